From an optimization exercise on the open Yosys and OpenROAD flow, aimed at small area; shortcuts taken in it are not production practice.
Where RTL was checked, it was by simulation tests only, not by an equivalence proof against the original.
The runs stand in the order in which they began. Some may have run side by side, so a run need not build on the results above it, and the first need not be the original design.
The series may have gaps, and a smaller design here may also do less where the tests do not look.
The RTL of runs 1, 3 and 4 was laid out without a check of its function.
The flow treats the clock pin as an ideal source, which a real chip does not have.
No activity file was given, so power comes from the tool's default toggle rates.

$ cat design/flow/config.mk
export PLATFORM = sky130hd
export DESIGN_NAME = ho2mx_rx_splitter
export DESIGN_NICKNAME = ho2mx_rx_splitter
export VERILOG_FILES = /design/flow/design.v
export SDC_FILE = /design/flow/constraint.sdc
export NUM_CORES = 4
export LEC_CHECK = 0
export CAP_MARGIN = 20
export CORE_AREA = 5 5 675 675
export DIE_AREA = 0 0 680 680
export SLEW_MARGIN = 20
$ cat design/flow/run.sh
#!/bin/bash
# synth_recipe.tcl (not shown) runs the flow's synth.tcl, then flattens the netlist and writes it again
# the make line also repeats each setting of config.mk as NAME=value (left out here)
make -C /OpenROAD-flow-scripts/flow DESIGN_CONFIG=/design/flow/config.mk WORK_HOME=/design/flow/orfs CLKGATE_MAP_FILE= SYNTH_SCRIPT=/design/flow/synth_recipe.tcl finish
$ cat design/flow/design.v
module ho2mx_rx_skid #(
    parameter int DATA_W = 512,
    parameter int USER_W = 10,
    parameter int CNT_W  = 32
) (
    input  logic                clk,
    input  logic                rst,
    input  logic                enq,
    input  logic [DATA_W-1:0]   in_data,
    input  logic [DATA_W/8-1:0] in_keep,
    input  logic                in_last,
    input  logic [USER_W-1:0]   in_user,
    output logic [1:0]          cnt,
    output logic                out_valid,
    input  logic                out_ready,
    output logic [DATA_W-1:0]   out_data,
    output logic [DATA_W/8-1:0] out_keep,
    output logic                out_last,
    output logic [USER_W-1:0]   out_user,
    output logic [CNT_W-1:0]    pkt_cnt
);
    localparam int KEEP_W = DATA_W / 8;
    localparam int ENT_W  = DATA_W + KEEP_W + 1 + USER_W;
    logic [ENT_W-1:0] ent0_q, ent0_d, ent1_q, ent1_d, in_ent_s;
    logic [1:0]       cnt_q, cnt_d;
    logic [CNT_W-1:0] pkt_cnt_q, pkt_cnt_d;
    logic             deq_s;
    always_comb begin
        in_ent_s  = {in_last, in_user, in_keep, in_data};
        deq_s     = (cnt_q != 2'd0) && out_ready;
        ent0_d    = ent0_q;
        ent1_d    = ent1_q;
        cnt_d     = cnt_q;
        case ({enq, deq_s})
            2'b10: begin
                if (cnt_q == 2'd0) begin
                    ent0_d = in_ent_s;
                end else begin
                    ent1_d = in_ent_s;
                end
                cnt_d = cnt_q + 2'd1;
            end
            2'b01: begin
                ent0_d = ent1_q;
                cnt_d  = cnt_q - 2'd1;
            end
            2'b11: begin
                if (cnt_q == 2'd1) begin
                    ent0_d = in_ent_s;
                end else begin
                    ent0_d = ent1_q;
                    ent1_d = in_ent_s;
                end
            end
            default: begin
                cnt_d = cnt_q;
            end
        endcase
        if (deq_s && ent0_q[ENT_W-1]) begin
            pkt_cnt_d = pkt_cnt_q + {{(CNT_W-1){1'b0}}, 1'b1};
        end else begin
            pkt_cnt_d = pkt_cnt_q;
        end
    end
    always_ff @(posedge clk or posedge rst) begin
        if (rst) begin
            ent0_q    <= {ENT_W{1'b0}};
            ent1_q    <= {ENT_W{1'b0}};
            cnt_q     <= 2'd0;
            pkt_cnt_q <= {CNT_W{1'b0}};
        end else begin
            ent0_q    <= ent0_d;
            ent1_q    <= ent1_d;
            cnt_q     <= cnt_d;
            pkt_cnt_q <= pkt_cnt_d;
        end
    end
    assign cnt       = cnt_q;
    assign out_valid = (cnt_q != 2'd0);
    assign out_data  = ent0_q[DATA_W-1:0];
    assign out_keep  = ent0_q[DATA_W +: KEEP_W];
    assign out_user  = ent0_q[DATA_W+KEEP_W +: USER_W];
    assign out_last  = ent0_q[ENT_W-1];
    assign pkt_cnt   = pkt_cnt_q;
endmodule
module ho2mx_rx_splitter #(
    parameter int DATA_W = 512,
    parameter int USER_W = 10,
    parameter int CNT_W  = 32
) (
    input  logic                  clk,
    input  logic                  rst,
    input  logic                  in_tvalid,
    output logic                  in_tready,
    input  logic [DATA_W-1:0]     in_tdata,
    input  logic [DATA_W/8-1:0]   in_tkeep,
    input  logic                  in_tlast,
    input  logic [USER_W-1:0]     in_tuser_vendor,
    output logic                  req_tvalid,
    input  logic                  req_tready,
    output logic [DATA_W-1:0]     req_tdata,
    output logic [DATA_W/8-1:0]   req_tkeep,
    output logic                  req_tlast,
    output logic [USER_W-1:0]     req_tuser_vendor,
    output logic                  cpl_tvalid,
    input  logic                  cpl_tready,
    output logic [DATA_W-1:0]     cpl_tdata,
    output logic [DATA_W/8-1:0]   cpl_tkeep,
    output logic                  cpl_tlast,
    output logic [USER_W-1:0]     cpl_tuser_vendor,
    output logic [CNT_W-1:0]      req_pkt_cnt,
    output logic [CNT_W-1:0]      cpl_pkt_cnt
);
    localparam logic ROUTE_REQ = 1'b1;
    localparam logic ROUTE_CPL = 1'b0;
    logic       sop_q, sop_d, route_q, route_d;
    logic       is_req_s, eff_route_s, in_tready_s, accept_s, enq_req_s, enq_cpl_s;
    logic [1:0] req_cnt_s, cpl_cnt_s;
    always_comb begin
        is_req_s    = in_tvalid && (in_tdata[28:24] == 5'b00000);
        eff_route_s = sop_q ? is_req_s : route_q;
        if (eff_route_s == ROUTE_REQ) begin
            in_tready_s = !rst && (req_cnt_s != 2'd2);
        end else begin
            in_tready_s = !rst && (cpl_cnt_s != 2'd2);
        end
        accept_s  = in_tvalid && in_tready_s;
        enq_req_s = accept_s && (eff_route_s == ROUTE_REQ);
        enq_cpl_s = accept_s && (eff_route_s == ROUTE_CPL);
        sop_d     = accept_s ? in_tlast : sop_q;
        route_d   = (accept_s && sop_q) ? is_req_s : route_q;
    end
    always_ff @(posedge clk or posedge rst) begin
        if (rst) begin
            sop_q   <= 1'b1;
            route_q <= ROUTE_CPL;
        end else begin
            sop_q   <= sop_d;
            route_q <= route_d;
        end
    end
    assign in_tready = in_tready_s;
    ho2mx_rx_skid #(.DATA_W(DATA_W), .USER_W(USER_W), .CNT_W(CNT_W)) u_req_skid (
        .clk       (clk),
        .rst       (rst),
        .enq       (enq_req_s),
        .in_data   (in_tdata),
        .in_keep   (in_tkeep),
        .in_last   (in_tlast),
        .in_user   (in_tuser_vendor),
        .cnt       (req_cnt_s),
        .out_valid (req_tvalid),
        .out_ready (req_tready),
        .out_data  (req_tdata),
        .out_keep  (req_tkeep),
        .out_last  (req_tlast),
        .out_user  (req_tuser_vendor),
        .pkt_cnt   (req_pkt_cnt)
    );
    ho2mx_rx_skid #(.DATA_W(DATA_W), .USER_W(USER_W), .CNT_W(CNT_W)) u_cpl_skid (
        .clk       (clk),
        .rst       (rst),
        .enq       (enq_cpl_s),
        .in_data   (in_tdata),
        .in_keep   (in_tkeep),
        .in_last   (in_tlast),
        .in_user   (in_tuser_vendor),
        .cnt       (cpl_cnt_s),
        .out_valid (cpl_tvalid),
        .out_ready (cpl_tready),
        .out_data  (cpl_tdata),
        .out_keep  (cpl_tkeep),
        .out_last  (cpl_tlast),
        .out_user  (cpl_tuser_vendor),
        .pkt_cnt   (cpl_pkt_cnt)
    );
endmodule
$ cat design/flow/constraint.sdc
create_clock -name core_clock -period 5.0 [get_ports {clk}]
set_input_delay 1.0000 -clock core_clock [delete_from_list [all_inputs] [get_ports {clk}]]
set_output_delay 1.0000 -clock core_clock [all_outputs]
set_load 0.01 [all_outputs]
==> impl_metrics.py, run 1 <==
metrics = {
    "finish": {
        "nets": 10400,
        "final_cell_area_um2": 133000,
        "syn_to_final_growth_pct": 36.4,
        "drive_gt1_share_pct": 15.1,
        "final_cells": 16000,
    },
    "clock_network": {
        "postCtsSetupBuffers": 0,
        "cts_buffer_depth": 4,
        "cts.repair.resized": 0,
        "clk_pin_slew_worst_paths_ns": 0.05,
        "insertion_delay_ns": 0.90,
        "holdBufCountCts": 0,
        "cts_sinks": 2418,
        "cts_max_level": 5,
        "cts_tree": "done",
        "root_buffer": "clkbuf_16",
        "cts_buffers": 282,
    },
    "floorplanning": {
        "core_um2": 448000,
        "pin_count": 1833,
        "row_count": 246,
        "die_width_um": 680,
        "chipHeight_um": 680,
        "start_util_pct": 21.8,
        "dieArea_um2": 462000,
    },
    "timing": {
        "clock_skew_ns": 0.0601,
        "slew_violations": 0,
        "tightestPinTransition_ns": 0.961,
        "grt_setup_unrepaired": "no",
        "clock.fmax_mhz": 232,
        "period_share_pct": 86.3,
        "fin_crit_ns": 4.31,
        "finalHoldViolCount": 0,
        "tns_ns": 0,
        "relSlewSlack_pct": 35.9,
        "worst_slack_ns": 0.687,
        "setup_viol_count_final": 0,
    },
    "route": {
        "wl_met1_um": 175000,
        "ant_nets": 0,
        "first_pass_iters": 7,
        "met2WireLength_um": 191000,
        "drt_wl_total_um": 431000,
        "viasPerCell": 4.69,
        "drc": 0,
        "routed.top_layer": "met5",
        "routedWlPerCell_um": 26.9,
        "vias": 75000,
        "drt-initial-drc-count": 6445,
        "met3_length_um": 45600,
    },
    "setup_path": {
        "crit_fanout": 5,
        "cp.arrival_ns": 3.31,
        "worstSetupPathType": "primary input to primary output",
        "end_kind": "primary output",
        "worstPathRequired_ns": 4.00,
        "worstSetupStartpointType": "primary input",
        "r2r_cells": 10,
    },
    "synth": {
        "synth.most_common_cell": "dfrtp_1",
        "ys_seq_area_share_pct": 62.0,
        "synth_cell_type_count": 40,
        "async_flop_share_pct": 100,
        "netlist_area_um2": 97600,
        "yosysWarnings": 2,
        "synth.top_cell.area_share_pct": 62.0,
        "syn_avg_cell_area_um2": 12.2,
        "synthCells": 8022,
        "synth_flop_cell": "dfrtp_1",
        "synth.area.top_cells": "dfrtp_1 62%, a22oi_1 9.0%, mux2_2 9.0%",
        "synth_edf_count": 0,
        "synth_largest_area_cell": "dfrtp_1",
        "synth_common_cells": "2417 x dfrtp_1, 1191 x nor2_1, 1178 x a21oi_1",
        "ys_ff_latch": 2418,
        "syn_nets": 8626,
    },
    "pwr": {
        "swShare_pct": 37.7,
        "p_seq_share_pct": 37.5,
        "power.internal_uw": 56000,
        "p_switching_uw": 33900,
        "irDropWorstVdd_v": 0.000358,
        "comb_power_share_pct": 39.3,
        "p_leak_uw": 0.0556,
        "p_clk_share_pct": 23.2,
        "p_per_area_nw_per_um2": 676,
    },
    "grt": {
        "grt_pass1_vias": 72800,
        "grt_start_max_net_pins": 164,
        "grt_usage_pct": 17.8,
        "antenna_found_initial": 65,
        "grt.overflow.total": 0,
        "grt_pass1_wl_um": 594000,
    },
    "status": {
        "status": "no timing/DRC/antenna violations",
    },
    "placed_design": {
        "dp.cells": 15500,
        "place.gp.congestion": 0.914,
        "port_buffers": 1832,
        "place_ws_ns": 0.419,
        "dpl-instance-area_um2": 124000,
        "hpwl_um": 329000,
    },
    "worst_hold_path": {
        "min_path_type": "register to register",
        "holdPathStages": 1,
    },
    "flow_run": {
        "max_cap_violations": 0,
    },
}
registers in the layout, summed over array words and instances, names as in the netlist, 2 cells and up:
register	cells
u_cpl_skid.ent1_q	587
u_cpl_skid.pkt_cnt_q	32
u_req_skid.pkt_cnt_q	32
u_req_skid.ent1_q	587
u_req_skid.cnt_q	2
u_cpl_skid.cnt_q	2
u_req_skid.ent0_q	587
u_cpl_skid.ent0_q	587
logic make-up after synthesis:
group,share of synthesized area [%]
mux,13.5
xor+xnor,0.592
buf+inv,3.27
fa+ha+maj,0.154
compound gates,15.2
flops,62.0
simple gates,5.26
cells in the final DEF, fill, tap and decap left out, types with 10 or more instances in the layout:
master,instances
a21oi_1,1178
buf_4,209
mux2_2,776
clkbuf_16,284
bufinv_16,10
ha_1,12
buf_12,91
nand4_1,13
xor2_1,15
inv_1,19
dfrtp_1,2417
clkbuf_8,60
xnor2_1,51
nand2_1,40
diode_2,46
nand3_1,29
clkdlybuf4s50_1,1832
clkinv_8,10
inv_6,10
a22oi_1,1174
mux2_1,398
clkinv_2,30
clkbuf_1,77
nor2_1,1189
power groups by stage:
stage          sequential (uW)  combinational [uW]  clock [uW]
6_report                 33800               35300       20900
5_1_grt                  34600               37700       22200
3_3_place_gp             33700               35100           0
4_1_cts                  33700               35700       21400
3_5_place_dp             33900               35500           0
2_1_floorplan            34900               13300           0
path summary, 6_finish.rpt:
path                                                         start                                 end  slack, ns
worst max-delay path                                  in_tdata[27]                           in_tready       0.69
worst min-delay path            u_cpl_skid.ent1_q[138]$_DFFE_PP0P_  u_cpl_skid.ent1_q[138]$_DFFE_PP0P_       0.49
worst max register to register     u_req_skid.cnt_q[0]$_DFFE_PP0P_  u_req_skid.ent1_q[257]$_DFFE_PP0P_       1.50
worst min register to register  u_cpl_skid.ent1_q[138]$_DFFE_PP0P_  u_cpl_skid.ent1_q[138]$_DFFE_PP0P_       0.49
max in group asynchronous                                      rst  u_cpl_skid.ent0_q[275]$_DFFE_PP0P_       2.53
min in group asynchronous                                      rst  u_req_skid.ent1_q[537]$_DFFE_PP0P_       0.85
layout make-up:
type / instances / area, um2
antenna: 46 / 115
clock buffer: 421 / 8220
clock inverter: 82 / 1060
fill: 46000 / 315000
inverter: 20 / 78.8
multi-input combinational: 4931 / 33900
sequential: 2418 / 60500
tap: 5952 / 7450
timing repair buffer: 2132 / 21700
critical path, cell delays in order:
cell and delay, ns:
clkdlybuf4s50_1 0.63, nor4_4 0.38, a41o_1 0.38, nor2_1 0.07, nor3_1 0.19, clkdlybuf4s50_1 0.66
routing by layer:
metal	up-vias	GRT usage (%)
met5	-	0
met4	18	7.24
met1	38900	22.8
li1	32500	-
met2	2918	26.9
met3	590	6.93
stage by stage:
stage / hold WS (ns) / util (%) / power [uW]
floorplan: 0.451 / - / 48200
global placement: 0.462 / 27.6 / 68800
detailed placement: 0.471 / 27.6 / 69400
CTS: 0.485 / 29.7 / 90700
global route: 0.497 / 29.7 / 94500
finish: 0.488 / 29.7 / 89900
==> run 2: changes to the inputs <==
==> design/flow/design.v (replaced) <==
module ho2mx_rx_skid #(
    parameter int DATA_W = 512,
    parameter int USER_W = 10,
    parameter int CNT_W  = 32
) (
    input  logic                clk,
    input  logic                rst,
    input  logic                enq,
    input  logic [DATA_W-1:0]   in_data,
    input  logic [DATA_W/8-1:0] in_keep,
    input  logic                in_last,
    input  logic [USER_W-1:0]   in_user,
    output logic                full,
    output logic                out_valid,
    input  logic                out_ready,
    output logic [DATA_W-1:0]   out_data,
    output logic [DATA_W/8-1:0] out_keep,
    output logic                out_last,
    output logic [USER_W-1:0]   out_user,
    output logic [CNT_W-1:0]    pkt_cnt
);
    localparam int KEEP_W = DATA_W / 8;
    localparam int ENT_W  = DATA_W + KEEP_W + 1 + USER_W;
    logic [ENT_W-1:0] ent0_q, ent1_q, in_ent_s;
    logic             v0_q, v1_q;    
    logic [CNT_W-1:0] pkt_cnt_q;
    logic             deq_s, ld0_in_s, ld0_e1_s, ld1_s;
    assign in_ent_s = {in_last, in_user, in_keep, in_data};
    assign deq_s    = v0_q && out_ready;
    assign ld0_e1_s = deq_s && v1_q;
    assign ld0_in_s = !v0_q || (out_ready && !v1_q);
    assign ld1_s    = !v1_q;    
    always_ff @(posedge clk) begin
        if (ld0_in_s) begin
            ent0_q <= in_ent_s;
        end else if (ld0_e1_s) begin
            ent0_q <= ent1_q;
        end
        if (ld1_s) begin
            ent1_q <= in_ent_s;
        end
    end
    always_ff @(posedge clk or posedge rst) begin
        if (rst) begin
            v0_q      <= 1'b0;
            v1_q      <= 1'b0;
            pkt_cnt_q <= {CNT_W{1'b0}};
        end else begin
            v0_q <= enq || v1_q || (v0_q && !out_ready);
            v1_q <= v0_q && (v1_q ? !out_ready : (enq && !out_ready));
            if (deq_s && ent0_q[ENT_W-1]) begin
                pkt_cnt_q <= pkt_cnt_q + {{(CNT_W-1){1'b0}}, 1'b1};
            end
        end
    end
    assign full      = v1_q;
    assign out_valid = v0_q;
    assign out_data  = ent0_q[DATA_W-1:0];
    assign out_keep  = ent0_q[DATA_W +: KEEP_W];
    assign out_user  = ent0_q[DATA_W+KEEP_W +: USER_W];
    assign out_last  = ent0_q[ENT_W-1];
    assign pkt_cnt   = pkt_cnt_q;
endmodule
module ho2mx_rx_splitter #(
    parameter int DATA_W = 512,
    parameter int USER_W = 10,
    parameter int CNT_W  = 32
) (
    input  logic                  clk,
    input  logic                  rst,
    input  logic                  in_tvalid,
    output logic                  in_tready,
    input  logic [DATA_W-1:0]     in_tdata,
    input  logic [DATA_W/8-1:0]   in_tkeep,
    input  logic                  in_tlast,
    input  logic [USER_W-1:0]     in_tuser_vendor,
    output logic                  req_tvalid,
    input  logic                  req_tready,
    output logic [DATA_W-1:0]     req_tdata,
    output logic [DATA_W/8-1:0]   req_tkeep,
    output logic                  req_tlast,
    output logic [USER_W-1:0]     req_tuser_vendor,
    output logic                  cpl_tvalid,
    input  logic                  cpl_tready,
    output logic [DATA_W-1:0]     cpl_tdata,
    output logic [DATA_W/8-1:0]   cpl_tkeep,
    output logic                  cpl_tlast,
    output logic [USER_W-1:0]     cpl_tuser_vendor,
    output logic [CNT_W-1:0]      req_pkt_cnt,
    output logic [CNT_W-1:0]      cpl_pkt_cnt
);
    logic sop_q, route_q;
    logic eff_req_s, accept_s, enq_req_s, enq_cpl_s, req_full_s, cpl_full_s;
    assign eff_req_s = sop_q ? (in_tdata[28:24] == 5'b00000) : route_q;
    assign in_tready = !rst && (eff_req_s ? !req_full_s : !cpl_full_s);
    assign accept_s  = in_tvalid && in_tready;
    assign enq_req_s = accept_s && eff_req_s;
    assign enq_cpl_s = accept_s && !eff_req_s;
    always_ff @(posedge clk or posedge rst) begin
        if (rst) begin
            sop_q   <= 1'b1;
            route_q <= 1'b0;
        end else if (accept_s) begin
            sop_q   <= in_tlast;
            route_q <= eff_req_s;
        end
    end
    ho2mx_rx_skid #(.DATA_W(DATA_W), .USER_W(USER_W), .CNT_W(CNT_W)) u_req_skid (
        .clk       (clk),
        .rst       (rst),
        .enq       (enq_req_s),
        .in_data   (in_tdata),
        .in_keep   (in_tkeep),
        .in_last   (in_tlast),
        .in_user   (in_tuser_vendor),
        .full      (req_full_s),
        .out_valid (req_tvalid),
        .out_ready (req_tready),
        .out_data  (req_tdata),
        .out_keep  (req_tkeep),
        .out_last  (req_tlast),
        .out_user  (req_tuser_vendor),
        .pkt_cnt   (req_pkt_cnt)
    );
    ho2mx_rx_skid #(.DATA_W(DATA_W), .USER_W(USER_W), .CNT_W(CNT_W)) u_cpl_skid (
        .clk       (clk),
        .rst       (rst),
        .enq       (enq_cpl_s),
        .in_data   (in_tdata),
        .in_keep   (in_tkeep),
        .in_last   (in_tlast),
        .in_user   (in_tuser_vendor),
        .full      (cpl_full_s),
        .out_valid (cpl_tvalid),
        .out_ready (cpl_tready),
        .out_data  (cpl_tdata),
        .out_keep  (cpl_tkeep),
        .out_last  (cpl_tlast),
        .out_user  (cpl_tuser_vendor),
        .pkt_cnt   (cpl_pkt_cnt)
    );
endmodule
==> run 2 against run 1 <==
  * Still clean
  * Global-route usage shrank 2.8 points
  * Final cell count fell by 24%
  * First-iteration DRC count shrank 36%
  * Clock power is 6% lower
  * Clock skew down 0.0078 ns
  * Count of clock-buffer cells in the layout down 93
  * Fmax decreased by 5.1%
  * Synthesized cell count decreased by 51%
  * Wire length down 15%
  * Critical path depth stayed put
  * Total power down 39%
  * Critical path type unchanged
  * Critical endpoint unchanged
==> impl_metrics.py, run 2 <==
metrics = {
    "synth": {
        "synth.area.top_cells": "edfxtp_1 81%, mux2_2 15%, dfrtp_1 2.0%",
        "synth_common_cells": "2348 x edfxtp_1, 1176 x mux2_2, 126 x buf_2",
        "syn_avg_cell_area_um2": 22.3,
        "syn_nets": 4523,
        "async_flop_share_pct": 2.89,
        "ys_seq_area_share_pct": 82.5,
        "synth_cell_type_count": 33,
        "synth.top_cell.area_share_pct": 80.5,
        "synth_largest_area_cell": "edfxtp_1",
        "ys_ff_latch": 2418,
        "synth_edf_count": 2348,
        "netlist_area_um2": 87500,
        "yosysWarnings": 2,
        "synthCells": 3929,
        "synth.most_common_cell": "edfxtp_1",
        "synth_flop_cell": "edfxtp_1",
    },
    "setup_path": {
        "worstSetupStartpointType": "primary input",
        "crit_start": "in_tdata[26]",
        "worstSetupEndpoint": "in_tready",
        "slowest_delay_ns": 0.60,
        "end_kind": "primary output",
        "r2r_slack_ns": 2.20,
        "crit_fanout": 5,
        "r2r-start": "u_req_skid.v1_q$_DFF_PP0_",
        "reg2reg_to": "u_req_skid.ent1_q[407]$_DFFE_PN_",
        "crit_path_top_delay_cell": "clkdlybuf4s50_1",
        "cpMostUsedCell": "clkdlybuf4s50_1",
        "r2r_cells": 3,
        "cp.arrival_ns": 3.55,
        "crit_family": "buffers and inverters",
        "crit_buf_inv": 2,
        "worstSetupPathType": "primary input to primary output",
        "worstPathCellList": "clkdlybuf4s50_1, or4b_4, o31ai_1, o21ai_0, a21oi_1, clkdlybuf4s50_1",
        "worstPathRequired_ns": 4.00,
        "cp.depth": 6,
    },
    "grt": {
        "grt.overflow.total": 0,
        "grt_pass1_vias": 48400,
        "antenna_found_initial": 70,
        "grt_pass1_wl_um": 470000,
        "grt_start_max_net_pins": 128,
        "grt_usage_pct": 15.0,
    },
    "clock_network": {
        "root_buffer": "clkbuf_16",
        "postCtsSetupBuffers": 0,
        "cts_max_level": 5,
        "insertion_delay_ns": 0.91,
        "cts_tree": "done",
        "cts.repair.resized": 0,
        "cts_sinks": 2418,
        "cts_buffers": 275,
        "holdBufCountCts": 0,
        "cts_buffer_depth": 4,
        "clk_pin_slew_worst_paths_ns": 0.06,
    },
    "placed_design": {
        "hpwl_um": 284000,
        "place_ws_ns": 0.447,
        "dpl-instance-area_um2": 114000,
        "place.gp.congestion": 0.917,
        "port_buffers": 1832,
    },
    "timing": {
        "finalHoldViolCount": 0,
        "fin_crit_ns": 4.55,
        "grt_setup_unrepaired": "no",
        "tns_ns": 0,
        "worst_slack_ns": 0.453,
        "clock_skew_ns": 0.0523,
        "setup_viol_count_final": 0,
        "tightestPinTransition_ns": 1.06,
        "slew_violations": 0,
        "relSlewSlack_pct": 29.6,
        "clock.fmax_mhz": 220,
        "period_share_pct": 90.9,
    },
    "route": {
        "first_pass_iters": 5,
        "viasPerCell": 3.92,
        "drc": 0,
        "vias": 48000,
        "ant_nets": 0,
        "drt-initial-drc-count": 4098,
        "drt_wl_total_um": 366000,
        "routedWlPerCell_um": 29.9,
    },
    "pwr": {
        "p_seq_share_pct": 47.9,
        "comb_power_share_pct": 16.0,
        "p_per_area_nw_per_um2": 444,
        "swShare_pct": 26.2,
        "irDropWorstVdd_v": 0.000280,
        "p_clk_share_pct": 36.1,
        "power.internal_uw": 40200,
        "p_leak_uw": 0.0431,
        "power_uw": 54500,
        "p_switching_uw": 14300,
    },
    "status": {
        "status": "no timing/DRC/antenna violations",
    },
    "flow_run": {
        "max_cap_violations": 0,
    },
    "floorplanning": {
        "die_width_um": 680,
        "chipHeight_um": 680,
        "pin_count": 1833,
        "row_count": 246,
        "start_util_pct": 19.5,
        "core_um2": 448000,
        "dieArea_um2": 462000,
    },
    "finish": {
        "final_util_pct": 27.4,
        "nets": 6618,
        "mostFrequentLayoutCells": "2348 x edfxtp_1, 1828 x clkdlybuf4s50_1, 1176 x mux2_2",
        "drive_gt1_share_pct": 27.2,
        "n_fill_cell": 44700,
        "syn_to_final_growth_pct": 40.2,
        "final_cell_area_um2": 123000,
        "layout_commonest_cell": "edfxtp_1",
    },
    "worst_hold_path": {
        "min_path_type": "primary input to asynchronous set/reset pin",
    },
}
-- run 2: cell count changes after synthesis, moves of 25 or more --
cell	previous run	this run
mux2_2	776	1176
dfrtp_1	2417	69
nand2_1	42	17
edfxtp_1	0	2348
nor2_1	1191	9
buf_2	306	126
buf_4	67	6
mux2_1	398	1
clkbuf_1	254	3
a22oi_1	1174	0
a21oi_1	1178	3
-- run 2: area by class of cell --
cell class / instances / area (um2) / area share, %
clock buffer: 328 / 7180 / 5.85
tap: 5952 / 7450 / 6.07
clock inverter: 166 / 1500 / 1.22
antenna: 41 / 103 / 0.0836
timing repair buffer: 1953 / 19600 / 16.0
inverter: 7 / 35.0 / 0.0285
multi-input combinational: 1369 / 14600 / 11.9
sequential: 2418 / 72300 / 58.9
-- run 2: kinds of logic (layout without fill, tap and decap cells) --
family          after synthesis  count (layout)  synth area share [%]
buf+inv                     142            2454                 0.815
flops                      2418            2418                  82.5
xor+xnor                     62              62                 0.620
compound gates               10              10                0.0643
fa+ha+maj                     2               2                0.0286
simple gates                117             117                 0.783
other cells                   0              41                     0
mux                        1178            1178                  15.2
-- run 2: stage by stage --
step / hold slack, ns / std cells
6_report: 0.476 / 12200
2_1_floorplan: 0.482 / 3929
3_5_place_dp: 0.473 / 11700
4_1_cts: 0.354 / 12200
3_3_place_gp: 0.464 / 11700
5_1_grt: 0.451 / 12200
-- run 2: routing by layer --
layer | global-route usage [%] | share of wire, %
met1 | 17.4 | 38
met2 | 24.3 | 47
met3 | 7.02 | 12
met4 | 5.04 | 3.5
met5 | 0 | 0.048
-- run 2: how the worst min path moves through the flow --
stage,to,slack (ns)
finish,route_q$_DFFE_PP0N_,0.48
global route,route_q$_DFFE_PP0N_,0.45
CTS,u_cpl_skid.pkt_cnt_q[3]$_DFFE_PP0P_,0.35
detailed placement,u_cpl_skid.pkt_cnt_q[31]$_DFFE_PP0P_,0.47
global placement,u_cpl_skid.pkt_cnt_q[31]$_DFFE_PP0P_,0.46
floorplan,route_q$_DFFE_PP0N_,0.48
-- run 2: power groups by stage --
stage	clock [uW]	combinational [uW]	sequential [uW]
2_1_floorplan	0	2090	27000
3_3_place_gp	0	8820	26500
3_5_place_dp	0	8860	26500
4_1_cts	20200	8920	26100
5_1_grt	21000	9100	26300
6_report	19700	8710	26100
==> run 3: changes to the inputs <==
--- a/design/flow/design.v
+++ b/design/flow/design.v
@@ -24,21 +24,18 @@
     logic [ENT_W-1:0] ent0_q, ent1_q, in_ent_s;
     logic             v0_q, v1_q;    
     logic [CNT_W-1:0] pkt_cnt_q;
-    logic             deq_s, ld0_in_s, ld0_e1_s, ld1_s;
+    logic             deq_s, ld0_in_s, ld0_e1_s, ld1_s, hold0_s, hold1_s;
     assign in_ent_s = {in_last, in_user, in_keep, in_data};
     assign deq_s    = v0_q && out_ready;
     assign ld0_e1_s = deq_s && v1_q;
     assign ld0_in_s = !v0_q || (out_ready && !v1_q);
     assign ld1_s    = !v1_q;    
+    assign hold0_s  = v0_q && !out_ready;
+    assign hold1_s  = v1_q;
     always_ff @(posedge clk) begin
-        if (ld0_in_s) begin
-            ent0_q <= in_ent_s;
-        end else if (ld0_e1_s) begin
-            ent0_q <= ent1_q;
-        end
-        if (ld1_s) begin
-            ent1_q <= in_ent_s;
-        end
+        ent0_q <= ({ENT_W{ld0_in_s}} & in_ent_s) | ({ENT_W{ld0_e1_s}} & ent1_q)
+                | ({ENT_W{hold0_s}} & ent0_q);
+        ent1_q <= ({ENT_W{ld1_s}} & in_ent_s) | ({ENT_W{hold1_s}} & ent1_q);
     end
     always_ff @(posedge clk or posedge rst) begin
         if (rst) begin
==> design/flow/flow/run.sh (new file) <==
#!/bin/bash
# Standard ORFS layout, with small port buffers and a clock tree built from small clock buffers.
set -euo pipefail
export BUFFER_PORTS_ARGS="-buffer_cell sky130_fd_sc_hd__buf_1"
export CTS_ARGS="-sink_clustering_enable -repair_clock_nets -dont_use_dummy_load -buf_list {sky130_fd_sc_hd__clkbuf_4 sky130_fd_sc_hd__clkbuf_8}"
bash standard.sh > standard_make.log 2>&1
==> design/flow/standard.sh (new file) <==
#!/bin/bash
# synth_recipe.tcl (not shown) runs the flow's synth.tcl, then flattens the netlist and writes it again
# the make line also repeats each setting of config.mk as NAME=value (left out here)
make -C /OpenROAD-flow-scripts/flow DESIGN_CONFIG=/design/flow/config.mk WORK_HOME=/design/flow/orfs CLKGATE_MAP_FILE= SYNTH_SCRIPT=/design/flow/synth_recipe.tcl "${@:-finish}"
--- a/design/flow/config.mk
+++ b/design/flow/config.mk
@@ -5,7 +5,8 @@
 export SDC_FILE = /design/flow/constraint.sdc
 export NUM_CORES = 4
 export LEC_CHECK = 0
+export ABC_AREA = 1
 export CAP_MARGIN = 20
-export CORE_AREA = 5 5 675 675
-export DIE_AREA = 0 0 680 680
+export CORE_AREA = 5 5 455 455
+export DIE_AREA = 0 0 460 460
 export SLEW_MARGIN = 20
removed: design/flow/run.sh
==> run 3 against run 2 <==
  * Synthesized cell count rose by 100%
  * The run now fails in I/O pin placement (3_2_place_iop)
  * Area after synthesis fell by 4.4%
==> impl_metrics.py, run 3 <==
metrics = {
    "synth": {
        "yosysWarnings": 2,
        "synth.most_common_cell": "nand2_1",
        "synth_largest_area_cell": "edfxtp_1",
        "synth_cell_type_count": 36,
        "netlist_area_um2": 83700,
        "syn_avg_cell_area_um2": 10.6,
        "async_flop_share_pct": 2.89,
        "synthCells": 7914,
        "synth.area.top_cells": "edfxtp_1 42%, dfxtp_1 28%, nand2_1 16%",
        "synth_common_cells": "3622 x nand2_1, 1174 x dfxtp_1, 1174 x edfxtp_1",
        "synth.top_cell.area_share_pct": 42.1,
        "synth_edf_count": 1174,
        "ys_seq_area_share_pct": 72.3,
        "synth_flop_cell": "edfxtp_1",
        "ys_ff_latch": 2418,
        "syn_nets": 8508,
    },
    "floorplanning": {
        "start_util_pct": 41.5,
        "die_width_um": 460,
        "row_count": 165,
        "chipHeight_um": 460,
    },
    "status": {
        "lastStage": "I/O pin placement (3_2_place_iop)",
        "status": "stopped before the end",
        "tool.error": "[ERROR PPL-0024] Number of IO pins (1833) exceeds maximum number of available positions (1664). Increase the die perimeter from 1840.00um to 2492.88um.",
    },
}
## run 3: cell count changes after synthesis, sizes merged, moves of 21 or more
| cell | change |
|---|---|
| nand2 | +3610 |
| o211ai | +73 |
| nor2 | +59 |
| inv | +96 |
| edfxtp | -1174 |
| mux2 | -1177 |
| dfxtp | +1174 |
| nor3 | +21 |
| xnor2 | -37 |
| nand3 | +1100 |
| clkbuf | +79 |
| buf | +176 |
## run 3: kinds of logic after synthesis
kind of cell	Yosys count	share of synthesized area (%)
xor gates and xnor gates	43	0.450
buffers and inverters	493	2.70
adders and majority gates	2	0.0299
and+or+nand+nor	4875	23.8
AOI/OAI and AO/OA	83	0.719
DFF	2418	72.3
==> run 4: changes to the inputs <==
--- a/design/flow/config.mk
+++ b/design/flow/config.mk
@@ -7,6 +7,6 @@
 export LEC_CHECK = 0
 export ABC_AREA = 1
 export CAP_MARGIN = 20
-export CORE_AREA = 5 5 455 455
-export DIE_AREA = 0 0 460 460
+export CORE_AREA = 5 5 635 635
+export DIE_AREA = 0 0 640 640
 export SLEW_MARGIN = 20
==> run 4 against run 3 <==
  * Now clean on timing, DRC and antenna
  * Synthesized cell count did not move
  * Area after synthesis did not move
==> impl_metrics.py, run 4 <==
metrics = {
    "timing": {
        "finalHoldViolCount": 0,
        "tightestPinTransition_ns": 1.15,
        "grt_setup_unrepaired": "no",
        "setup_viol_count_final": 0,
        "clock.fmax_mhz": 283,
        "tns_ns": 0,
        "clock_skew_ns": 0.130,
        "period_share_pct": 70.8,
        "worst_slack_ns": 1.46,
        "fin_crit_ns": 3.54,
        "timing.hold.ws_ns": 0.226,
        "relSlewSlack_pct": 23.6,
        "slew_violations": 0,
    },
    "finish": {
        "drive_gt1_share_pct": 6.24,
        "syn_to_final_growth_pct": 22.7,
        "nets": 10500,
        "final_cells": 15200,
        "layout_commonest_cell": "nand2_1",
        "multiInputGateArea_um2": 21000,
        "register_area_um2": 60500,
        "mostFrequentLayoutCells": "3620 x nand2_1, 1812 x buf_1, 1174 x edfxtp_1, 1174 x dfxtp_1, 1127 x nand3_1",
        "n_fill_cell": 42300,
    },
    "worst_hold_path": {
        "min_path_type": "primary input to register",
        "min_from": "in_tdata[199]",
        "holdPathStages": 1,
    },
    "synth": {
        "synth.most_common_cell": "nand2_1",
        "ys_ff_latch": 2418,
        "synth_flop_cell": "edfxtp_1",
        "synth_edf_count": 1174,
        "syn_nets": 8508,
        "synthCells": 7914,
        "synth_largest_area_cell": "edfxtp_1",
        "ys_seq_area_share_pct": 72.3,
        "synth.area.top_cells": "edfxtp_1 42%, dfxtp_1 28%, nand2_1 16%",
        "syn_avg_cell_area_um2": 10.6,
        "synth_common_cells": "3622 x nand2_1, 1174 x dfxtp_1, 1174 x edfxtp_1",
        "synth_cell_type_count": 36,
        "yosysWarnings": 2,
        "async_flop_share_pct": 2.89,
        "synth.top_cell.area_share_pct": 42.1,
        "netlist_area_um2": 83700,
    },
    "floorplanning": {
        "row_count": 231,
        "start_util_pct": 21.2,
        "pin_count": 1833,
        "die_width_um": 640,
        "chipHeight_um": 640,
        "core_um2": 396000,
        "dieArea_um2": 410000,
    },
    "grt": {
        "grt_pass1_wl_um": 511000,
        "grt_usage_pct": 17.5,
        "grt_pass1_vias": 62400,
        "grt.overflow.total": 0,
        "grt_start_max_net_pins": 150,
        "antenna_found_initial": 70,
    },
    "route": {
        "first_pass_iters": 6,
        "drc": 0,
        "ant_nets": 0,
        "drt_wl_total_um": 380000,
        "routedWlPerCell_um": 25.0,
        "drt-initial-drc-count": 6384,
        "viasPerCell": 4.37,
        "vias": 66400,
    },
    "setup_path": {
        "reg2reg_to": "u_cpl_skid.ent0_q[304]$_DFF_P_",
        "crit_fanout": 18,
        "worstSetupPathType": "primary input to primary output",
        "r2r_slack_ns": 2.22,
        "crit_buf_inv": 4,
        "worstSetupStartpointType": "primary input",
        "cp.arrival_ns": 2.54,
        "r2r-start": "u_cpl_skid.v1_q$_DFF_PP0_",
        "r2r_cells": 6,
        "slowest_delay_ns": 0.54,
        "crit_family": "buffers and inverters",
        "worstPathRequired_ns": 4.00,
        "crit_path_top_delay_cell": "dlygate4sd3_1",
        "end_kind": "primary output",
        "worstPathCellList": "dlygate4sd3_1, buf_1, inv_2, nand2_1, nor2_1, buf_1",
        "cpMostUsedCell": "buf_1",
    },
    "clock_network": {
        "cts_buffers": 401,
        "cts_tree": "done",
        "cts_sinks": 2418,
        "cts_buffer_depth": 4,
        "clk_pin_slew_worst_paths_ns": 0.06,
        "holdBufCountCts": 5,
        "cts_max_level": 5,
        "postCtsSetupBuffers": 0,
        "root_buffer": "clkbuf_8",
        "insertion_delay_ns": 1.05,
        "cts.repair.resized": 0,
    },
    "pwr": {
        "power_uw": 42000,
        "p_per_area_nw_per_um2": 409,
        "p_leak_uw": 0.0397,
        "irDropWorstVdd_v": 0.000371,
    },
    "placed_design": {
        "place.gp.congestion": 0.976,
        "port_buffers": 1832,
        "dp.cells": 14800,
        "hpwl_um": 293000,
        "place_ws_ns": 1.84,
    },
    "flow_run": {
        "max_cap_violations": 0,
    },
    "status": {
        "status": "no timing/DRC/antenna violations",
    },
}
## run 4: cell counts after synthesis
Identical to the previous run, type by type.
## run 4: stage by stage
stage	cell area, um2	util (%)
6_report	103000	26.0
5_1_grt	103000	25.9
4_1_cts	103000	25.9
3_5_place_dp	97000	24.5
3_3_place_gp	97000	24.5
2_1_floorplan	84000	-
## run 4: worst register-to-register path, cell delays in order (launching register included)
cell	delay (ns)
dfrtp_1	0.43
clkinvlp_4	0.45
nor2_4	0.72
buf_12	0.37
buf_12	0.47
nand2_1	0.13
nand3_1	0.07
## run 4: routing by layer
metal	up-vias	GRT usage (%)	wire [um]	part of all wire, %
met3	808	6.59	40700	11
li1	30000	-	-	-
met2	3083	28.1	174000	46
met4	30	11.3	28100	7.4
met1	32500	19.6	137000	36
met5	-	0	184	0.048
## run 4: area by class of cell
type	instances	share of cell area, %
sequential	2418	58.9
multi-input combinational	5003	20.4
timing repair buffer	1994	8.38
tap	5242	6.39
clock buffer	401	5.37
inverter	103	0.398
antenna	50	0.122
## run 4: power by group
part	total [uW]	internal, uW	switching (uW)
sequential	23200	22400	790
combinational	4460	1090	3360
clock	14300	7020	7270
total	42000	30500	11400
## run 4: kinds of logic (layout without fill, tap and decap cells)
family	after synthesis	after routing	synth area share (%)
flops	2418	2418	72.3
compound gates	83	83	0.719
xor+xnor	43	43	0.450
fa+ha+maj	2	2	0.0299
buf+inv	493	2498	2.70
other cells	0	50	0
simple gates	4875	4875	23.8
## run 4: worst max-delay path by stage
| stage | cells after the start | endpoint | from |
|---|---|---|---|
| 6_report | 6 | in_tready | rst |
| 4_1_cts | 5 | in_tready | u_req_skid.v1_q$_DFF_PP0_ |
| 5_1_grt | 6 | in_tready | rst |
| 3_3_place_gp | 8 | u_req_skid.ent0_q[79]$_DFF_P_ | req_tready |
| 3_5_place_dp | 8 | u_req_skid.ent0_q[50]$_DFF_P_ | req_tready |
| 2_1_floorplan | 3 | in_tready | u_req_skid.v1_q$_DFF_PP0_ |
==> run 5: changes to the inputs <==
--- a/design/flow/design.v
+++ b/design/flow/design.v
@@ -1,3 +1,27 @@
+module ho2mx_rx_sel3 #(
+    parameter int W = 1
+) (
+    input  logic [W-1:0] a,
+    input  logic         sa,
+    input  logic [W-1:0] b,
+    input  logic         sb,
+    input  logic [W-1:0] c,
+    input  logic         sc,
+    output logic [W-1:0] y
+);
+    assign y = ({W{sa}} & a) | ({W{sb}} & b) | ({W{sc}} & c);
+endmodule
+module ho2mx_rx_sel2 #(
+    parameter int W = 1
+) (
+    input  logic [W-1:0] a,
+    input  logic         sa,
+    input  logic [W-1:0] b,
+    input  logic         sb,
+    output logic [W-1:0] y
+);
+    assign y = ({W{sa}} & a) | ({W{sb}} & b);
+endmodule
 module ho2mx_rx_skid #(
     parameter int DATA_W = 512,
     parameter int USER_W = 10,
@@ -23,28 +47,37 @@
     localparam int ENT_W  = DATA_W + KEEP_W + 1 + USER_W;
     logic [ENT_W-1:0] ent0_q, ent1_q, in_ent_s;
     logic             v0_q, v1_q;    
+    logic             nf_q;          
     logic [CNT_W-1:0] pkt_cnt_q;
     logic             deq_s, ld0_in_s, ld0_e1_s, ld1_s, hold0_s, hold1_s;
     assign in_ent_s = {in_last, in_user, in_keep, in_data};
     assign deq_s    = v0_q && out_ready;
     assign ld0_e1_s = deq_s && v1_q;
     assign ld0_in_s = !v0_q || (out_ready && !v1_q);
-    assign ld1_s    = !v1_q;    
+    assign ld1_s    = nf_q;     
     assign hold0_s  = v0_q && !out_ready;
     assign hold1_s  = v1_q;
+    logic [ENT_W-1:0] ent0_d, ent1_d;
+    ho2mx_rx_sel3 #(.W(ENT_W)) u_sel0 (
+        .a(in_ent_s), .sa(ld0_in_s), .b(ent1_q), .sb(ld0_e1_s), .c(ent0_q), .sc(hold0_s), .y(ent0_d)
+    );
+    ho2mx_rx_sel2 #(.W(ENT_W)) u_sel1 (
+        .a(in_ent_s), .sa(ld1_s), .b(ent1_q), .sb(hold1_s), .y(ent1_d)
+    );
     always_ff @(posedge clk) begin
-        ent0_q <= ({ENT_W{ld0_in_s}} & in_ent_s) | ({ENT_W{ld0_e1_s}} & ent1_q)
-                | ({ENT_W{hold0_s}} & ent0_q);
-        ent1_q <= ({ENT_W{ld1_s}} & in_ent_s) | ({ENT_W{hold1_s}} & ent1_q);
+        ent0_q <= ent0_d;
+        ent1_q <= ent1_d;
     end
     always_ff @(posedge clk or posedge rst) begin
         if (rst) begin
             v0_q      <= 1'b0;
             v1_q      <= 1'b0;
+            nf_q      <= 1'b1;
             pkt_cnt_q <= {CNT_W{1'b0}};
         end else begin
             v0_q <= enq || v1_q || (v0_q && !out_ready);
             v1_q <= v0_q && (v1_q ? !out_ready : (enq && !out_ready));
+            nf_q <= !(v0_q && (v1_q ? !out_ready : (enq && !out_ready)));
             if (deq_s && ent0_q[ENT_W-1]) begin
                 pkt_cnt_q <= pkt_cnt_q + {{(CNT_W-1){1'b0}}, 1'b1};
             end
==> design/flow/flow/run.sh (replaced) <==
#!/bin/bash
# ORFS layout as standard.sh runs it, with three changes:
#  - synthesis maps logic with an area-oriented ABC script (flow/synth.tcl, flow/area.abc);
#  - ports get sky130_fd_sc_hd__buf_1 buffers;
#  - the clock tree uses small clock buffers and no dummy loads.
set -euo pipefail
HERE=$(pwd)
export AREA_ABC_SCRIPT=$HERE/flow/area.abc
export BUFFER_PORTS_ARGS="-buffer_cell sky130_fd_sc_hd__buf_1"
export CTS_ARGS="-sink_clustering_enable -repair_clock_nets -dont_use_dummy_load -buf_list {sky130_fd_sc_hd__clkbuf_8}"
sed "s#SYNTH_SCRIPT=[^ ]*#SYNTH_SCRIPT=$HERE/flow/synth.tcl#" standard.sh > own_standard.sh
grep -q "SYNTH_SCRIPT=$HERE/flow/synth.tcl" own_standard.sh
bash own_standard.sh > make.log 2>&1
==> design/flow/flow/area.abc (new file) <==
&get -n
&st
&dch
&nf -R 1000
&put
==> design/flow/flow/synth.tcl (new file) <==
# synth_recipe.tcl (the standard synthesis), with ABC's mapping script swapped for an
# area-oriented one (flow/area.abc). Everything else, including the flip-flop mapping, is unchanged.
proc synth {args} { yosys synth -nofsm -noshare {*}$args }
proc use_area_abc {n1 n2 op} {
  upvar #0 abc_args a
  set i [lsearch -exact $a -script]
  if { $i >= 0 && [lindex $a [expr {$i + 1}]] ne $::env(AREA_ABC_SCRIPT) } {
    lset a [expr {$i + 1}] $::env(AREA_ABC_SCRIPT)
  }
}
trace add variable ::abc_args write use_area_abc
source $::env(SCRIPTS_DIR)/synth.tcl
# left out here: clear keep_hierarchy, flatten, clean up, hide names made inside functions, write 1_2_yosys.v
==> design/flow/config.mk (replaced) <==
export PLATFORM = sky130hd
export DESIGN_NAME = ho2mx_rx_splitter
export DESIGN_NICKNAME = ho2mx_rx_splitter
export VERILOG_FILES = /design/flow/design.v
export SDC_FILE = /design/flow/constraint.sdc
export NUM_CORES = 4
export LEC_CHECK = 0
export CAP_MARGIN = 20
export CORE_AREA = 5 5 675 675
export DIE_AREA = 0 0 680 680
export SLEW_MARGIN = 20
export SYNTH_HIERARCHICAL = 1
export SYNTH_MINIMUM_KEEP_SIZE = 0
==> run 5 against run 4 <==
  * Sequential power decreased by 3%
  * Global-route usage up 0.17 points
  * Sequential share of layout area is 9.4 points lower
  * Wire length rose by 15%
==> impl_metrics.py, run 5 <==
metrics = {
    "worst_hold_path": {
        "min_path_type": "primary input to register",
    },
    "setup_path": {
        "worstSetupStartpointType": "primary input",
        "r2r_slack_ns": 1.91,
        "worstPathRequired_ns": 4.00,
        "worstSetupPathType": "primary input to primary output",
        "end_kind": "primary output",
        "cp.arrival_ns": 2.77,
        "crit_fanout": 3,
    },
    "synth": {
        "synth_common_cells": "2348 x dfxtp_1, 1180 x clkinv_1, 1174 x a222oi_1, 1174 x a22o_1, 69 x dfrtp_1",
        "synth.top_cell.area_share_pct": 61.3,
        "synth_largest_area_cell": "dfxtp_1",
        "synth_edf_count": 0,
        "synthCells": 6181,
        "syn_avg_cell_area_um2": 12.4,
        "yosysWarnings": 8,
        "ys_seq_area_share_pct": 63.6,
        "netlist_area_um2": 76700,
        "synth_flop_cell": "dfxtp_1",
        "synth.most_common_cell": "dfxtp_1",
        "ys_ff_latch": 2420,
        "synth.area.top_cells": "dfxtp_1 61%, a222oi_1 15%, a22o_1 13%",
        "syn_nets": 6775,
        "synth_cell_type_count": 26,
        "async_flop_share_pct": 2.98,
    },
    "clock_network": {
        "clk_pin_slew_worst_paths_ns": 0.06,
        "root_buffer": "clkbuf_8",
        "cts_buffer_depth": 4,
        "cts_buffers": 403,
        "insertion_delay_ns": 1.09,
        "cts_max_level": 5,
        "cts_tree": "done",
        "cts_sinks": 2420,
    },
    "placed_design": {
        "dpl-instance-area_um2": 92900,
        "dp.cells": 14100,
        "hpwl_um": 334000,
        "place.gp.congestion": 0.954,
        "port_buffers": 1832,
    },
    "pwr": {
        "swShare_pct": 30.9,
        "p_switching_uw": 13700,
        "p_clk_share_pct": 32.6,
        "p_leak_uw": 0.0355,
        "p_seq_share_pct": 50.8,
        "power_uw": 44400,
        "irDropWorstVdd_v": 0.000249,
        "p_per_area_nw_per_um2": 451,
        "comb_power_share_pct": 16.6,
        "power.internal_uw": 30700,
    },
    "route": {
        "vias": 69400,
        "drt-initial-drc-count": 12900,
        "first_pass_iters": 14,
        "viasPerCell": 4.77,
        "drc": 0,
        "routedWlPerCell_um": 30.2,
        "drt_wl_total_um": 439000,
        "ant_nets": 0,
    },
    "finish": {
        "final_cell_area_um2": 98500,
        "mostFrequentLayoutCells": "2348 x dfxtp_1, 1809 x buf_1, 1180 x clkinv_1",
        "syn_to_final_growth_pct": 28.4,
        "drive_gt1_share_pct": 6.98,
        "nets": 9175,
        "layout_commonest_cell": "dfxtp_1",
        "n_fill_cell": 48800,
        "multiInputGateArea_um2": 23500,
        "register_area_um2": 48800,
        "final_cells": 14600,
    },
    "timing": {
        "tightestPinTransition_ns": 1.25,
        "period_share_pct": 75.3,
        "slew_violations": 0,
        "tns_ns": 0,
        "finalHoldViolCount": 0,
        "grt_setup_unrepaired": "no",
        "fin_crit_ns": 3.77,
        "setup_viol_count_final": 0,
        "relSlewSlack_pct": 17.1,
        "clock.fmax_mhz": 266,
        "clock_skew_ns": 0.142,
    },
    "floorplanning": {
        "row_count": 246,
        "dieArea_um2": 462000,
        "core_um2": 448000,
        "chipHeight_um": 680,
        "pin_count": 1833,
        "start_util_pct": 17.1,
        "die_width_um": 680,
    },
    "grt": {
        "grt.overflow.total": 0,
        "grt_pass1_vias": 64400,
        "grt_pass1_wl_um": 578000,
        "grt_start_max_net_pins": 150,
        "grt_usage_pct": 17.7,
        "antenna_found_initial": 50,
    },
    "status": {
        "status": "no timing/DRC/antenna violations",
    },
    "flow_run": {
        "max_cap_violations": 0,
    },
}
-- run 5: cell count changes in the layout (fill, tap and decap cells not counted), sizes merged, moves of 37 or more --
| cell | delta |
|---|---|
| a222oi | +1174 |
| a22o | +1174 |
| clkinv | +1180 |
| dfxtp | +1174 |
| edfxtp | -1174 |
| inv | -101 |
| nand2 | -3599 |
| nand3 | -1108 |
| nor2 | -37 |
| o211ai | -73 |
-- run 5: cells by family after synthesis --
family                   after synthesis  share of synthesized area, %
XOR/XNOR                              62                         0.708
AND/OR/NAND/NOR                      159                          1.05
flip-flops                          2420                          63.6
multiplexers                           4                        0.0571
adder cells (fa/ha/maj)                2                        0.0326
AO/OA/AOI/OAI                       2354                          28.8
buffers and inverters               1180                          5.77
-- run 5: layer usage --
| layer | share of wire [%] | up-vias | track usage (%) |
|---|---|---|---|
| met5 | 0.021 | - | 0 |
| met4 | 5.6 | 14 | 8.58 |
| li1 | - | 29600 | - |
| met2 | 44 | 4224 | 27.1 |
| met1 | 37 | 34900 | 21.0 |
| met3 | 13 | 698 | 8.02 |
-- run 5: power by group through the flow --
stage	combinational, uW	sequential [uW]	clock, uW
after floorplan	3230	23300	0
after global placement	7310	22800	0
after CTS	7390	22500	14900
after detailed placement	7370	22900	0
final	7360	22600	14500
after global routing	7790	22700	15700
-- run 5: what timing repair did --
item / in CTS / in global routing
gates resized for setup: 0 / 0
endpoints found under the hold margin: 16 / 0
hold buffers: 1 / 0
setup buffers: 0 / 0
-- run 5: final timing paths --
| check | cells past startpoint | start | to |
|---|---|---|---|
| worst max-delay path | 6 | rst | in_tready |
| worst min-delay path | 2 | in_tdata[344] | u_req_skid.ent1_q[344]$_DFF_P_ |
| worst max register to register | 6 | u_req_skid.v0_q$_DFF_PP0_ | u_req_skid.ent0_q[286]$_DFF_P_ |
| worst min register to register | 2 | u_req_skid.ent1_q[99]$_DFF_P_ | u_req_skid.ent0_q[99]$_DFF_P_ |
| max in group asynchronous | 4 | rst | u_cpl_skid.pkt_cnt_q[28]$_DFFE_PP0P_ |
| min in group asynchronous | 3 | rst | route_q$_DFFE_PP0P_ |
-- run 5: worst max-delay path, cell delays in order --
cell	delay, ns
dlygate4sd3_1	0.78
buf_1	0.39
clkinv_1	0.22
o21ai_0	0.12
a21oi_1	0.08
buf_1	0.16
-- run 5: final cells by class --
class / count / area share, %
Multi-Input combinational cell: 2581 / 23.9
Tap cell: 5952 / 7.56
Timing Repair Buffer: 1995 / 8.81
Inverter: 1180 / 4.50
Clock buffer: 403 / 5.63
Antenna cell: 21 / 0.0533
Sequential cell: 2420 / 49.6
-- run 5: through the flow --
step,hold WS [ns],setup WS (ns),util (%)
2_1_floorplan,0.436,-39.56,-
3_5_place_dp,0.442,1.69,20.7
6_report,0.252,1.23,22.0
4_1_cts,0.0304,1.16,22.0
5_1_grt,0.0836,1.17,22.0
3_3_place_gp,0.441,1.70,20.7
==> run 6: changes to the inputs <==
--- a/design/flow/flow/run.sh
+++ b/design/flow/flow/run.sh
@@ -7,7 +7,7 @@
 HERE=$(pwd)
 export AREA_ABC_SCRIPT=$HERE/flow/area.abc
 export BUFFER_PORTS_ARGS="-buffer_cell sky130_fd_sc_hd__buf_1"
-export CTS_ARGS="-sink_clustering_enable -repair_clock_nets -dont_use_dummy_load -buf_list {sky130_fd_sc_hd__clkbuf_8}"
+export CTS_ARGS="-sink_clustering_enable -repair_clock_nets -dont_use_dummy_load -buf_list {sky130_fd_sc_hd__clkbuf_4} -sink_clustering_size 8 -sink_clustering_max_diameter 40"
 sed "s#SYNTH_SCRIPT=[^ ]*#SYNTH_SCRIPT=$HERE/flow/synth.tcl#" standard.sh > own_standard.sh
 grep -q "SYNTH_SCRIPT=$HERE/flow/synth.tcl" own_standard.sh
 bash own_standard.sh > make.log 2>&1
==> run 6 against run 5 <==
  * Die area did not move
  * Synthesized cell count did not move
  * Final cell count rose by 3.9%
  * Utilization rose by 0.72 points
  * Flip-flop and latch count did not move
  * Clock power fell by 28%
  * Sequential share of layout area fell by 1.6 points
  * Count of clock-buffer cells in the layout fell by 17
  * Non-clock buffer count rose by 587
  * Worst hold slack improved by 0.045 ns
  * Largest power group unchanged
==> impl_metrics.py, run 6 <==
metrics = {
    "synth": {
        "synth.top_cell.area_share_pct": 61.3,
        "ys_ff_latch": 2420,
        "synthCells": 6181,
        "yosysWarnings": 8,
        "ys_seq_area_share_pct": 63.6,
        "synth_common_cells": "2348 x dfxtp_1, 1180 x clkinv_1, 1174 x a222oi_1, 1174 x a22o_1, 69 x dfrtp_1",
        "async_flop_share_pct": 2.98,
        "netlist_area_um2": 76700,
        "syn_avg_cell_area_um2": 12.4,
        "synth_cell_type_count": 26,
        "synth_edf_count": 0,
        "synth.most_common_cell": "dfxtp_1",
        "synth_largest_area_cell": "dfxtp_1",
        "synth.area.top_cells": "dfxtp_1 61%, a222oi_1 15%, a22o_1 13%",
        "synth_flop_cell": "dfxtp_1",
        "syn_nets": 6775,
    },
    "floorplanning": {
        "dieArea_um2": 462000,
        "pin_count": 1833,
        "die_width_um": 680,
        "core_um2": 448000,
        "row_count": 246,
        "chipHeight_um": 680,
        "start_util_pct": 17.1,
    },
    "setup_path": {
        "worstPathRequired_ns": 4.00,
        "worstSetupPathType": "primary input to primary output",
        "cp.arrival_ns": 3.30,
        "crit_fanout": 3,
        "r2r_cells": 6,
        "worstSetupStartpointType": "primary input",
        "end_kind": "primary output",
    },
    "grt": {
        "grt_pass1_vias": 67800,
        "gr-usage-met3_pct": 8.82,
        "busiest_layer": "met2",
        "grt.overflow.total": 0,
        "grt_pass1_wl_um": 587000,
        "grt_usage_pct": 17.9,
        "grt_start_max_net_pins": 150,
        "grt_use_met1_pct": 20.5,
        "antenna_found_initial": 38,
        "grt_use_met2_pct": 27.0,
    },
    "pwr": {
        "p_per_area_nw_per_um2": 399,
        "p_leak_uw": 0.0368,
        "irDropWorstVdd_v": 0.000209,
    },
    "finish": {
        "mostFrequentLayoutCells": "2348 x dfxtp_1, 1809 x buf_1, 1180 x clkinv_1",
        "drive_gt1_share_pct": 6.36,
        "n_fill_cell": 48400,
        "final_cells": 15100,
        "syn_to_final_growth_pct": 32.6,
        "multiInputGateArea_um2": 23500,
        "final_cell_area_um2": 102000,
        "layout_commonest_cell": "dfxtp_1",
        "register_area_um2": 48800,
        "nets": 9745,
        "final_util_pct": 22.7,
    },
    "placed_design": {
        "place.gp.congestion": 0.954,
        "dp.cells": 14100,
        "dpl-instance-area_um2": 92900,
        "port_buffers": 1832,
        "hpwl_um": 334000,
    },
    "clock_network": {
        "cts_sinks": 2420,
        "clk_pin_slew_worst_paths_ns": 0.09,
        "root_buffer": "clkbuf_4",
        "cts_buffers": 386,
        "cts_tree": "done",
        "insertion_delay_ns": 1.44,
        "cts_buffer_depth": 4,
        "cts_max_level": 5,
        "postCtsSetupBuffers": 0,
    },
    "timing": {
        "period_share_pct": 86.0,
        "finalHoldViolCount": 0,
        "fin_crit_ns": 4.30,
        "tns_ns": 0,
        "slew_violations": 0,
        "relSlewSlack_pct": 19.9,
        "clock_skew_ns": 0.188,
        "setup_viol_count_final": 0,
        "clock.fmax_mhz": 233,
        "grt_setup_unrepaired": "no",
        "timing.hold.ws_ns": 0.297,
        "tightestPinTransition_ns": 1.21,
    },
    "route": {
        "drt-initial-drc-count": 12900,
        "drc": 0,
        "viasPerCell": 4.76,
        "drt_wl_total_um": 442000,
        "ant_nets": 0,
        "first_pass_iters": 10,
        "vias": 72100,
        "routedWlPerCell_um": 29.2,
    },
    "status": {
        "status": "no timing/DRC/antenna violations",
    },
    "worst_hold_path": {
        "holdPathStages": 2,
        "min_path_type": "primary input to register",
    },
    "flow_run": {
        "max_cap_violations": 0,
    },
}
## run 6: kinds of logic (layout without fill, tap and decap cells)
logic type | Yosys count | after routing | share of synthesized area [%]
adders and majority gates | 2 | 2 | 0.0326
other | 0 | 25 | 0
buffers and inverters | 1180 | 4148 | 5.77
DFF | 2420 | 2420 | 63.6
muxes | 4 | 4 | 0.0571
xor gates and xnor gates | 62 | 62 | 0.708
and+or+nand+nor | 159 | 159 | 1.05
AOI/OAI and AO/OA | 2354 | 2354 | 28.8
## run 6: routing by layer
layer / part of all wire [%] / vias to the layer above
li1: - / 30900
met1: 36 / 35600
met2: 43 / 4703
met3: 14 / 803
met4: 6.6 / 18
met5: 0.029 / -
## run 6: path summary, 6_finish.rpt
check / from / end / slack [ns]
worst min register to register: u_req_skid.ent1_q[582]$_DFF_P_ / u_req_skid.ent0_q[582]$_DFF_P_ / 0.34
min in group asynchronous: rst / u_cpl_skid.pkt_cnt_q[22]$_DFFE_PP0P_ / 0.45
worst min-delay path: in_tdata[138] / u_cpl_skid.ent1_q[138]$_DFF_P_ / 0.30
max in group asynchronous: rst / sop_q$_DFFE_PP1P_ / 3.73
worst max-delay path: rst / in_tready / 0.70
worst max register to register: u_req_skid.v0_q$_DFF_PP0_ / u_req_skid.ent0_q[544]$_DFF_P_ / 1.89
## run 6: metrics by stage
stage	power, uW	setup WS, ns
final	40600	0.700
after global routing	42400	0.620
after CTS	41000	0.576
after detailed placement	30200	1.69
after global placement	30100	1.70
after floorplan	26500	-39.56
## run 6: final cells by class
class	instances	area share, %
sequential	2420	48.0
timing repair buffer	2582	14.3
multi-input combinational	2581	23.1
inverter	1180	4.35
antenna	25	0.0615
tap	5952	7.32
clock buffer	386	2.85
## run 6: repair_timing
item	4_1_cts	5_1_grt
hold buffers	588	0
hold endpoints to repair	2360	0
gates resized for setup	0	0
## run 6: power breakdown
| group | total [uW] | internal, uW | leakage (uW) | switching [uW] |
|---|---|---|---|---|
| clock network | 10400 | 3510 | 0.00178 | 6840 |
| logic | 7770 | 2600 | 0.0143 | 5170 |
| registers | 22500 | 21300 | 0.0208 | 1240 |
| total | 40600 | 27400 | 0.0368 | 13300 |
## run 6: critical path, cell delays in order
cell           delay (ns)
dlygate4sd3_1        0.75
buf_1                0.35
dlygate4sd3_1        0.69
clkinv_1             0.14
o21ai_0              0.10
a21oi_1              0.08
buf_1                0.17
==> run 7: changes to the inputs <==
==> design/flow/flow/run.sh (replaced) <==
#!/bin/bash
# ORFS layout as standard.sh runs it, with three changes:
#  - synthesis maps logic with an area-oriented ABC script (flow/synth.tcl, flow/area.abc);
#  - ports get sky130_fd_sc_hd__buf_1 buffers;
#  - the clock tree uses clkbuf_8 above clusters of at most 10 registers, each driven by a
#    clkbuf_4, and no dummy loads.
set -euo pipefail
HERE=$(pwd)
export AREA_ABC_SCRIPT=$HERE/flow/area.abc
export BUFFER_PORTS_ARGS="-buffer_cell sky130_fd_sc_hd__buf_1"
export CTS_ARGS="-sink_clustering_enable -repair_clock_nets -dont_use_dummy_load -buf_list {sky130_fd_sc_hd__clkbuf_8} -sink_clustering_buffer sky130_fd_sc_hd__clkbuf_4 -sink_clustering_size 10 -sink_clustering_max_diameter 40"
sed "s#SYNTH_SCRIPT=[^ ]*#SYNTH_SCRIPT=$HERE/flow/synth.tcl#" standard.sh > own_standard.sh
grep -q "SYNTH_SCRIPT=$HERE/flow/synth.tcl" own_standard.sh
bash own_standard.sh > make.log 2>&1
==> run 7 against run 6 <==
  * Sequential share of layout area is 2.9 points higher
  * Worst setup slack improved by 0.55 ns
  * Register-to-register slack improved by 0.08 ns
  * First-iteration DRC count decreased by 5.7%
  * Non-clock buffer count shrank 587
  * Total power down 0.94%
  * Fmax increased by 15%
  * Sequential power is essentially flat
  * Utilization down 1.3 points
  * Die area stayed put
  * Critical path depth is 1 lower
  * Worst hold slack worse by 0.043 ns
  * Largest power group unchanged
==> impl_metrics.py, run 7 <==
metrics = {
    "grt": {
        "grt.overflow.total": 0,
        "grt_usage_pct": 17.6,
        "grt_pass1_wl_um": 574000,
        "grt_pass1_vias": 64000,
        "antenna_found_initial": 50,
        "grt_start_max_net_pins": 150,
    },
    "route": {
        "ant_nets": 0,
        "drt-initial-drc-count": 12200,
        "routed.top_layer": "met5",
        "wl_met1_um": 163000,
        "first_pass_iters": 9,
        "drc": 0,
        "vias": 69300,
        "viasPerCell": 4.78,
        "routedWlPerCell_um": 30.1,
        "met3_length_um": 57000,
        "met2WireLength_um": 192000,
        "drt_wl_total_um": 437000,
    },
    "setup_path": {
        "worstSetupPathType": "primary input to primary output",
        "worstPathRequired_ns": 4.00,
        "crit_fanout": 3,
        "slowest_delay_ns": 0.73,
        "worstSetupStartpointType": "primary input",
        "cpMostUsedCell": "buf_1",
        "end_kind": "primary output",
        "crit_path_top_delay_cell": "dlygate4sd3_1",
        "worstPathCellList": "dlygate4sd3_1, buf_1, clkinv_1, o21ai_0, a21oi_1, buf_1",
        "cp.arrival_ns": 2.75,
        "r2r_slack_ns": 1.97,
    },
    "pwr": {
        "p_per_area_nw_per_um2": 420,
        "p_leak_uw": 0.0343,
        "power_uw": 40300,
        "irDropWorstVdd_v": 0.000256,
    },
    "floorplanning": {
        "dieArea_um2": 462000,
        "chipHeight_um": 680,
        "die_width_um": 680,
        "row_count": 246,
        "start_util_pct": 17.1,
        "pin_count": 1833,
        "core_um2": 448000,
    },
    "clock_network": {
        "cts_tree": "done",
        "postCtsSetupBuffers": 0,
        "cts_buffer_depth": 4,
        "root_buffer": "clkbuf_8",
        "cts_sinks": 2420,
        "clk_pin_slew_worst_paths_ns": 0.11,
        "holdBufCountCts": 1,
        "cts_buffers": 356,
        "cts_max_level": 5,
        "insertion_delay_ns": 1.01,
        "cts.repair.resized": 0,
    },
    "finish": {
        "n_fill_cell": 49000,
        "nets": 9128,
        "final_cell_area_um2": 95900,
        "register_area_um2": 48800,
        "syn_to_final_growth_pct": 25.0,
        "mostFrequentLayoutCells": "2348 x dfxtp_1, 1809 x buf_1, 1180 x clkinv_1",
        "layout_commonest_cell": "dfxtp_1",
        "final_cells": 14500,
        "drive_gt1_share_pct": 6.47,
        "multiInputGateArea_um2": 23500,
    },
    "synth": {
        "synth.top_cell.area_share_pct": 61.3,
        "syn_nets": 6775,
        "synth_largest_area_cell": "dfxtp_1",
        "synth_edf_count": 0,
        "ys_ff_latch": 2420,
        "synth_cell_type_count": 26,
        "synth_common_cells": "2348 x dfxtp_1, 1180 x clkinv_1, 1174 x a222oi_1, 1174 x a22o_1, 69 x dfrtp_1",
        "synth_flop_cell": "dfxtp_1",
        "netlist_area_um2": 76700,
        "synth.most_common_cell": "dfxtp_1",
        "yosysWarnings": 8,
        "ys_seq_area_share_pct": 63.6,
        "syn_avg_cell_area_um2": 12.4,
        "synthCells": 6181,
        "async_flop_share_pct": 2.98,
        "synth.area.top_cells": "dfxtp_1 61%, a222oi_1 15%, a22o_1 13%",
    },
    "timing": {
        "slew_violations": 0,
        "setup_viol_count_final": 0,
        "relSlewSlack_pct": 16.8,
        "period_share_pct": 75.1,
        "grt_setup_unrepaired": "no",
        "fin_crit_ns": 3.75,
        "clock.fmax_mhz": 266,
        "finalHoldViolCount": 0,
        "tns_ns": 0,
        "timing.hold.ws_ns": 0.254,
        "tightestPinTransition_ns": 1.25,
        "clock_skew_ns": 0.108,
    },
    "placed_design": {
        "hpwl_um": 334000,
        "port_buffers": 1832,
        "place.gp.congestion": 0.954,
        "dp.cells": 14100,
        "dpl-instance-area_um2": 92900,
    },
    "worst_hold_path": {
        "min_path_type": "primary input to register",
    },
    "status": {
        "status": "no timing/DRC/antenna violations",
    },
    "flow_run": {
        "max_cap_violations": 0,
    },
}
## run 7: through the flow
step	util, %	setup WS [ns]
final	21.4	1.25
after CTS	21.4	1.16
after floorplan	-	-39.56
after detailed placement	20.7	1.69
after global routing	21.4	1.21
after global placement	20.7	1.70
## run 7: report_power, final
part | switching, uW | internal (uW) | total, uW
combinational | 5050 | 2290 | 7340
sequential | 1230 | 21300 | 22500
clock | 6790 | 3610 | 10400
## run 7: layer usage
layer / track usage (%) / vias to the layer above
li1: - / 29600
met1: 21.0 / 34600
met2: 27.1 / 4301
met3: 7.73 / 716
met4: 8.43 / 14
met5: 0 / -
## run 7: cell families after synthesis
family	count (synthesis)	share of synthesized area, %
compound gates	2354	28.8
flops	2420	63.6
fa+ha+maj	2	0.0326
simple gates	159	1.05
mux	4	0.0571
buf+inv	1180	5.77
xor+xnor	62	0.708
## run 7: worst paths after layout
kind                                                start                                  end  cells past startpoint
setup / recovery                                      rst                            in_tready                      6
hold / removal                              in_tdata[344]       u_req_skid.ent0_q[344]$_DFF_P_                      3
setup reg to reg                u_req_skid.v0_q$_DFF_PP0_       u_req_skid.ent0_q[544]$_DFF_P_                      6
hold reg to reg            u_cpl_skid.ent1_q[250]$_DFF_P_       u_cpl_skid.ent0_q[250]$_DFF_P_                      2
max in group asynchronous                             rst  u_cpl_skid.pkt_cnt_q[0]$_DFFE_PP0P_                      4
min in group asynchronous                             rst                  route_q$_DFFE_PP0P_                      3
## run 7: final cells by class
cell class | count | area share, %
sequential | 2420 | 50.9
multi-input combinational | 2581 | 24.5
timing repair buffer | 1995 | 9.05
tap | 5952 | 7.77
inverter | 1180 | 4.62
clock buffer | 356 | 3.03
antenna | 21 | 0.0548
## run 7: critical path: cells and delay by family
family                 cells  cell delay [ns]
AOI/OAI and AO/OA          2             0.20
buffers and inverters      4             1.53
==> run 8: changes to the inputs <==
--- a/design/flow/config.mk
+++ b/design/flow/config.mk
@@ -5,9 +5,9 @@
 export SDC_FILE = /design/flow/constraint.sdc
 export NUM_CORES = 4
 export LEC_CHECK = 0
-export CAP_MARGIN = 20
+export CAP_MARGIN = 5
 export CORE_AREA = 5 5 675 675
 export DIE_AREA = 0 0 680 680
-export SLEW_MARGIN = 20
+export SLEW_MARGIN = 5
 export SYNTH_HIERARCHICAL = 1
 export SYNTH_MINIMUM_KEEP_SIZE = 0
==> run 8 against run 7 <==
  * Final area did not move
  * Worst setup slack did not move
  * Largest power group unchanged
  * Die area stayed put
  * Largest cell class unchanged
  * Flip-flop and latch count is the same
  * Utilization unchanged
  * Critical path depth is the same
  * Synthesized cell count did not move
  * Fmax stayed put
  * Still clean on timing, DRC and antenna
==> impl_metrics.py, run 8 <==
metrics = {
    "setup_path": {
        "crit_buf_inv": 4,
        "crit_path_top_delay_cell": "dlygate4sd3_1",
        "worstSetupStartpointType": "primary input",
        "crit_family": "buffers and inverters",
        "worstSetupPathType": "primary input to primary output",
        "worstPathRequired_ns": 4.00,
        "end_kind": "primary output",
        "cpMostUsedCell": "buf_1",
        "crit_fanout": 3,
        "slowest_delay_ns": 0.73,
        "worstPathCellList": "dlygate4sd3_1, buf_1, clkinv_1, o21ai_0, a21oi_1, buf_1",
        "cp.arrival_ns": 2.75,
    },
    "clock_network": {
        "cts_sinks": 2420,
        "cts_max_level": 5,
        "cts_buffers": 356,
        "clk_pin_slew_worst_paths_ns": 0.11,
        "cts_buffer_depth": 4,
        "cts_tree": "done",
        "root_buffer": "clkbuf_8",
        "insertion_delay_ns": 1.01,
    },
    "timing": {
        "worst_slack_ns": 1.25,
        "setup_viol_count_final": 0,
        "period_share_pct": 75.1,
        "finalHoldViolCount": 0,
        "clock_skew_ns": 0.108,
        "tns_ns": 0,
        "tightestPinTransition_ns": 1.25,
        "fin_crit_ns": 3.75,
        "slew_violations": 0,
        "clock.fmax_mhz": 266,
        "relSlewSlack_pct": 16.8,
        "grt_setup_unrepaired": "no",
    },
    "grt": {
        "grt_start_max_net_pins": 150,
        "grt_pass1_wl_um": 574000,
        "grt_usage_pct": 17.6,
        "grt_pass1_vias": 64000,
        "antenna_found_initial": 50,
        "grt.overflow.total": 0,
    },
    "route": {
        "first_pass_iters": 9,
        "met3_length_um": 57000,
        "ant_nets": 0,
        "wl_met1_um": 163000,
        "routed.top_layer": "met5",
        "viasPerCell": 4.78,
        "met2WireLength_um": 192000,
        "drt_wl_total_um": 437000,
        "vias": 69300,
        "drt-initial-drc-count": 12200,
        "drc": 0,
        "routedWlPerCell_um": 30.1,
    },
    "flow_run": {
        "max_cap_violations": 0,
    },
    "synth": {
        "netlist_area_um2": 76700,
        "yosysWarnings": 8,
        "synth.top_cell.area_share_pct": 61.3,
        "synth_flop_cell": "dfxtp_1",
        "synth.most_common_cell": "dfxtp_1",
        "synth.area.top_cells": "dfxtp_1 61%, a222oi_1 15%, a22o_1 13%",
        "synth_largest_area_cell": "dfxtp_1",
        "synth_cell_type_count": 26,
        "synth_common_cells": "2348 x dfxtp_1, 1180 x clkinv_1, 1174 x a222oi_1, 1174 x a22o_1, 69 x dfrtp_1",
        "syn_nets": 6775,
        "syn_avg_cell_area_um2": 12.4,
        "async_flop_share_pct": 2.98,
        "ys_ff_latch": 2420,
        "ys_seq_area_share_pct": 63.6,
        "synthCells": 6181,
        "synth_edf_count": 0,
    },
    "placed_design": {
        "port_buffers": 1832,
        "place.gp.congestion": 0.954,
        "dpl-instance-area_um2": 92900,
        "place_ws_ns": 1.69,
        "hpwl_um": 334000,
    },
    "floorplanning": {
        "die_width_um": 680,
        "chipHeight_um": 680,
        "dieArea_um2": 462000,
        "start_util_pct": 17.1,
        "row_count": 246,
        "core_um2": 448000,
        "pin_count": 1833,
    },
    "finish": {
        "syn_to_final_growth_pct": 25.0,
        "final_cell_area_um2": 95900,
        "drive_gt1_share_pct": 6.47,
        "layout_commonest_cell": "dfxtp_1",
        "nets": 9128,
        "mostFrequentLayoutCells": "2348 x dfxtp_1, 1809 x buf_1, 1180 x clkinv_1",
        "final_util_pct": 21.4,
    },
    "pwr": {
        "p_leak_uw": 0.0343,
        "p_per_area_nw_per_um2": 420,
        "power_uw": 40300,
        "irDropWorstVdd_v": 0.000256,
    },
    "worst_hold_path": {
        "min_path_type": "primary input to register",
    },
    "status": {
        "status": "no timing/DRC/antenna violations",
    },
}
-- run 8: final cells by class --
| cell class | instances | area, um2 |
|---|---|---|
| Antenna cell | 21 | 52.6 |
| Multi-Input combinational cell | 2581 | 23500 |
| Clock buffer | 356 | 2900 |
| Fill cell | 49000 | 352000 |
| Timing Repair Buffer | 1995 | 8680 |
| Inverter | 1180 | 4430 |
| Tap cell | 5952 | 7450 |
| Sequential cell | 2420 | 48800 |
-- run 8: cell families after synthesis --
| group | synth area share (%) |
|---|---|
| AND/OR/NAND/NOR | 1.05 |
| AO/OA/AOI/OAI | 28.8 |
| buffers and inverters | 5.77 |
| adder cells (fa/ha/maj) | 0.0326 |
| flip-flops | 63.6 |
| multiplexers | 0.0571 |
| XOR/XNOR | 0.708 |
-- run 8: per-stage QoR --
step                hold slack (ns)  std cells
floorplan                     0.436       6181
global placement              0.441      14100
detailed placement            0.442      14100
CTS                          0.0303      14500
global route                  0.111      14500
finish                        0.254      14500
-- run 8: worst min-delay path: stages --
cell and delay (ns):
buf_1 0.15, a222oi_1 0.12, clkinv_1 0.05
-- run 8: worst paths after layout --
check / start / endpoint / slack, ns / depth (start not counted)
hold reg to reg: u_cpl_skid.ent1_q[250]$_DFF_P_ / u_cpl_skid.ent0_q[250]$_DFF_P_ / 0.38 / 2
setup reg to reg: u_req_skid.v0_q$_DFF_PP0_ / u_req_skid.ent0_q[544]$_DFF_P_ / 1.97 / 6
setup / recovery: rst / in_tready / 1.25 / 6
min in group asynchronous: rst / route_q$_DFFE_PP0P_ / 0.77 / 3
hold / removal: in_tdata[344] / u_req_skid.ent0_q[344]$_DFF_P_ / 0.25 / 3
max in group asynchronous: rst / u_cpl_skid.pkt_cnt_q[0]$_DFFE_PP0P_ / 3.41 / 4
-- run 8: layer usage --
layer	GRT usage [%]	vias up
met4	8.43	14
li1	-	29600
met1	21.0	34600
met3	7.73	716
met2	27.1	4301
met5	0	-
-- run 8: what timing repair did --
item	4_1_cts	5_1_grt
gates resized for setup	0	0
endpoints found under the hold margin	13	0
hold buffers	1	0
setup buffers	0	0
-- run 8: report_power, final --
part | internal, uW | total [uW] | switching, uW
logic | 2290 | 7340 | 5050
registers | 21300 | 22500 | 1230
clock network | 3610 | 10400 | 6790
total | 27200 | 40300 | 13100
==> run 9: changes to the inputs <==
--- a/design/flow/config.mk
+++ b/design/flow/config.mk
@@ -5,9 +5,10 @@
 export SDC_FILE = /design/flow/constraint.sdc
 export NUM_CORES = 4
 export LEC_CHECK = 0
-export CAP_MARGIN = 5
+export CAP_MARGIN = 20
 export CORE_AREA = 5 5 675 675
 export DIE_AREA = 0 0 680 680
-export SLEW_MARGIN = 5
+export PLACE_DENSITY = 0.75
+export SLEW_MARGIN = 20
 export SYNTH_HIERARCHICAL = 1
 export SYNTH_MINIMUM_KEEP_SIZE = 0
==> run 9 against run 8 <==
  * Still clean on timing, DRC and antenna
  * Wire length up 3.6%
  * Total power fell by 0.17%
  * Synthesized cell count is the same
  * Combinational power is 3% higher
  * Worst setup slack worse by 0.71 ns
  * Clock skew decreased by 0.013 ns
  * Worst hold slack gained 0.011 ns
  * Critical path type unchanged
==> impl_metrics.py, run 9 <==
metrics = {
    "route": {
        "drc": 0,
        "first_pass_iters": 13,
        "vias": 70600,
        "met3_length_um": 76500,
        "viasPerCell": 4.87,
        "routedWlPerCell_um": 31.1,
        "met2WireLength_um": 194000,
        "wl_met1_um": 152000,
        "ant_nets": 0,
        "routed.top_layer": "met5",
        "drt-initial-drc-count": 14700,
        "drt_wl_total_um": 452000,
    },
    "worst_hold_path": {
        "min_path_type": "primary input to register",
        "min_from": "in_tdata[473]",
        "holdPathStages": 2,
        "holdPathEnd": "u_req_skid.ent1_q[473]$_DFF_P_",
    },
    "setup_path": {
        "reg2reg_to": "u_cpl_skid.ent0_q[362]$_DFF_P_",
        "cpMostUsedCell": "buf_1",
        "crit_path_top_delay_cell": "a21oi_1",
        "worstSetupPathType": "primary input to primary output",
        "crit_family": "simple AND/OR/NAND/NOR gates",
        "worstPathCellList": "buf_1, or4_1, nor2_1, buf_4, mux2i_1, a21oi_1, buf_1",
        "cp.depth": 7,
        "worstSetupStartpointType": "primary input",
        "r2r_slack_ns": 2.08,
        "end_kind": "primary output",
        "r2r_cells": 6,
        "worstPathRequired_ns": 4.00,
        "crit_start": "in_tdata[25]",
        "crit_buf_inv": 3,
        "cp.arrival_ns": 3.47,
        "slowest_delay_ns": 0.64,
        "crit_fanout": 5,
        "r2r-start": "u_cpl_skid.v0_q$_DFF_PP0_",
    },
    "finish": {
        "syn_to_final_growth_pct": 25.0,
        "nets": 9111,
        "drive_gt1_share_pct": 6.44,
        "final_cells": 14500,
        "mostFrequentLayoutCells": "2348 x dfxtp_1, 1796 x buf_1, 1180 x clkinv_1",
        "layout_commonest_cell": "dfxtp_1",
        "final_util_pct": 21.4,
    },
    "timing": {
        "clock_skew_ns": 0.0953,
        "period_share_pct": 89.3,
        "grt_setup_unrepaired": "no",
        "tightestPinTransition_ns": 1.25,
        "relSlewSlack_pct": 17.0,
        "finalHoldViolCount": 0,
        "fin_crit_ns": 4.47,
        "setup_viol_count_final": 0,
        "worst_slack_ns": 0.533,
        "tns_ns": 0,
        "slew_violations": 0,
        "clock.fmax_mhz": 224,
    },
    "clock_network": {
        "clk_pin_slew_worst_paths_ns": 0.10,
        "cts_buffer_depth": 4,
        "root_buffer": "clkbuf_8",
        "cts_buffers": 338,
        "cts_sinks": 2420,
        "cts_max_level": 5,
        "cts_tree": "done",
        "cts.repair.resized": 0,
        "insertion_delay_ns": 1.00,
    },
    "grt": {
        "grt.overflow.total": 0,
        "grt_pass1_vias": 64600,
        "grt_usage_pct": 18.2,
        "antenna_found_initial": 74,
        "grt_start_max_net_pins": 139,
        "grt_pass1_wl_um": 588000,
    },
    "synth": {
        "synth_cell_type_count": 26,
        "yosysWarnings": 8,
        "ys_seq_area_share_pct": 63.6,
        "synth_largest_area_cell": "dfxtp_1",
        "synth.top_cell.area_share_pct": 61.3,
        "synth_common_cells": "2348 x dfxtp_1, 1180 x clkinv_1, 1174 x a222oi_1, 1174 x a22o_1, 69 x dfrtp_1",
        "netlist_area_um2": 76700,
        "synth_flop_cell": "dfxtp_1",
        "synth.area.top_cells": "dfxtp_1 61%, a222oi_1 15%, a22o_1 13%",
        "synth.most_common_cell": "dfxtp_1",
        "async_flop_share_pct": 2.98,
        "synthCells": 6181,
        "ys_ff_latch": 2420,
        "syn_avg_cell_area_um2": 12.4,
        "syn_nets": 6775,
        "synth_edf_count": 0,
    },
    "pwr": {
        "p_leak_uw": 0.0343,
        "p_per_area_nw_per_um2": 419,
        "irDropWorstVdd_v": 0.000401,
    },
    "floorplanning": {
        "row_count": 246,
        "core_um2": 448000,
        "dieArea_um2": 462000,
        "start_util_pct": 17.1,
        "pin_count": 1833,
        "chipHeight_um": 680,
        "die_width_um": 680,
    },
    "flow_run": {
        "max_cap_violations": 0,
    },
    "placed_design": {
        "hpwl_um": 354000,
        "place.gp.congestion": 0.942,
        "port_buffers": 1832,
        "place_ws_ns": 0.477,
        "dp.cells": 14100,
    },
    "status": {
        "status": "no timing/DRC/antenna violations",
    },
}
run 9: cell counts after synthesis:
Identical to the previous run, type by type.
run 9: cells by family after synthesis:
| group | share of synthesized area, % |
|---|---|
| buffers and inverters | 5.77 |
| adders and majority gates | 0.0326 |
| DFF | 63.6 |
| AOI/OAI and AO/OA | 28.8 |
| xor gates and xnor gates | 0.708 |
| and+or+nand+nor | 1.05 |
| muxes | 0.0571 |
run 9: worst max-delay path by stage:
| stage | endpoint | slack, ns |
|---|---|---|
| CTS | in_tready | 0.47 |
| detailed placement | in_tready | 0.48 |
| finish | in_tready | 0.53 |
| global route | in_tready | 0.53 |
| floorplan | u_cpl_skid.ent0_q[0]$_DFF_P_ | -39.56 |
| global placement | in_tready | 0.44 |
run 9: repair_timing:
| action | in CTS | in global routing |
|---|---|---|
| setup buffers | 0 | 0 |
| endpoints found under the hold margin | 38 | 0 |
| hold buffers | 1 | 0 |
run 9: area by class of cell:
class	count	area (um2)
fillers	48500	352000
flip-flops and latches	2420	48800
multi-input cells	2581	23500
repair buffers	1996	8790
well taps	5952	7450
inverters	1180	4430
clock buffers	338	2770
diodes	51	128
run 9: worst reg2reg max path, delay by kind of cell (launching register included):
kind	cells	cell delay, ns
simple gates	1	0.35
compound gates	1	0.42
flops	1	0.75
buf+inv	4	1.35
run 9: metrics by stage:
stage / total power (uW) / hold slack (ns) / cell area, um2
finish: 40200 / 0.265 / 95900
floorplan: 26500 / 0.436 / 76700
CTS: 40400 / 0.0523 / 95800
detailed placement: 30400 / 0.443 / 93000
global route: 41800 / 0.139 / 95900
global placement: 30200 / 0.440 / 93000
run 9: layer usage:
metal,up-vias,GRT usage (%)
li1,29700,-
met1,35000,19.8
met2,5031,27.2
met3,931,11.3
met4,36,10.1
met5,-,0
run 9: power breakdown:
group	total [uW]	internal (uW)	switching, uW	leakage, uW
Clock	10100	3450	6670	0.00165
Sequential	22500	21300	1250	0.0208
Combinational	7540	2300	5240	0.0119
==> run 10: changes to the inputs <==
--- a/design/flow/design.v
+++ b/design/flow/design.v
@@ -1,16 +1,3 @@
-module ho2mx_rx_sel3 #(
-    parameter int W = 1
-) (
-    input  logic [W-1:0] a,
-    input  logic         sa,
-    input  logic [W-1:0] b,
-    input  logic         sb,
-    input  logic [W-1:0] c,
-    input  logic         sc,
-    output logic [W-1:0] y
-);
-    assign y = ({W{sa}} & a) | ({W{sb}} & b) | ({W{sc}} & c);
-endmodule
 module ho2mx_rx_sel2 #(
     parameter int W = 1
 ) (
@@ -49,20 +36,19 @@
     logic             v0_q, v1_q;    
     logic             nf_q;          
     logic [CNT_W-1:0] pkt_cnt_q;
-    logic             deq_s, ld0_in_s, ld0_e1_s, ld1_s, hold0_s, hold1_s;
+    logic             deq_s, take0_s, hold0_s, ld1_s, hold1_s;
     assign in_ent_s = {in_last, in_user, in_keep, in_data};
     assign deq_s    = v0_q && out_ready;
-    assign ld0_e1_s = deq_s && v1_q;
-    assign ld0_in_s = !v0_q || (out_ready && !v1_q);
-    assign ld1_s    = nf_q;     
     assign hold0_s  = v0_q && !out_ready;
+    assign take0_s  = !v0_q || out_ready;
     assign hold1_s  = v1_q;
+    assign ld1_s    = nf_q;
     logic [ENT_W-1:0] ent0_d, ent1_d;
-    ho2mx_rx_sel3 #(.W(ENT_W)) u_sel0 (
-        .a(in_ent_s), .sa(ld0_in_s), .b(ent1_q), .sb(ld0_e1_s), .c(ent0_q), .sc(hold0_s), .y(ent0_d)
-    );
     ho2mx_rx_sel2 #(.W(ENT_W)) u_sel1 (
         .a(in_ent_s), .sa(ld1_s), .b(ent1_q), .sb(hold1_s), .y(ent1_d)
+    );
+    ho2mx_rx_sel2 #(.W(ENT_W)) u_sel0 (
+        .a(ent1_d), .sa(take0_s), .b(ent0_q), .sb(hold0_s), .y(ent0_d)
     );
     always_ff @(posedge clk) begin
         ent0_q <= ent0_d;
--- a/design/flow/config.mk
+++ b/design/flow/config.mk
@@ -8,7 +8,6 @@
 export CAP_MARGIN = 20
 export CORE_AREA = 5 5 675 675
 export DIE_AREA = 0 0 680 680
-export PLACE_DENSITY = 0.75
 export SLEW_MARGIN = 20
 export SYNTH_HIERARCHICAL = 1
 export SYNTH_MINIMUM_KEEP_SIZE = 0
==> run 10 against run 9 <==
  * Worst hold slack worse by 0.040 ns
  * Clock power hardly changed
  * Sequential share of layout area grew 3.6 points
==> impl_metrics.py, run 10 <==
metrics = {
    "synth": {
        "yosysWarnings": 8,
        "syn_avg_cell_area_um2": 14.1,
        "synth_edf_count": 0,
        "synth_common_cells": "2348 x a22o_1, 2348 x dfxtp_1, 69 x dfrtp_1",
        "synth_flop_cell": "dfxtp_1",
        "synth_cell_type_count": 25,
        "async_flop_share_pct": 2.98,
        "synth.top_cell.area_share_pct": 66.4,
        "synthCells": 5013,
        "synth.area.top_cells": "dfxtp_1 66%, a22o_1 29%, dfrtp_1 2.4%",
        "synth_largest_area_cell": "dfxtp_1",
        "ys_ff_latch": 2420,
        "ys_seq_area_share_pct": 68.9,
        "syn_nets": 5607,
        "netlist_area_um2": 70800,
    },
    "pwr": {
        "p_per_area_nw_per_um2": 444,
        "p_leak_uw": 0.0338,
        "irDropWorstVdd_v": 0.000282,
    },
    "timing": {
        "period_share_pct": 73.9,
        "grt_setup_unrepaired": "no",
        "tightestPinTransition_ns": 1.19,
        "relSlewSlack_pct": 21.2,
        "clock.fmax_mhz": 271,
        "fin_crit_ns": 3.69,
        "setup_viol_count_final": 0,
        "tns_ns": 0,
        "finalHoldViolCount": 0,
        "slew_violations": 0,
        "clock_skew_ns": 0.140,
    },
    "setup_path": {
        "r2r_cells": 4,
        "worstSetupPathType": "register to primary output",
        "cp.arrival_ns": 2.69,
        "crit_fanout": 37,
        "end_kind": "primary output",
        "worstSetupStartpointType": "register",
        "worstPathRequired_ns": 4.00,
        "reg2reg_to": "u_req_skid.ent0_q[543]$_DFF_P_",
        "r2r-start": "u_req_skid.v0_q$_DFF_PP0_",
        "r2r_slack_ns": 2.01,
    },
    "finish": {
        "drive_gt1_share_pct": 6.93,
        "mostFrequentLayoutCells": "2348 x a22o_1, 2348 x dfxtp_1, 1807 x buf_1",
        "syn_to_final_growth_pct": 26.6,
        "final_cells": 13300,
        "nets": 7925,
    },
    "clock_network": {
        "clk_pin_slew_worst_paths_ns": 0.11,
        "insertion_delay_ns": 1.07,
        "cts_buffer_depth": 4,
        "postCtsSetupBuffers": 0,
        "holdBufCountCts": 10,
        "cts_buffers": 347,
        "cts_sinks": 2420,
        "cts.repair.resized": 0,
        "root_buffer": "clkbuf_8",
        "cts_tree": "done",
        "cts_max_level": 5,
    },
    "grt": {
        "grt_pass1_vias": 54100,
        "grt.overflow.total": 0,
        "grt_start_max_net_pins": 163,
        "grt_pass1_wl_um": 522000,
        "antenna_found_initial": 57,
        "grt_usage_pct": 16.4,
    },
    "route": {
        "drt-initial-drc-count": 5089,
        "drc": 0,
        "viasPerCell": 4.24,
        "vias": 56300,
        "first_pass_iters": 5,
        "drt_wl_total_um": 404000,
        "ant_nets": 0,
        "routedWlPerCell_um": 30.4,
    },
    "placed_design": {
        "port_buffers": 1832,
        "place.gp.congestion": 0.938,
        "hpwl_um": 320000,
        "dp.cells": 12900,
    },
    "worst_hold_path": {
        "holdPathEnd": "u_cpl_skid.ent1_q[144]$_DFF_P_",
        "holdPathStages": 2,
        "min_from": "in_tdata[144]",
        "min_path_type": "primary input to register",
    },
    "floorplanning": {
        "pin_count": 1833,
        "die_width_um": 680,
        "row_count": 246,
        "start_util_pct": 15.8,
        "chipHeight_um": 680,
        "dieArea_um2": 462000,
        "core_um2": 448000,
    },
    "flow_run": {
        "max_cap_violations": 0,
    },
    "status": {
        "status": "no timing/DRC/antenna violations",
    },
}
==> run 10: area by class of cell <==
class | instances | area [um2]
clock buffer | 347 | 2840
antenna | 22 | 55.1
tap | 5952 | 7450
timing repair buffer | 1969 | 8440
multi-input combinational | 2585 | 22000
inverter | 8 | 45.0
sequential | 2420 | 48800
fill | 49000 | 358000
==> run 10: power breakdown <==
group          leakage, uW  switching [uW]  total (uW)  internal [uW]
clock network      0.00169            6740       10300           3520
registers           0.0208            1080       22400          21400
logic               0.0113            4800        7150           2350
==> run 10: through the flow <==
step	worst slack [ns]	hold slack (ns)	power, uW	instance area (um2)	util [%]
after floorplan	-10.14	0.440	26000	70800	-
after detailed placement	1.50	0.451	30100	86700	19.3
after CTS	1.04	0.00157	40400	89600	20.0
final	1.31	0.225	39800	89700	20.0
after global routing	1.06	0.0900	41600	89600	20.0
after global placement	1.35	0.450	30000	86700	19.3
==> run 10: worst max path at each step <==
stage,from,to,slack [ns],cells past startpoint
detailed placement,in_tdata[25],in_tready,1.50,6
global placement,in_tdata[25],in_tready,1.35,7
floorplan,req_tready,u_req_skid.v1_q$_DFF_PP0_,-10.14,4
global route,u_req_skid.v1_q$_DFF_PP0_,in_tready,1.06,4
CTS,u_req_skid.v1_q$_DFF_PP0_,in_tready,1.04,4
finish,u_req_skid.v1_q$_DFF_PP0_,in_tready,1.31,4
==> run 10: logic make-up (layout without fill, tap and decap cells) <==
logic type	count (synthesis)	count (layout)	share of synthesized area, %
compound gates	2352	2352	29.1
buf+inv	8	2324	0.0424
other cells	0	22	0
flops	2420	2420	68.9
fa+ha+maj	2	2	0.0353
xor+xnor	62	62	0.767
simple gates	167	167	1.15
mux	2	2	0.0300
==> run 10: layer usage <==
metal	part of all wire, %	global-route usage [%]	vias to the layer above
met4	4.6	6.58	16
li1	-	-	24900
met1	38	19.0	28100
met5	0.028	0	-
met3	13	8.39	630
met2	44	25.6	2770
==> run 10: critical path, stage by stage (launching register included) <==
cell	delay, ns
dfrtp_4	0.98
clkinv_1	0.17
o21ai_0	0.21
a21oi_1	0.11
buf_1	0.21
==> run 11: changes to the inputs <==
==> design/flow/flow/run.sh (replaced) <==
#!/bin/bash
set -euo pipefail
HERE=$(pwd)
export AREA_ABC_SCRIPT=$HERE/flow/area.abc
export BUFFER_PORTS_ARGS="-buffer_cell sky130_fd_sc_hd__buf_1"
sed "s#SYNTH_SCRIPT=[^ ]*#SYNTH_SCRIPT=$HERE/flow/synth.tcl#" standard.sh > own_standard.sh
grep -q "SYNTH_SCRIPT=$HERE/flow/synth.tcl" own_standard.sh

bash own_standard.sh place > make_place.log 2>&1

RES=$HERE/orfs/results/${FLOW_PLATFORM}/ho2mx_rx_splitter/base
BASE="-sink_clustering_enable -repair_clock_nets -dont_use_dummy_load"
CTS_ARGS="$BASE -buf_list {sky130_fd_sc_hd__clkbuf_8}"
BEST_AREA=""
for cand in "12 40" "11 40" "10 40" "9 40" "8 40" "8 30" "6 30"; do
  set -- $cand
  try="$BASE -buf_list {sky130_fd_sc_hd__clkbuf_8} -sink_clustering_buffer sky130_fd_sc_hd__clkbuf_4 -sink_clustering_size $1 -sink_clustering_max_diameter $2"
  log=$HERE/cts_try_${1}_${2}.log
  TRY_CTS_ARGS="$try" PLACE_ODB=$RES/3_place.odb PLACE_SDC=$RES/3_place.sdc \
    openroad -no_init -exit $HERE/flow/pick_cts.tcl > "$log" 2>&1 || continue
  read -r slew area < <(awk '/^PICK_CTS /{print $2, $3}' "$log") || continue
  [[ -n "${slew:-}" && -n "${area:-}" ]] || continue
  if awk -v s="$slew" 'BEGIN{exit !(s <= 0.105)}' &&
     { [[ -z "$BEST_AREA" ]] || awk -v a="$area" -v b="$BEST_AREA" 'BEGIN{exit !(a < b)}'; }; then
    BEST_AREA=$area
    CTS_ARGS="$try"
  fi
done
echo "chosen CTS_ARGS: $CTS_ARGS (clock buffer area ${BEST_AREA:-n/a})" > cts_choice.log
export CTS_ARGS

bash own_standard.sh finish > make.log 2>&1
==> design/flow/flow/pick_cts.tcl (new file) <==
# Try one clock-tree setting on the placed design and print the largest flip-flop clock-pin
# slew it gives (placement parasitics), so run.sh can pick the smallest tree that keeps a margin.
read_liberty $::env(FLOW_HOME)/platforms/sky130hd/lib/sky130_fd_sc_hd__tt_025C_1v80.lib
read_db $::env(PLACE_ODB)
read_sdc $::env(PLACE_SDC)
source $::env(FLOW_HOME)/platforms/sky130hd/setRC.tcl
clock_tree_synthesis {*}$::env(TRY_CTS_ARGS)
estimate_parasitics -placement
set_propagated_clock [all_clocks]
set mx 0
foreach p [get_pins -hierarchical */CLK] {
  set s [get_property $p slew_max]
  if { $s > $mx } { set mx $s }
}
set area 0
foreach c [get_cells -filter "ref_name =~ sky130_fd_sc_hd__clkbuf_*"] {
  set area [expr { $area + [get_property [get_lib_cells -of $c] area] }]
}
puts "PICK_CTS $mx $area"
==> run 11 against run 10 <==
  * Still clean
  * Fmax decreased by 0.76%
  * Clock skew up 0.0013 ns
  * Utilization is essentially flat
  * Largest cell class unchanged
  * Highest routed layer unchanged
==> impl_metrics.py, run 11 <==
metrics = {
    "clock_network": {
        "holdBufCountCts": 12,
        "clk_pin_slew_worst_paths_ns": 0.10,
        "postCtsSetupBuffers": 0,
        "cts_tree": "done",
        "cts_sinks": 2420,
        "cts_buffers": 363,
        "cts.repair.resized": 0,
        "insertion_delay_ns": 1.07,
    },
    "route": {
        "viasPerCell": 4.24,
        "vias": 56400,
        "drc": 0,
        "routedWlPerCell_um": 30.4,
        "ant_nets": 0,
        "drt_wl_total_um": 405000,
        "drt-initial-drc-count": 5152,
        "first_pass_iters": 5,
    },
    "timing": {
        "setup_viol_count_final": 0,
        "period_share_pct": 74.4,
        "clock.fmax_mhz": 269,
        "tns_ns": 0,
        "slew_violations": 0,
        "relSlewSlack_pct": 22.4,
        "finalHoldViolCount": 0,
        "grt_setup_unrepaired": "no",
        "clock_skew_ns": 0.141,
        "fin_crit_ns": 3.72,
        "tightestPinTransition_ns": 1.17,
    },
    "pwr": {
        "p_per_area_nw_per_um2": 446,
        "power.internal_uw": 27400,
        "irDropWorstVdd_v": 0.000235,
        "p_switching_uw": 12700,
        "comb_power_share_pct": 17.9,
        "p_seq_share_pct": 56.0,
        "p_clk_share_pct": 26.1,
        "swShare_pct": 31.7,
        "p_leak_uw": 0.0339,
    },
    "flow_run": {
        "max_cap_violations": 0,
    },
    "synth": {
        "ys_seq_area_share_pct": 68.9,
        "ys_ff_latch": 2420,
        "syn_avg_cell_area_um2": 14.1,
        "synth_largest_area_cell": "dfxtp_1",
        "netlist_area_um2": 70800,
        "synth.area.top_cells": "dfxtp_1 66%, a22o_1 29%, dfrtp_1 2.4%",
        "synth.top_cell.area_share_pct": 66.4,
        "synth_flop_cell": "dfxtp_1",
        "syn_nets": 5607,
        "synth_edf_count": 0,
        "synth_common_cells": "2348 x a22o_1, 2348 x dfxtp_1, 69 x dfrtp_1",
        "async_flop_share_pct": 2.98,
        "yosysWarnings": 8,
        "synthCells": 5013,
        "synth_cell_type_count": 25,
    },
    "floorplanning": {
        "dieArea_um2": 462000,
        "chipHeight_um": 680,
        "core_um2": 448000,
        "die_width_um": 680,
        "pin_count": 1833,
        "start_util_pct": 15.8,
        "row_count": 246,
    },
    "setup_path": {
        "worstPathRequired_ns": 4.00,
        "cp.arrival_ns": 2.72,
        "end_kind": "primary output",
        "worstSetupPathType": "register to primary output",
        "r2r-start": "u_req_skid.v0_q$_DFF_PP0_",
        "worstPathCellList": "clkinv_1, o21ai_0, a21oi_1, buf_1",
        "crit_path_top_delay_cell": "dfrtp_4",
        "reg2reg_to": "u_req_skid.ent0_q[302]$_DFF_P_",
        "crit_buf_inv": 2,
        "r2r_cells": 4,
        "crit_family": "flip-flops",
        "slowest_delay_ns": 0.95,
        "r2r_slack_ns": 2.03,
        "crit_fanout": 37,
        "worstSetupStartpointType": "register",
    },
    "worst_hold_path": {
        "min_from": "in_tdata[255]",
        "holdPathEnd": "u_req_skid.ent1_q[255]$_DFF_P_",
        "holdPathStages": 2,
        "min_path_type": "primary input to register",
    },
    "finish": {
        "final_cells": 13300,
        "drive_gt1_share_pct": 7.13,
        "n_fill_cell": 49000,
        "nets": 7943,
        "syn_to_final_growth_pct": 26.8,
        "mostFrequentLayoutCells": "2348 x a22o_1, 2348 x dfxtp_1, 1807 x buf_1",
    },
    "placed_design": {
        "place.gp.congestion": 0.938,
        "port_buffers": 1832,
        "dp.cells": 12900,
        "hpwl_um": 320000,
    },
    "grt": {
        "grt_pass1_vias": 54400,
        "grt_usage_pct": 16.4,
        "grt_pass1_wl_um": 523000,
        "grt_start_max_net_pins": 163,
        "grt.overflow.total": 0,
        "antenna_found_initial": 56,
    },
    "status": {
        "status": "no timing/DRC/antenna violations",
    },
}
## run 11: final cells by class
class                   instances  area, um2  share of cell area (%)
diodes                         18       45.0                  0.0502
flip-flops and latches       2420      48800                    54.4
repair buffers               1971       8460                    9.42
multi-input cells            2585      22000                    24.5
inverters                       8       45.0                  0.0502
clock buffers                 363       2960                    3.29
well taps                    5952       7450                    8.29
## run 11: cells by family (layout without fill, tap and decap cells)
kind of cell	Yosys count	after routing	share of synthesized area (%)
buf+inv	8	2342	0.0424
xor+xnor	62	62	0.767
compound gates	2352	2352	29.1
fa+ha+maj	2	2	0.0353
mux	2	2	0.0300
simple gates	167	167	1.15
other cells	0	18	0
flops	2420	2420	68.9
## run 11: worst max-delay path by stage
stage	from	endpoint	slack (ns)	cells after the start
finish	u_req_skid.v1_q$_DFF_PP0_	in_tready	1.28	4
detailed placement	in_tdata[25]	in_tready	1.50	6
global route	u_req_skid.v1_q$_DFF_PP0_	in_tready	1.03	4
CTS	u_req_skid.v1_q$_DFF_PP0_	in_tready	0.99	4
floorplan	req_tready	u_req_skid.v1_q$_DFF_PP0_	-10.14	4
global placement	in_tdata[25]	in_tready	1.35	7
## run 11: stage by stage
stage | hold WS, ns | util [%] | instance area, um2 | setup WS, ns | total power [uW]
floorplan | 0.440 | - | 70800 | -10.14 | 26000
global placement | 0.450 | 19.3 | 86700 | 1.35 | 30000
detailed placement | 0.451 | 19.3 | 86700 | 1.50 | 30100
CTS | 0.00142 | 20.0 | 89700 | 0.994 | 40600
global route | 0.0927 | 20.0 | 89800 | 1.03 | 41800
finish | 0.238 | 20.0 | 89800 | 1.28 | 40100
## run 11: routing by layer
layer	track usage (%)	vias to the layer above	part of all wire [%]
met2	25.4	2815	44
met1	18.7	28000	38
li1	-	24900	-
met4	7.06	16	5.0
met5	0	-	0.027
met3	8.88	650	13
## run 11: power by group through the flow
stage / combinational [uW] / clock, uW / sequential, uW
final: 7170 / 10400 / 22400
after global routing: 7570 / 11600 / 22600
after CTS: 7280 / 10900 / 22400
after detailed placement: 7240 / 0 / 22800
after global placement: 7230 / 0 / 22800
after floorplan: 2680 / 0 / 23300
==> run 12: changes to the inputs <==
--- a/design/flow/flow/run.sh
+++ b/design/flow/flow/run.sh
@@ -3,6 +3,7 @@
 HERE=$(pwd)
 export AREA_ABC_SCRIPT=$HERE/flow/area.abc
 export BUFFER_PORTS_ARGS="-buffer_cell sky130_fd_sc_hd__buf_1"
+export PLACE_PINS_ARGS="-min_distance 1 -min_distance_in_tracks"
 sed "s#SYNTH_SCRIPT=[^ ]*#SYNTH_SCRIPT=$HERE/flow/synth.tcl#" standard.sh > own_standard.sh
 grep -q "SYNTH_SCRIPT=$HERE/flow/synth.tcl" own_standard.sh
 
--- a/design/flow/config.mk
+++ b/design/flow/config.mk
@@ -6,8 +6,8 @@
 export NUM_CORES = 4
 export LEC_CHECK = 0
 export CAP_MARGIN = 20
-export CORE_AREA = 5 5 675 675
-export DIE_AREA = 0 0 680 680
+export CORE_AREA = 5 5 445 445
+export DIE_AREA = 0 0 450 450
 export SLEW_MARGIN = 20
 export SYNTH_HIERARCHICAL = 1
 export SYNTH_MINIMUM_KEEP_SIZE = 0
==> run 12 against run 11 <==
  * The run now fails in global routing (5_1_grt)
  * Synthesized cell count stayed put
  * Area after synthesis unchanged
==> impl_metrics.py, run 12 <==
metrics = {
    "synth": {
        "synth-simple-area-share_pct": 1.15,
        "synth_largest_area_cell": "dfxtp_1",
        "synth.top_cell.area_share_pct": 66.4,
        "ys_seq_area_share_pct": 68.9,
        "synth_comb_area_leader": "compound AO/OA/AOI/OAI gates",
        "ys_ff_latch": 2420,
        "synth_cell_type_count": 25,
        "synth_common_cells": "2348 x a22o_1, 2348 x dfxtp_1, 69 x dfrtp_1",
        "synth_flop_cell": "dfxtp_1",
        "muxShareOfSynthArea_pct": 0.0300,
        "synthCells": 5013,
        "syn_avg_cell_area_um2": 14.1,
        "synth_adder_area_share_pct": 0.0353,
        "yosysWarnings": 8,
        "async_flop_share_pct": 2.98,
        "synth.area.top_cells": "dfxtp_1 66%, a22o_1 29%, dfrtp_1 2.4%",
        "synth_edf_count": 0,
        "synthXorXnorAreaFrac_pct": 0.767,
        "synth_compound_area_share_pct": 29.1,
        "netlist_area_um2": 70800,
        "syn_nets": 5607,
    },
    "floorplanning": {
        "start_util_pct": 36.8,
        "die_width_um": 450,
        "chipHeight_um": 450,
        "pin_count": 1833,
        "row_count": 161,
    },
    "clock_network": {
        "cts_buffers": 377,
        "cts_sinks": 2420,
        "postCtsSetupBuffers": 0,
    },
    "placed_design": {
        "hpwl_um": 196000,
        "place.gp.congestion": 0.958,
        "port_buffers": 1832,
        "dpl-instance-area_um2": 81900,
    },
    "status": {
        "status": "stopped before the end",
        "lastStage": "global routing (5_1_grt)",
        "tool.error": "[ERROR GRT-0116] Global routing finished with congestion. Check the congestion regions in the DRC Viewer.",
    },
    "grt": {
        "grt_start_max_net_pins": 171,
        "grt_pass1_vias": 61000,
        "grt_pass1_wl_um": 436000,
        "grt_usage_pct": 28.9,
        "grt.overflow.total": 1,
    },
}
-- run 12: worst min path at each step --
stage                                         startpoint                        endpoint  slack (ns)  depth (start not counted)
after detailed placement  u_req_skid.ent0_q[513]$_DFF_P_  u_req_skid.ent0_q[513]$_DFF_P_        0.45                          1
after global placement    u_cpl_skid.ent0_q[225]$_DFF_P_  u_cpl_skid.ent0_q[225]$_DFF_P_        0.45                          1
after floorplan             u_cpl_skid.ent1_q[0]$_DFF_P_    u_cpl_skid.ent1_q[0]$_DFF_P_        0.44                          1
after CTS                                   in_tdata[45]   u_req_skid.ent1_q[45]$_DFF_P_        0.09                          2
-- run 12: kinds of logic after synthesis --
family	Yosys count
XOR/XNOR	62
buffers and inverters	8
flip-flops	2420
AND/OR/NAND/NOR	167
AO/OA/AOI/OAI	2352
multiplexers	2
adder cells (fa/ha/maj)	2
-- run 12: repair_timing --
action                                 in CTS
endpoints found under the hold margin       2
hold buffers                                1
gates resized for setup                     0
-- run 12: per-layer routing --
layer | GRT overflow | GRT usage, %
met4 | 0 | 24.8
met3 | 0 | 14.2
met5 | 0 | 1.52
met2 | 1 | 40.7
met1 | 0 | 32.3
-- run 12: per-stage QoR --
stage	util [%]	hold slack [ns]	std cells	setup WS (ns)
after CTS	44.2	0.0909	9825	1.13
after detailed placement	42.5	0.450	9447	1.64
after global placement	42.5	0.450	9447	1.57
after floorplan	-	0.440	5013	-10.14
-- run 12: power groups by stage --
stage | logic [uW] | registers (uW) | clock network (uW)
after floorplan | 2680 | 23300 | 0
after global placement | 6040 | 22700 | 0
after detailed placement | 6090 | 22800 | 0
after CTS | 6120 | 22400 | 10700
==> run 13: changes to the inputs <==
--- a/design/flow/design.v
+++ b/design/flow/design.v
@@ -34,7 +34,6 @@
     localparam int ENT_W  = DATA_W + KEEP_W + 1 + USER_W;
     logic [ENT_W-1:0] ent0_q, ent1_q, in_ent_s;
     logic             v0_q, v1_q;    
-    logic             nf_q;          
     logic [CNT_W-1:0] pkt_cnt_q;
     logic             deq_s, take0_s, hold0_s, ld1_s, hold1_s;
     assign in_ent_s = {in_last, in_user, in_keep, in_data};
@@ -42,7 +41,7 @@
     assign hold0_s  = v0_q && !out_ready;
     assign take0_s  = !v0_q || out_ready;
     assign hold1_s  = v1_q;
-    assign ld1_s    = nf_q;
+    assign ld1_s    = !v1_q;
     logic [ENT_W-1:0] ent0_d, ent1_d;
     ho2mx_rx_sel2 #(.W(ENT_W)) u_sel1 (
         .a(in_ent_s), .sa(ld1_s), .b(ent1_q), .sb(hold1_s), .y(ent1_d)
@@ -58,12 +57,10 @@
         if (rst) begin
             v0_q      <= 1'b0;
             v1_q      <= 1'b0;
-            nf_q      <= 1'b1;
             pkt_cnt_q <= {CNT_W{1'b0}};
         end else begin
             v0_q <= enq || v1_q || (v0_q && !out_ready);
             v1_q <= v0_q && (v1_q ? !out_ready : (enq && !out_ready));
-            nf_q <= !(v0_q && (v1_q ? !out_ready : (enq && !out_ready)));
             if (deq_s && ent0_q[ENT_W-1]) begin
                 pkt_cnt_q <= pkt_cnt_q + {{(CNT_W-1){1'b0}}, 1'b1};
             end
--- a/design/flow/flow/run.sh
+++ b/design/flow/flow/run.sh
@@ -3,7 +3,6 @@
 HERE=$(pwd)
 export AREA_ABC_SCRIPT=$HERE/flow/area.abc
 export BUFFER_PORTS_ARGS="-buffer_cell sky130_fd_sc_hd__buf_1"
-export PLACE_PINS_ARGS="-min_distance 1 -min_distance_in_tracks"
 sed "s#SYNTH_SCRIPT=[^ ]*#SYNTH_SCRIPT=$HERE/flow/synth.tcl#" standard.sh > own_standard.sh
 grep -q "SYNTH_SCRIPT=$HERE/flow/synth.tcl" own_standard.sh
 
--- a/design/flow/config.mk
+++ b/design/flow/config.mk
@@ -6,8 +6,8 @@
 export NUM_CORES = 4
 export LEC_CHECK = 0
 export CAP_MARGIN = 20
-export CORE_AREA = 5 5 445 445
-export DIE_AREA = 0 0 450 450
+export CORE_AREA = 5 5 675 675
+export DIE_AREA = 0 0 680 680
 export SLEW_MARGIN = 20
 export SYNTH_HIERARCHICAL = 1
 export SYNTH_MINIMUM_KEEP_SIZE = 0
==> run 13 against run 12 <==
  * The run now finishes clean
  * Area after synthesis about the same
  * Synthesized cell count hardly changed
==> impl_metrics.py, run 13 <==
metrics = {
    "flow_run": {
        "max_cap_violations": 0,
    },
    "setup_path": {
        "slowest_delay_ns": 1.02,
        "cp.arrival_ns": 2.77,
        "crit_buf_inv": 2,
        "crit_family": "flip-flops",
        "worstSetupPathType": "register to primary output",
        "r2r_slack_ns": 1.90,
        "crit_path_top_delay_cell": "dfrtp_4",
        "worstPathCellList": "clkinv_1, o21ai_0, a21oi_1, buf_1",
        "worstSetupStartpointType": "register",
        "worstPathRequired_ns": 4.00,
        "crit_fanout": 36,
        "end_kind": "primary output",
    },
    "floorplanning": {
        "core_um2": 448000,
        "pin_count": 1833,
        "die_width_um": 680,
        "chipHeight_um": 680,
        "row_count": 246,
        "dieArea_um2": 462000,
        "start_util_pct": 15.8,
    },
    "pwr": {
        "p_seq_share_pct": 56.1,
        "irDropWorstVdd_v": 0.000219,
        "comb_power_share_pct": 18.2,
        "swShare_pct": 31.5,
        "p_leak_uw": 0.0337,
        "power.internal_uw": 27300,
        "p_per_area_nw_per_um2": 445,
        "p_clk_share_pct": 25.7,
        "p_switching_uw": 12600,
    },
    "finish": {
        "mostFrequentLayoutCells": "2348 x a22o_1, 2348 x dfxtp_1, 1804 x buf_1",
        "final_cell_area_um2": 89500,
        "final_util_pct": 20.0,
        "syn_to_final_growth_pct": 26.5,
        "drive_gt1_share_pct": 6.79,
        "final_cells": 13300,
        "nets": 7900,
    },
    "timing": {
        "setup_viol_count_final": 0,
        "slew_violations": 0,
        "clock.fmax_mhz": 265,
        "tns_ns": 0,
        "grt_setup_unrepaired": "no",
        "clock_skew_ns": 0.151,
        "tightestPinTransition_ns": 1.24,
        "worst_slack_ns": 1.23,
        "fin_crit_ns": 3.77,
        "period_share_pct": 75.4,
        "finalHoldViolCount": 0,
        "relSlewSlack_pct": 17.3,
    },
    "grt": {
        "grt_usage_pct": 16.4,
        "grt_start_max_net_pins": 170,
        "antenna_found_initial": 63,
        "grt_pass1_wl_um": 521000,
        "grt.overflow.total": 0,
        "grt_pass1_vias": 53600,
    },
    "clock_network": {
        "cts_buffers": 354,
        "cts_tree": "done",
        "cts_sinks": 2418,
        "insertion_delay_ns": 1.04,
        "clk_pin_slew_worst_paths_ns": 0.10,
    },
    "route": {
        "drc": 0,
        "routedWlPerCell_um": 30.4,
        "drt_wl_total_um": 404000,
        "first_pass_iters": 6,
        "viasPerCell": 4.21,
        "ant_nets": 0,
        "drt-initial-drc-count": 5115,
        "vias": 56000,
    },
    "synth": {
        "netlist_area_um2": 70800,
        "syn_avg_cell_area_um2": 14.1,
        "ys_ff_latch": 2418,
        "async_flop_share_pct": 2.89,
        "synth_edf_count": 0,
        "synth.top_cell.area_share_pct": 66.4,
        "yosysWarnings": 8,
        "synthCells": 5011,
        "synth_largest_area_cell": "dfxtp_1",
        "ys_seq_area_share_pct": 68.9,
        "synth_flop_cell": "dfxtp_1",
        "synth.area.top_cells": "dfxtp_1 66%, a22o_1 29%, dfrtp_1 2.4%",
        "synth_common_cells": "2348 x a22o_1, 2348 x dfxtp_1, 69 x dfrtp_1",
        "syn_nets": 5605,
        "synth_cell_type_count": 25,
    },
    "placed_design": {
        "dpl-instance-area_um2": 86500,
        "port_buffers": 1832,
        "hpwl_um": 317000,
        "place_ws_ns": 1.54,
        "dp.cells": 12900,
        "place.gp.congestion": 0.925,
    },
    "status": {
        "status": "no timing/DRC/antenna violations",
    },
    "worst_hold_path": {
        "min_path_type": "primary input to register",
    },
}
==> run 13: cell count changes after synthesis, sizes merged <==
cell and change:
dfstp -2, nor2 +2, o21ai -2
==> run 13: final timing paths <==
check                           cells past startpoint                                   end                            from
max in group asynchronous                           4  u_cpl_skid.pkt_cnt_q[25]$_DFFE_PP0P_                             rst
worst max register to register                      4        u_req_skid.ent0_q[521]$_DFF_P_       u_req_skid.v1_q$_DFF_PP0_
worst min register to register                      1        u_req_skid.ent0_q[450]$_DFF_P_  u_req_skid.ent0_q[450]$_DFF_P_
min in group asynchronous                           3                   route_q$_DFFE_PP0P_                             rst
worst max-delay path                                4                             in_tready       u_req_skid.v1_q$_DFF_PP0_
worst min-delay path                                2        u_cpl_skid.ent1_q[463]$_DFF_P_                   in_tdata[463]
==> run 13: timing repair <==
action                                 in CTS  in global routing
hold buffers                                2                  0
gates resized for setup                     0                  0
endpoints found under the hold margin       4                  0
setup buffers                               0                  0
==> run 13: routing by layer <==
layer  vias to the layer above  global-route usage, %  share of wire (%)
met2                      2706                   25.7                 45
met5                         -                      0              0.041
met4                        26                   6.41                4.4
met3                       576                   9.70                 14
li1                      24800                      -                  -
met1                     27900                   18.2                 37
==> run 13: final cells by class <==
type / instances / area [um2]
diodes: 29 / 72.6
flip-flops and latches: 2418 / 48800
multi-input cells: 2585 / 22000
fillers: 49000 / 359000
clock buffers: 354 / 2890
well taps: 5952 / 7450
inverters: 8 / 60.1
repair buffers: 1939 / 8280
==> run 13: kinds of logic (layout without fill, tap and decap cells) <==
group	Yosys count	after routing	share of synthesized area (%)
buf+inv	8	2301	0.0424
flops	2418	2418	68.9
compound gates	2350	2350	29.1
fa+ha+maj	2	2	0.0354
mux	2	2	0.0301
xor+xnor	62	62	0.767
simple gates	169	169	1.16
other cells	0	29	0
==> run 13: through the flow <==
stage	hold WS, ns	total power, uW
2_1_floorplan	0.440	26000
3_3_place_gp	0.450	30000
3_5_place_dp	0.450	30100
4_1_cts	0.00495	40300
5_1_grt	0.0683	41600
6_report	0.262	39800
==> run 13: worst register-to-register path, cell delays in order, from the launching register on <==
cell and delay [ns]:
dfrtp_4 1.02, inv_8 0.48, buf_12 0.67, a22o_1 0.47, a22o_1 0.22
==> run 13: power groups by stage <==
stage,sequential [uW],clock [uW],combinational (uW)
after floorplan,23300,0,2700
after global placement,22700,0,7300
after detailed placement,22700,0,7320
after CTS,22300,10700,7350
after global routing,22600,11400,7650
final,22400,10200,7240

[re-timing with driven ports]
In the flow no input, the clock included, has a driving cell. The finished layouts below were timed again as built, in two steps. Step 1 (the two cells are an assumption about what drives the block):
set clk [get_ports {clk}]
set_driving_cell -lib_cell sky130_fd_sc_hd__clkbuf_16 $clk
set_driving_cell -lib_cell sky130_fd_sc_hd__buf_2 [delete_from_list [all_inputs] $clk]
Step 2 also shifts input and output timing later by t, the mid clock arrival at the registers, as if the neighbouring blocks saw the same clock. Slacks: ideal ports / drivers / drivers and shift; pairs: ideal ports / drivers.
run	t (ns)	setup WS [ns]	worst hold slack (ns)	worst setup path at the end	worst slew at a driven data input, ns
run 1	1.014	0.687 / 0.662 / 0.398	0.488 / 0.488 / 0.488	input to register	0.31
run 2	0.957	0.453 / 0.430 / 0.430	0.476 / 0.476 / 0.476	input to output	0.38
run 4	1.065	1.462 / 1.432 / 1.432	0.226 / 0.192 / 0.339	input to output	0.41
run 5	1.123	1.234 / 1.147 / 1.147	0.252 / 0.182 / 0.365	input to output	0.37
run 6	1.448	0.700 / 0.599 / 0.599	0.297 / 0.223 / 0.343	input to output	0.21
run 7	1.099	1.245 / 1.165 / 1.165	0.254 / 0.192 / 0.376	input to output	0.38
run 8	1.099	1.245 / 1.165 / 1.165	0.254 / 0.192 / 0.376	input to output	0.38
run 9	1.090	0.533 / 0.469 / 0.469	0.265 / 0.199 / 0.414	input to output	0.44
run 10	1.115	1.307 / 1.209 / 1.381	0.225 / 0.154 / 0.462	input to output	0.41
run 11	1.096	1.278 / 1.181 / 1.390	0.238 / 0.173 / 0.462	input to output	0.40
run 13	1.067	1.232 / 1.134 / 1.246	0.262 / 0.191 / 0.468	input to output	0.42
After both steps setup and hold are still met in every run listed. The setup slack of run 1, which loses most, moves by -0.025 ns with the drivers and by -0.289 ns with both steps.
